Source: an optimization exercise on an open RTL-to-GDS flow (aim: small area). Production flows keep margins and buffers that such runs may drop.
At most, simulation tests tie the RTL to the original design; equivalence was not proved.
Runs are listed by start time; runs that overlapped did not see each other's results, and the first one shown may already differ from the original design.
The series may have gaps, and a smaller design here may also do less where the tests do not look.
No functional check of the RTL was part of run 3.
No activity file was given, so power comes from the tool's default toggle rates. No driver is modelled on the clock port, so clocking that relies on it looks cheaper here than on a real chip.

### flow/design.v
package mips_mem_pkg;
    typedef enum logic [1:0] {
        MW_NONE = 2'b00,
        MW_SW   = 2'b01,
        MW_SH   = 2'b10,
        MW_SB   = 2'b11
    } memwrite_t;
    typedef enum logic [1:0] {
        LS_WORD = 2'b00,
        LS_HALF = 2'b01,
        LS_BYTE = 2'b10
    } loadsize_t;
    localparam int unsigned STORE_CNT_W = 16;
endpackage
module dmem_lane_steer (
    input  logic [1:0]  memwrite,
    input  logic [1:0]  a_lo,
    input  logic [31:0] wd,
    output logic [3:0]  byte_en,
    output logic [31:0] wdata_steered,
    output logic        aligned
);
    always_comb begin
        byte_en       = '0;
        wdata_steered = wd;
        aligned       = 1'b1;
        case (memwrite)
            mips_mem_pkg::MW_SW: begin
                aligned = (a_lo == 2'b00);
                byte_en = aligned ? 4'b1111 : 4'b0000;
            end
            mips_mem_pkg::MW_SH: begin
                wdata_steered = {2{wd[15:0]}};
                aligned       = ~a_lo[0];
                if (aligned) byte_en = a_lo[1] ? 4'b1100 : 4'b0011;
            end
            mips_mem_pkg::MW_SB: begin
                wdata_steered = {4{wd[7:0]}};
                byte_en       = 4'b0001 << a_lo;
            end
            default: begin
                byte_en = '0;
            end
        endcase
    end
endmodule
module dmem_subword #(
    parameter int unsigned DEPTH  = 64,
    parameter int unsigned ADDR_W = 6
) (
    input  logic                   clk,
    input  logic                   reset,
    input  logic [31:0]            a,
    input  logic [31:0]            wd,
    input  logic [1:0]             memwrite,
    input  logic [1:0]             loadsize,
    input  logic                   loadsigned,
    output logic [31:0]            rd,
    output logic                   misaligned,
    output logic [31:0]            err_addr,
    output logic [mips_mem_pkg::STORE_CNT_W-1:0] store_cnt
);
    logic [31:0]       mem_q [DEPTH];
    logic [ADDR_W-1:0] widx;
    logic [3:0]        byte_en;
    logic [31:0]       wdata;
    logic              aligned;
    logic              commit;
    logic              bad_store;
    logic              misaligned_q;
    logic [31:0]       err_addr_q;
    logic              unused_a_hi;
    assign widx        = a[ADDR_W+1:2];
    assign unused_a_hi = ^a[31:ADDR_W+2];
    dmem_lane_steer u_steer (
        .memwrite      (memwrite),
        .a_lo          (a[1:0]),
        .wd            (wd),
        .byte_en       (byte_en),
        .wdata_steered (wdata),
        .aligned       (aligned)
    );
    assign commit    = ~reset & (|byte_en);
    assign bad_store = ~reset & (memwrite != mips_mem_pkg::MW_NONE) & ~aligned;
    always_ff @(posedge clk) begin
        if (commit) begin
            for (int unsigned k = 0; k < 4; k++) begin
                if (byte_en[k]) mem_q[widx][8*k +: 8] <= wdata[8*k +: 8];
            end
        end
    end
    always_ff @(posedge clk) begin
        if (reset) begin
            misaligned_q <= 1'b0;
            err_addr_q   <= '0;
        end else if (bad_store && !misaligned_q) begin
            misaligned_q <= 1'b1;
            err_addr_q   <= a;
        end
    end
    assign misaligned = misaligned_q;
    assign err_addr   = err_addr_q;
    logic [mips_mem_pkg::STORE_CNT_W-1:0] store_cnt_q;
    always_ff @(posedge clk) begin
        if (reset) begin
            store_cnt_q <= '0;
        end else if (commit && store_cnt_q != '1) begin
            store_cnt_q <= store_cnt_q + mips_mem_pkg::STORE_CNT_W'(1);
        end
    end
    assign store_cnt = store_cnt_q;
    logic [31:0] word;
    logic [15:0] half;
    logic [7:0]  byte_v;
    always_comb begin
        word   = mem_q[widx];
        half   = a[1] ? word[31:16] : word[15:0];
        byte_v = word[7:0];
        case (a[1:0])
            2'b01:   byte_v = word[15:8];
            2'b10:   byte_v = word[23:16];
            2'b11:   byte_v = word[31:24];
            default: byte_v = word[7:0];
        endcase
        case (loadsize)
            mips_mem_pkg::LS_HALF: rd = {{16{loadsigned & half[15]}}, half};
            mips_mem_pkg::LS_BYTE: rd = {{24{loadsigned & byte_v[7]}}, byte_v};
            default: rd = word;
        endcase
    end
endmodule
### flow/run.sh
#!/bin/bash
# synth_recipe.tcl (not shown) runs the flow's synth.tcl, then flattens the netlist and writes it again
# the make line also repeats each setting of config.mk as NAME=value (left out here)
make -C /OpenROAD-flow-scripts/flow DESIGN_CONFIG=/design/flow/config.mk WORK_HOME=/design/flow/orfs CLKGATE_MAP_FILE= SYNTH_SCRIPT=/design/flow/synth_recipe.tcl finish
### flow/config.mk
export PLATFORM = sky130hd
export DESIGN_NAME = dmem_subword
export DESIGN_NICKNAME = dmem_subword
export VERILOG_FILES = /design/flow/design.v
export SDC_FILE = /design/flow/constraint.sdc
export NUM_CORES = 4
export LEC_CHECK = 0
export CAP_MARGIN = 20
export CORE_MARGIN = 2
export CORE_UTILIZATION = 40
export SETUP_SLACK_MARGIN = 0.5
export SLEW_MARGIN = 20
### flow/constraint.sdc
create_clock -name core_clock -period 6.5 [get_ports {clk}]
set_input_delay 1.3000 -clock core_clock [delete_from_list [all_inputs] [get_ports {clk}]]
set_output_delay 1.3000 -clock core_clock [all_outputs]
set_load 0.01 [all_outputs]
==> results.cfg, run 1 <==
[synthesis]
synth.area.top_cells = edfxtp_1, a22oi_1, mux4_2
ys_warn_count = 2
synth_cells = 4745
synth_seq_cells = 2097
synth_edf_count = 2048
yosysUniqueCellTypes = 85
yosys.area.top_type = edfxtp_1
synth_area_per_cell_sq_um = 17.13
synth_most_common_cell = edfxtp_1
yosys.area.top_type_share = 0.7566
synth_commonest_cells = edfxtp_1, a22oi_1, nor2_1, nand2_1, mux2i_1
syn_nets = 4823
netlist_area_sq_um = 81290
synth_ff_type = edfxtp_1
synth_sequential_area_ratio = 0.7686
async_reset_ff_frac = 0

[detailed_routing]
remaining_drc_errors = 0
drt-initial-drc-count = 8924
wl_microns = 289200
viasPerCell = 6.374
antenna_left = 0
post_drt_wl_per_cell_microns = 35.96
firstDrtPassIters = 9
vias = 51250

[floorplanning]
initial_utilization = 0.4022
die_h_microns = 454.8
dieArea_sq_um = 206800
core-area_sq_um = 202100
fp-row-count = 165
ioPinCount = 152
dieWidth_microns = 454.8

[placement]
routabilityCongestion = 0.9691
portBuffers = 151
dpl.hpwl_microns = 185600
post-place-cells = 7602

[clock_tree]
tritoncts = built
clk_latency_ps = 850
clock-sinks = 2097
holdBufCountCts = 0
cts.path.max_buffers = 3
clockRootBuffer = clkbuf_16
cts.reportedPaths.clkPinSlew_ps = 60
cts_buffers = 201
htree_levels = 4

[timing]
fin_crit_ps = 6065
tns_ps = 0
final-setup-viol-count = 0
slew_viol_final = 0
rsz0062_at_grt = yes
worstMarginPinSlew_ps = 1225
fin_worst_skew_ps = 12.93
fmax_ghz = 0.1649
finalCritPeriodShare = 0.9331
hold_violations = 0
relSlewSlack = 0.1800

[critical_path]
cp_slowest_stage_delay_ps = 430
crit_required_ps = 5200
critPathLaunchType = input pin
cp_max_fo = 30
crit_path_frequent_cell = buf_4
critPathBufInv = 6
cp_cell_sequence = buf_16 -> buf_12 -> nor2b_4 -> buf_4 -> a221oi_1 -> nor2_1 -> o21ai_0 -> nor4b_1 -> buf_4 -> o2111ai_2 -> buf_4 -> a2bb2oi_1 -> or3_4 -> dlygate4sd2_1
critical-path-top-delay-family = buffers and inverters
cp_slowest_cell = or3_4
reg2reg_slack_ps = 4030
arrival_ps = 4770
path_class = in2out
cp-end-kind = primary output

[grt]
grt_overflow = 0
grt_usage = 0.2743
grt_pass1_vias = 48040
grt_pass1_wl_microns = 394200
grt_max_degree = 67
antenna_found_initial = 11

[power]
irDropWorstVdd_uv = 329.7
power.leakage_nw = 30.23
p_per_area_nw_per_um2 = 299.3

[finish]
fin_nets = 5271
drive_gt1_frac = 0.1983
post-route-util = 0.4750
final_cells = 8041
area_growth_pct = 18.10

[hold_path]
hp-class = reg2reg

[run]
cap_viol_max_count = 0

[run_status]
status = complete, no violations
==> worst paths after layout <==
| kind | start | cells past startpoint | end |
|---|---|---|---|
| hold / removal | err_addr_q[1] | 2 | err_addr_q[1] |
| setup / recovery | a[3] | 14 | rd[1] |
| hold reg to reg | err_addr_q[1] | 2 | err_addr_q[1] |
| setup reg to reg | store_cnt_q[8] | 8 | store_cnt_q[13] |
==> logic make-up (layout without fill, tap and decap cells) <==
logic type | after synthesis | count (layout) | synth area share
flip-flops | 2097 | 2097 | 0.7686
AO/OA/AOI/OAI | 1074 | 1074 | 0.1003
XOR/XNOR | 13 | 13 | 0.001401
multiplexers | 377 | 377 | 0.06225
buffers and inverters | 352 | 967 | 0.02127
adder cells (fa/ha/maj) | 7 | 7 | 0.001077
AND/OR/NAND/NOR | 825 | 826 | 0.04512
other | 0 | 8 | 0
==> final cells by class <==
class / count / area (sq um)
clock inverters: 122 / 1130
diodes: 8 / 20.02
repair buffers: 579 / 5948
well taps: 2672 / 3343
clock buffers: 249 / 5253
flip-flops and latches: 2097 / 62480
inverters: 17 / 85.08
multi-input cells: 2297 / 17740
fillers: 16800 / 106100
==> layout by cell type, fill, tap and decap left out, drive strengths merged, types with 13 or more instances in the layout <==
cell,n
a21oi,120
a221o,47
a221oi,132
a222oi,28
a22o,75
a22oi,348
a31oi,55
a41oi,20
and3,18
buf,429
bufinv,13
clkbuf,254
clkdlybuf4s50,124
clkinv,100
dfxtp,49
edfxtp,2048
inv,19
mux2,128
mux2i,159
mux4,90
nand2,279
nand3,47
nand4,27
nor2,347
nor3,14
o211ai,21
o21ai,61
o221ai,23
o22ai,54
o2bb2ai,14
==> per-layer routing <==
layer	vias up	share of wire	global-route usage
met2	3864	0.44	0.4006
met5	-	0.00025	0
met4	10	0.076	0.1791
met3	822	0.13	0.07847
met1	26300	0.36	0.3583
li1	20260	-	-
==> registers in the layout (all words and copies together) (netlist names) <==
name / cells
misaligned_q: 1
store_cnt_q: 16
err_addr_q: 32
mem_q: 2048
==> through the flow <==
stage                     setup slack, ps  cell area [sq um]  total power (W)  hold WS (ps)
after global placement             -180.6              88240          0.01731         441.8
after global routing                489.8              95980          0.02931         479.5
final                               434.7              96000          0.02873         452.2
after CTS                           425.9              95530          0.02865         453.7
after detailed placement           -144.4              88250          0.01733         445.6
after floorplan                      1432              81290          0.01621         480.5
==> worst register-to-register path, delay by kind of cell, from the launching register on <==
family,cells,cell delay (ps)
DFF,1,350
and+or+nand+nor,6,1270
xor gates and xnor gates,1,150
AOI/OAI and AO/OA,1,550
==> timing repair <==
item / 4_1_cts / 5_1_grt
gates resized for setup: 68 / 55
pin swaps: 8 / 13
cloned: 11 / 3
setup buffers: 31 / 11
endpoints found under the setup margin: 32 / 31
hold endpoints to repair: 0 / 0
==> power breakdown <==
part	leakage [nW]	total, W	switching, W	internal (W)
combinational	8.71	0.00225	0.00152	0.000733
sequential	18.4	0.0150	0.0000106	0.0150
clock	3.11	0.0115	0.00521	0.00628
==> run 2: changes to the inputs <==
--- a/flow/design.v
+++ b/flow/design.v
@@ -44,6 +44,45 @@
         endcase
     end
 endmodule
+module dmem_word_dec (
+    input  logic [5:0]  idx,
+    output logic [63:0] sel,
+    output logic [63:0] sel_n
+);
+    always_comb begin
+        for (int unsigned i = 0; i < 64; i++) begin
+            sel[i]   = (idx == 6'(i));
+            sel_n[i] = ~(idx == 6'(i));
+        end
+    end
+endmodule
+module dmem_rd_aoi3 (
+    input  logic [2:0]  s,
+    input  logic [31:0] d0,
+    input  logic [31:0] d1,
+    input  logic [31:0] d2,
+    output logic [31:0] y_n
+);
+    assign y_n = ~(({32{s[0]}} & d0) | ({32{s[1]}} & d1) | ({32{s[2]}} & d2));
+endmodule
+module dmem_rd_nand1 (
+    input  logic        s,
+    input  logic [31:0] d,
+    output logic [31:0] y_n
+);
+    assign y_n = ~({32{s}} & d);
+endmodule
+module dmem_rd_or (
+    input  logic [22*32-1:0] y_n,
+    output logic [31:0]      word
+);
+    always_comb begin
+        for (int unsigned j = 0; j < 32; j++) begin
+            word[j] = 1'b0;
+            for (int unsigned t = 0; t < 22; t++) word[j] = word[j] | ~y_n[32*t + j];
+        end
+    end
+endmodule
 module dmem_subword #(
     parameter int unsigned DEPTH  = 64,
     parameter int unsigned ADDR_W = 6
@@ -61,17 +100,21 @@
     output logic [mips_mem_pkg::STORE_CNT_W-1:0] store_cnt
 );
     logic [31:0]       mem_q [DEPTH];
-    logic [ADDR_W-1:0] widx;
+    logic [DEPTH-1:0]  sel;
+    logic [DEPTH-1:0]  sel_n;
     logic [3:0]        byte_en;
+    logic [3:0]        lane_we_n;
     logic [31:0]       wdata;
     logic              aligned;
     logic              commit;
     logic              bad_store;
     logic              misaligned_q;
     logic [31:0]       err_addr_q;
-    logic              unused_a_hi;
-    assign widx        = a[ADDR_W+1:2];
-    assign unused_a_hi = ^a[31:ADDR_W+2];
+    dmem_word_dec u_dec (
+        .idx   (a[ADDR_W+1:2]),
+        .sel   (sel),
+        .sel_n (sel_n)
+    );
     dmem_lane_steer u_steer (
         .memwrite      (memwrite),
         .a_lo          (a[1:0]),
@@ -82,10 +125,11 @@
     );
     assign commit    = ~reset & (|byte_en);
     assign bad_store = ~reset & (memwrite != mips_mem_pkg::MW_NONE) & ~aligned;
+    assign lane_we_n = ~(byte_en & {4{~reset}});
     always_ff @(posedge clk) begin
-        if (commit) begin
+        for (int unsigned i = 0; i < DEPTH; i++) begin
             for (int unsigned k = 0; k < 4; k++) begin
-                if (byte_en[k]) mem_q[widx][8*k +: 8] <= wdata[8*k +: 8];
+                if (!(sel_n[i] | lane_we_n[k])) mem_q[i][8*k +: 8] <= wdata[8*k +: 8];
             end
         end
     end
@@ -109,13 +153,30 @@
         end
     end
     assign store_cnt = store_cnt_q;
-    logic [31:0] word;
+    logic [22*32-1:0] rd_terms_n;
+    logic [31:0]      word;
+    for (genvar g = 0; g < 21; g++) begin : g_rd
+        dmem_rd_aoi3 u_aoi (
+            .s   (sel[3*g +: 3]),
+            .d0  (mem_q[3*g]),
+            .d1  (mem_q[3*g+1]),
+            .d2  (mem_q[3*g+2]),
+            .y_n (rd_terms_n[32*g +: 32])
+        );
+    end
+    dmem_rd_nand1 u_rd_last (
+        .s   (sel[63]),
+        .d   (mem_q[63]),
+        .y_n (rd_terms_n[32*21 +: 32])
+    );
+    dmem_rd_or u_rd_or (
+        .y_n  (rd_terms_n),
+        .word (word)
+    );
     logic [15:0] half;
     logic [7:0]  byte_v;
     always_comb begin
-        word   = mem_q[widx];
         half   = a[1] ? word[31:16] : word[15:0];
-        byte_v = word[7:0];
         case (a[1:0])
             2'b01:   byte_v = word[15:8];
             2'b10:   byte_v = word[23:16];
--- a/flow/config.mk
+++ b/flow/config.mk
@@ -10,3 +10,4 @@
 export CORE_UTILIZATION = 40
 export SETUP_SLACK_MARGIN = 0.5
 export SLEW_MARGIN = 20
+export SYNTH_HIERARCHICAL = 1
==> run 2 against run 1 <==
Against the previous run:
- via count shrank 12%
- total power shrank 2.5%
- die area shrank 5.1%
- synthesized area shrank 5.1%
- clock skew grew 8.5 ps
- synthesized cell count shrank 14%
- first-iteration DRC count shrank 21%
- sequential cell count is the same
==> results.cfg, run 2 <==
[run_status]
status = complete, no violations

[finish]
largest_reg_flops = 2048
area_growth_pct = 18.71
fillers = 15950
final_common_cell = edfxtp_1
top_regs = mem_q (2048), err_addr_q (32), store_cnt_q (16)
layout_common_cells = edfxtp_1, a222oi_1, buf_4, nor2_1, clkbuf_16
final_area_sq_um = 91530
fin_nets = 4793
drive_gt1_frac = 0.2165
regArea_sq_um = 62480
multi_input_area_sq_um = 13280
regMostFlops = mem_q
antenna_cells = 0

[detailed_routing]
antenna_left = 0
drt-initial-drc-count = 7048
wl_microns = 217300
vias = 44880
post_drt_wl_per_cell_microns = 29.32
remaining_drc_errors = 0
viasPerCell = 6.054
firstDrtPassIters = 9

[grt]
grt_usage = 0.2158
grt_pass1_vias = 44420
antenna_found_initial = 3
grt_overflow = 0
grt_pass1_wl_microns = 310700
grt_max_degree = 68

[power]
p_total_w = 0.02801
irDropWorstVdd_uv = 218.2
power.leakage_nw = 28.34
p_per_area_nw_per_um2 = 306.0

[placement]
portBuffers = 151
placed_cell_area_sq_um = 83800
dpl.hpwl_microns = 150300
routabilityCongestion = 0.9003

[critical_path]
cp-end-kind = primary output
crit_required_ps = 5200
reg2reg_slack_ps = 4230
cp_max_fo = 7
cp_cell_sequence = buf_6 -> buf_12 -> buf_12 -> or4b_4 -> nor2_4 -> buf_4 -> buf_4 -> a222oi_1 -> nand4_1 -> nor4_4 -> buf_4 -> nand4_1 -> mux4_2 -> nand2_4 -> nor2_4 -> buf_12 -> a221o_1 -> buf_2
cp_slowest_stage_delay_ps = 620
path_class = in2out
cp_slowest_cell = mux4_2
critPathLaunchType = input pin
arrival_ps = 5090

[synthesis]
async_reset_ff_frac = 0
synth_ff_type = edfxtp_1
synth_commonest_cells = edfxtp_1, a222oi_1, nor2_1, nand2_1, nand4_1
yosys.area.top_type_share = 0.7976
synth_edf_count = 2048
synth_sequential_area_ratio = 0.8103
ys_warn_count = 12
synth_area_per_cell_sq_um = 18.88
synth.area.top_cells = edfxtp_1, a222oi_1, buf_6
yosys.area.top_type = edfxtp_1
synth_cells = 4084
netlist_area_sq_um = 77100
yosysUniqueCellTypes = 70
synth_most_common_cell = edfxtp_1
syn_nets = 4164
synth_seq_cells = 2097

[clock_tree]
htree_levels = 4
cts_buffers = 203
tritoncts = built
clockRootBuffer = clkbuf_16
cts.reportedPaths.clkPinSlew_ps = 60
cts.path.max_buffers = 3
clk_latency_ps = 830
clock-sinks = 2097

[floorplanning]
dieWidth_microns = 443.0
ioPinCount = 152
core-area_sq_um = 192000
die_h_microns = 443.0
fp-row-count = 161
initial_utilization = 0.4016
dieArea_sq_um = 196300

[timing]
finalCritPeriodShare = 0.9833
fin_crit_ps = 6391
final-setup-viol-count = 0
fin_worst_skew_ps = 21.46
rsz0062_at_grt = yes
hold_violations = 0
fmax_ghz = 0.1565
slew_viol_final = 0
worstMarginPinSlew_ps = 1144
relSlewSlack = 0.2345

[hold_path]
hp-class = reg2reg

[run]
cap_viol_max_count = 0
## run 2: layout make-up
cell class | instances | area share
inverters | 9 | 0.0003691
well taps | 2526 | 0.03453
multi-input cells | 1694 | 0.1451
clock inverters | 119 | 0.01187
clock buffers | 260 | 0.05818
repair buffers | 708 | 0.06729
flip-flops and latches | 2097 | 0.6826
## run 2: what timing repair did
item / 4_1_cts / 5_1_grt
endpoints found under the setup margin: 32 / 32
endpoints found under the hold margin: 0 / 0
hold buffers: 0 / 0
setup buffers: 38 / 22
resized for setup: 202 / 106
pin swaps: 60 / 59
gates cloned: 3 / 1
## run 2: critical path: cells and delay by family
| family | cells | cell delay, ps |
|---|---|---|
| and+or+nand+nor | 7 | 1180 |
| AOI/OAI and AO/OA | 2 | 800 |
| muxes | 1 | 620 |
| buffers and inverters | 8 | 1150 |
## run 2: cells by family after synthesis
logic type               after synthesis  synth area share
flip-flops                          2097            0.8103
AO/OA/AOI/OAI                        826            0.1014
multiplexers                          10          0.001558
AND/OR/NAND/NOR                      848           0.05582
buffers and inverters                294           0.02945
adder cells (fa/ha/maj)                9          0.001461
## run 2: layer usage
layer | vias up | wire length (microns) | track usage
met4 | 2 | 6455 | 0.06773
li1 | 19110 | - | -
met3 | 326 | 18170 | 0.03753
met2 | 2251 | 107900 | 0.3656
met1 | 23190 | 84780 | 0.2828
met5 | - | 13 | 0
## run 2: per-module statistics from Yosys, one instance, submodules excluded
module | cell area [sq um] | flip-flops and latches
dmem_rd_or | 1481 | 0
dmem_rd_nand1 | 153.9 | 0
dmem_lane_steer | 673.1 | 0
dmem_word_dec | 1032 | 0
dmem_subword | 65300 | 2097
dmem_rd_aoi3 | 402.9 | 0
## run 2: final timing paths
path / from / end / cells after the start
hold reg to reg: err_addr_q[31] / err_addr_q[31] / 2
setup reg to reg: store_cnt_q[0] / store_cnt_q[13] / 5
setup / recovery: a[4] / rd[8] / 18
hold / removal: err_addr_q[31] / err_addr_q[31] / 2
## run 2: power breakdown
group / leakage (nW) / total [W] / switching, W / internal [W]
clock network: 3.12 / 0.0114 / 0.00500 / 0.00643
logic: 6.93 / 0.00156 / 0.00105 / 0.000513
registers: 18.3 / 0.0150 / 0.0000126 / 0.0150
## run 2: through the flow
step	utilization	TNS [ps]	cells	hold WS [ps]	setup WS [ps]
5_1_grt	0.4768	0	7413	477.8	112.7
6_report	0.4768	0	7413	451.7	108.7
2_1_floorplan	-	0	4084	480.5	1294
3_3_place_gp	0.4365	-20980	6970	442.2	-886.0
4_1_cts	0.4745	0	7390	453.6	270.9
3_5_place_dp	0.4365	-19550	6970	446.7	-816.1
==> run 3: changes to the inputs <==
--- a/flow/design.v
+++ b/flow/design.v
@@ -44,6 +44,32 @@
         endcase
     end
 endmodule
+module dmem_wmux8 (
+    input  logic [7:0] q,
+    input  logic [7:0] d,
+    input  logic       we,
+    input  logic       we_n,
+    output logic [7:0] y
+);
+    assign y = (q & {8{we_n}}) | (d & {8{we}});
+endmodule
+module dmem_we_gen (
+    input  logic [63:0]  sel,
+    input  logic [63:0]  sel_n,
+    input  logic [3:0]   lane,
+    input  logic [3:0]   lane_n,
+    output logic [255:0] we,
+    output logic [255:0] we_n
+);
+    always_comb begin
+        for (int unsigned i = 0; i < 64; i++) begin
+            for (int unsigned k = 0; k < 4; k++) begin
+                we[4*i+k]   = ~(sel_n[i] | lane_n[k]);
+                we_n[4*i+k] = ~(sel[i] & lane[k]);
+            end
+        end
+    end
+endmodule
 module dmem_word_dec (
     input  logic [5:0]  idx,
     output logic [63:0] sel,
@@ -99,7 +125,11 @@
     output logic [31:0]            err_addr,
     output logic [mips_mem_pkg::STORE_CNT_W-1:0] store_cnt
 );
-    logic [31:0]       mem_q [DEPTH];
+    logic [DEPTH-1:0][31:0] mem_q;
+    logic [DEPTH-1:0][31:0] mem_d;
+    logic [4*DEPTH-1:0]     we;
+    logic [4*DEPTH-1:0]     we_n;
+    logic [3:0]             lane_we;
     logic [DEPTH-1:0]  sel;
     logic [DEPTH-1:0]  sel_n;
     logic [3:0]        byte_en;
@@ -125,13 +155,29 @@
     );
     assign commit    = ~reset & (|byte_en);
     assign bad_store = ~reset & (memwrite != mips_mem_pkg::MW_NONE) & ~aligned;
-    assign lane_we_n = ~(byte_en & {4{~reset}});
+    assign lane_we   = byte_en & {4{~reset}};
+    assign lane_we_n = ~lane_we;
+    dmem_we_gen u_we (
+        .sel    (sel),
+        .sel_n  (sel_n),
+        .lane   (lane_we),
+        .lane_n (lane_we_n),
+        .we     (we),
+        .we_n   (we_n)
+    );
+    for (genvar i = 0; i < DEPTH; i++) begin : g_word
+        for (genvar k = 0; k < 4; k++) begin : g_lane
+            dmem_wmux8 u_wmux (
+                .q    (mem_q[i][8*k +: 8]),
+                .d    (wdata[8*k +: 8]),
+                .we   (we[4*i+k]),
+                .we_n (we_n[4*i+k]),
+                .y    (mem_d[i][8*k +: 8])
+            );
+        end
+    end
     always_ff @(posedge clk) begin
-        for (int unsigned i = 0; i < DEPTH; i++) begin
-            for (int unsigned k = 0; k < 4; k++) begin
-                if (!(sel_n[i] | lane_we_n[k])) mem_q[i][8*k +: 8] <= wdata[8*k +: 8];
-            end
-        end
+        mem_q <= mem_d;
     end
     always_ff @(posedge clk) begin
         if (reset) begin
--- a/flow/config.mk
+++ b/flow/config.mk
@@ -7,7 +7,8 @@
 export LEC_CHECK = 0
 export CAP_MARGIN = 20
 export CORE_MARGIN = 2
-export CORE_UTILIZATION = 40
-export SETUP_SLACK_MARGIN = 0.5
+export CORE_UTILIZATION = 60
+export CTS_BUF_LIST = sky130_fd_sc_hd__clkbuf_8
+export PLACE_DENSITY = 0.7
 export SLEW_MARGIN = 20
 export SYNTH_HIERARCHICAL = 1
==> run 3 against run 2 <==
Against the previous run:
- the layout now fails its checks (negative setup slack)
- worst setup slack lost 200 ps
- maximum frequency decreased by 3.0%
- count of clock-buffer cells in the layout is 167 higher
- wire length increased by 30%
- via count rose by 50%
- sequential share of layout area fell by 21 points
- clock power is essentially flat
- die area down 29%
- combinational power grew 13%
- utilization grew 18 points
- sequential power is 9% lower
- largest cell class unchanged
==> results.cfg, run 3 <==
[placement]
dpl.hpwl_microns = 190500
routabilityCongestion = 0.9865
placed_cell_area_sq_um = 82470
portBuffers = 151

[grt]
grt_max_degree = 68
antenna_found_initial = 8
grt_pass1_vias = 63610
grt_overflow = 0
top_usage_layer = met2
grtUsageMet1 = 0.5348
use_met2 = 0.5482
use_met3 = 0.1044
grt_usage = 0.3883
grt_pass1_wl_microns = 415400

[critical_path]
crit_required_ps = 5200
crit_path_frequent_cell = buf_4
cp-end-kind = primary output
arrival_ps = 5290
critPathLaunchType = input pin
cp_max_fo = 13
path_class = in2out
cp_slowest_cell = nor2_2
cp_cell_sequence = dlygate4sd2_1 -> buf_12 -> nand4_1 -> buf_4 -> buf_4 -> nor2_2 -> buf_4 -> buf_4 -> nand2_1 -> nand4_1 -> nor4_1 -> buf_4 -> nand4_1 -> buf_4 -> o2bb2ai_1 -> clkdlybuf4s50_1
reg2reg_slack_ps = 4140
cp_slowest_stage_delay_ps = 770

[power]
p_total_w = 0.02685
comb_power_share = 0.066
power_switching_w = 0.006539
p_per_area_nw_per_um2 = 300.1
sw_frac_of_total = 0.2435
irDropWorstVdd_uv = 256.4
power_frac_clock = 0.424
power_frac_seq = 0.510
power.leakage_nw = 34.30
intPower_w = 0.02031

[timing]
finalCritPeriodShare = 1.014
slew_viol_final = 0
fin_crit_ps = 6592
worstMarginPinSlew_ps = 1173
final-setup-viol-count = 24
relSlewSlack = 0.2180
fin_ws_ps = -92.19
fmax_ghz = 0.1517
fin_worst_skew_ps = 17.11
hold_violations = 0

[synthesis]
yosys.area.top_type_share = 0.5142
ys_warn_count = 11
async_reset_ff_frac = 0
synth_most_common_cell = dfxtp_1
yosysUniqueCellTypes = 59
synth_area_per_cell_sq_um = 11.77
syn_nets = 7018
synth.area.top_cells = dfxtp_1, a22o_1, buf_6
synth_edf_count = 0
synth_cells = 6938
synth_commonest_cells = dfxtp_1, a22o_1, buf_6, a222oi_1, nand2_1
netlist_area_sq_um = 81640
synth_sequential_area_ratio = 0.5142
synth_seq_cells = 2097
yosys.area.top_type = dfxtp_1
synth_ff_type = dfxtp_1

[finish]
final_area_sq_um = 89480
drive_gt1_frac = 0.1714
top_regs = mem_q (2048), err_addr_q (32), store_cnt_q (16)
layout_common_cells = dfxtp_1, a22o_1, a222oi_1, buf_4, nand2_1
largest_reg_flops = 2048
regMostFlops = mem_q
final_common_cell = dfxtp_1
fillers = 10400
fin_nets = 7298
area_growth_pct = 9.608

[detailed_routing]
viasPerCell = 7.271
wl_microns = 283100
firstDrtPassIters = 15
antenna_left = 0
drt-initial-drc-count = 11880
remaining_drc_errors = 0
vias = 67190
post_drt_wl_per_cell_microns = 30.63

[floorplanning]
fp-row-count = 135
dieWidth_microns = 372.9
die_h_microns = 372.9
initial_utilization = 0.6034
core-area_sq_um = 135300
dieArea_sq_um = 139000
ioPinCount = 152

[run_status]
failed_checks = negative setup slack
status = complete, but fails checks

[hold_path]
hp-class = reg2reg

[clock_tree]
cts.reportedPaths.clkPinSlew_ps = 60
cts_buffers = 337
cts.path.max_buffers = 4
clockRootBuffer = clkbuf_8
tritoncts = built
clk_latency_ps = 1030
clock-sinks = 2097
htree_levels = 5

[run]
cap_viol_max_count = 0
==> run 3: final cells by class <==
type,count,area (sq um),area share
sequential,2097,41980,0.4692
tap,1781,2228,0.02490
antenna,9,22.52,0.0002517
multi-input combinational,4003,31840,0.3558
inverter,13,48.80,0.0005453
clock buffer,427,5877,0.06568
clock inverter,145,852.1,0.009522
timing repair buffer,766,6630,0.07410
==> run 3: timing repair <==
item,CTS,global route
cloned,2,1
pin swaps,13,19
gates resized for setup,120,28
setup buffers,11,5
hold buffers,0,0
setup endpoints to repair,32,29
==> run 3: power by group through the flow <==
stage	clock network [W]	logic (W)	registers (W)
after floorplan	0	0.000987	0.0139
after global placement	0	0.00165	0.0140
after detailed placement	0	0.00168	0.0140
after CTS	0.0115	0.00169	0.0137
after global routing	0.0120	0.00181	0.0137
final	0.0114	0.00176	0.0137
==> run 3: worst paths after layout <==
check	startpoint	endpoint	cells after the start
setup / recovery	a[7]	rd[0]	16
hold / removal	err_addr_q[18]	err_addr_q[18]	2
setup reg to reg	store_cnt_q[0]	store_cnt_q[10]	5
hold reg to reg	err_addr_q[18]	err_addr_q[18]	2
==> run 3: logic make-up after synthesis <==
family,Yosys count,synth area share
adder cells (fa/ha/maj),9,0.001379
multiplexers,5,0.0008123
flip-flops,2097,0.5142
AND/OR/NAND/NOR,1111,0.06434
AO/OA/AOI/OAI,2878,0.3153
buffers and inverters,838,0.1040
==> run 3: Yosys stat by module, one instance, submodules excluded <==
module           cell area (sq um)  flops+latches  cells inside  copies in the design
dmem_lane_steer              674.4              0            89                     1
dmem_rd_nand1                153.9              0            35                     1
dmem_wmux8                   92.59              0            10                   256
dmem_rd_aoi3                 402.9              0            41                    21
dmem_subword                 43660           2097          2407                     1
dmem_we_gen                   2470              0           568                     1
dmem_rd_or                    1481              0           224                     1
dmem_word_dec                 1032              0           194                     1
==> run 3: metrics by stage <==
step	hold WS, ps	std cells	setup WS [ps]	utilization	setup TNS, ps
5_1_grt	469.5	9235	-1.703	0.6612	-1.703
6_report	452.1	9241	-92.19	0.6613	-797.4
3_3_place_gp	441.1	8642	-1082	0.6096	-26900
2_1_floorplan	454.5	6938	1141	-	0
4_1_cts	454.0	9227	0.08571	0.6608	0
3_5_place_dp	446.5	8642	-1118	0.6096	-27890
==> run 3: worst max-delay path, delay by kind of cell <==
family	cells	cell delay, ps
buffers and inverters	9	2030
AND/OR/NAND/NOR	6	1800
AO/OA/AOI/OAI	1	120
==> run 3: layer usage <==
layer | wire, microns | up-vias
met5 | 46 | -
met4 | 16900 | 8
met3 | 37340 | 869
met2 | 116300 | 4737
met1 | 112500 | 32970
li1 | - | 28610
==> run 4: changes to the inputs <==
--- a/flow/design.v
+++ b/flow/design.v
@@ -44,32 +44,6 @@
         endcase
     end
 endmodule
-module dmem_wmux8 (
-    input  logic [7:0] q,
-    input  logic [7:0] d,
-    input  logic       we,
-    input  logic       we_n,
-    output logic [7:0] y
-);
-    assign y = (q & {8{we_n}}) | (d & {8{we}});
-endmodule
-module dmem_we_gen (
-    input  logic [63:0]  sel,
-    input  logic [63:0]  sel_n,
-    input  logic [3:0]   lane,
-    input  logic [3:0]   lane_n,
-    output logic [255:0] we,
-    output logic [255:0] we_n
-);
-    always_comb begin
-        for (int unsigned i = 0; i < 64; i++) begin
-            for (int unsigned k = 0; k < 4; k++) begin
-                we[4*i+k]   = ~(sel_n[i] | lane_n[k]);
-                we_n[4*i+k] = ~(sel[i] & lane[k]);
-            end
-        end
-    end
-endmodule
 module dmem_word_dec (
     input  logic [5:0]  idx,
     output logic [63:0] sel,
@@ -107,6 +81,39 @@
             word[j] = 1'b0;
             for (int unsigned t = 0; t < 22; t++) word[j] = word[j] | ~y_n[32*t + j];
         end
+    end
+endmodule
+module dmem_ld_align (
+    input  logic [31:0] word,
+    input  logic [1:0]  a_lo,
+    input  logic [1:0]  loadsize,
+    input  logic        loadsigned,
+    output logic [31:0] rd
+);
+    logic is_half, is_byte, is_word;
+    logic l0, l1, l2, l3;
+    logic m1, m3;
+    logic c7, c15, c23, c31;
+    logic sgn;
+    always_comb begin
+        is_half = (loadsize == mips_mem_pkg::LS_HALF);
+        is_byte = (loadsize == mips_mem_pkg::LS_BYTE);
+        is_word = ~is_half & ~is_byte;
+        l0 = is_word | (is_half & ~a_lo[1]) | (is_byte & (a_lo == 2'd0));
+        l1 = is_byte & (a_lo == 2'd1);
+        l2 = (is_half & a_lo[1]) | (is_byte & (a_lo == 2'd2));
+        l3 = is_byte & (a_lo == 2'd3);
+        m1 = is_word | (is_half & ~a_lo[1]);
+        m3 = is_half & a_lo[1];
+        c7  = loadsigned & is_byte & (a_lo == 2'd0);
+        c15 = loadsigned & ((is_byte & (a_lo == 2'd1)) | (is_half & ~a_lo[1]));
+        c23 = loadsigned & is_byte & (a_lo == 2'd2);
+        c31 = loadsigned & ((is_byte & (a_lo == 2'd3)) | (is_half & a_lo[1]));
+        sgn = (c7 & word[7]) | (c15 & word[15]) | (c23 & word[23]) | (c31 & word[31]);
+        rd[7:0]   = ({8{l0}} & word[7:0]) | ({8{l1}} & word[15:8])
+                  | ({8{l2}} & word[23:16]) | ({8{l3}} & word[31:24]);
+        rd[15:8]  = ({8{m1}} & word[15:8]) | ({8{m3}} & word[31:24]) | {8{is_byte & sgn}};
+        rd[31:16] = ({16{is_word}} & word[31:16]) | {16{~is_word & sgn}};
     end
 endmodule
 module dmem_subword #(
@@ -125,11 +132,7 @@
     output logic [31:0]            err_addr,
     output logic [mips_mem_pkg::STORE_CNT_W-1:0] store_cnt
 );
-    logic [DEPTH-1:0][31:0] mem_q;
-    logic [DEPTH-1:0][31:0] mem_d;
-    logic [4*DEPTH-1:0]     we;
-    logic [4*DEPTH-1:0]     we_n;
-    logic [3:0]             lane_we;
+    logic [31:0]       mem_q [DEPTH];
     logic [DEPTH-1:0]  sel;
     logic [DEPTH-1:0]  sel_n;
     logic [3:0]        byte_en;
@@ -155,29 +158,13 @@
     );
     assign commit    = ~reset & (|byte_en);
     assign bad_store = ~reset & (memwrite != mips_mem_pkg::MW_NONE) & ~aligned;
-    assign lane_we   = byte_en & {4{~reset}};
-    assign lane_we_n = ~lane_we;
-    dmem_we_gen u_we (
-        .sel    (sel),
-        .sel_n  (sel_n),
-        .lane   (lane_we),
-        .lane_n (lane_we_n),
-        .we     (we),
-        .we_n   (we_n)
-    );
-    for (genvar i = 0; i < DEPTH; i++) begin : g_word
-        for (genvar k = 0; k < 4; k++) begin : g_lane
-            dmem_wmux8 u_wmux (
-                .q    (mem_q[i][8*k +: 8]),
-                .d    (wdata[8*k +: 8]),
-                .we   (we[4*i+k]),
-                .we_n (we_n[4*i+k]),
-                .y    (mem_d[i][8*k +: 8])
-            );
-        end
-    end
+    assign lane_we_n = ~(byte_en & {4{~reset}});
     always_ff @(posedge clk) begin
-        mem_q <= mem_d;
+        for (int unsigned i = 0; i < DEPTH; i++) begin
+            for (int unsigned k = 0; k < 4; k++) begin
+                if (!(sel_n[i] | lane_we_n[k])) mem_q[i][8*k +: 8] <= wdata[8*k +: 8];
+            end
+        end
     end
     always_ff @(posedge clk) begin
         if (reset) begin
@@ -219,20 +206,11 @@
         .y_n  (rd_terms_n),
         .word (word)
     );
-    logic [15:0] half;
-    logic [7:0]  byte_v;
-    always_comb begin
-        half   = a[1] ? word[31:16] : word[15:0];
-        case (a[1:0])
-            2'b01:   byte_v = word[15:8];
-            2'b10:   byte_v = word[23:16];
-            2'b11:   byte_v = word[31:24];
-            default: byte_v = word[7:0];
-        endcase
-        case (loadsize)
-            mips_mem_pkg::LS_HALF: rd = {{16{loadsigned & half[15]}}, half};
-            mips_mem_pkg::LS_BYTE: rd = {{24{loadsigned & byte_v[7]}}, byte_v};
-            default: rd = word;
-        endcase
-    end
-endmodule
+    dmem_ld_align u_align (
+        .word       (word),
+        .a_lo       (a[1:0]),
+        .loadsize   (loadsize),
+        .loadsigned (loadsigned),
+        .rd         (rd)
+    );
+endmodule
==> flow/flow/run.sh (new file) <==
#!/bin/bash
# Standard ORFS layout with two changes: the port buffers are plain buf_2
# cells, and the clock tree uses clkbuf_16 clusters of up to 30 sinks without
# dummy loads. Each tool's output goes to orfs/logs; make's to standard.log.
set -euo pipefail
export BUFFER_PORTS_ARGS="-buffer_cell sky130_fd_sc_hd__buf_2"
export CTS_ARGS="-sink_clustering_enable -repair_clock_nets -buf_list sky130_fd_sc_hd__clkbuf_16 -sink_clustering_size 30 -sink_clustering_max_diameter 100 -dont_use_dummy_load"
bash standard.sh finish > standard.log 2>&1
==> flow/standard.sh (new file) <==
#!/bin/bash
# synth_recipe.tcl (not shown) runs the flow's synth.tcl, then flattens the netlist and writes it again
# the make line also repeats each setting of config.mk as NAME=value (left out here)
make -C /OpenROAD-flow-scripts/flow DESIGN_CONFIG=/design/flow/config.mk WORK_HOME=/design/flow/orfs CLKGATE_MAP_FILE= SYNTH_SCRIPT=/design/flow/synth_recipe.tcl "${@:-finish}"
--- a/flow/config.mk
+++ b/flow/config.mk
@@ -8,7 +8,7 @@
 export CAP_MARGIN = 20
 export CORE_MARGIN = 2
 export CORE_UTILIZATION = 60
-export CTS_BUF_LIST = sky130_fd_sc_hd__clkbuf_8
 export PLACE_DENSITY = 0.7
+export SETUP_SLACK_MARGIN = 0.2
 export SLEW_MARGIN = 20
 export SYNTH_HIERARCHICAL = 1
removed: flow/run.sh
==> run 4 against run 3 <==
Against the previous run:
- now clean on timing, DRC and antenna
- register-to-register slack improved by 100 ps
- clock power is 48% lower
- worst hold slack improved by 5.0 ps
- sequential power grew 9%
- utilization is 1.6 points lower
- non-clock buffer count down 363
- cell area is 8.1% lower
==> results.cfg, run 4 <==
[finish]
drive_gt1_frac = 0.1487
largest_reg_flops = 2048
final_common_cell = edfxtp_1
top_regs = mem_q (2048), err_addr_q (32), store_cnt_q (16)
post-route-util = 0.6451
regMostFlops = mem_q
area_growth_pct = 6.860
layout_common_cells = edfxtp_1, a222oi_1, nor2_1, buf_4, nand2_1
fin_nets = 4353

[timing]
hold_violations = 0
slew_viol_final = 0
tns_ps = 0
relSlewSlack = 0.2363
fin_worst_skew_ps = 11.39
fin_crit_ps = 6327
fmax_ghz = 0.1581
rsz0062_at_grt = yes
worstMarginPinSlew_ps = 1144
finalCritPeriodShare = 0.9734
final-setup-viol-count = 0

[critical_path]
critPathLaunchType = input pin
reg2reg_slack_ps = 4240
arrival_ps = 5030
cp-end-kind = primary output
path_class = in2out
r2r-start = store_cnt_q[1]
crit_required_ps = 5200
cp-startpoint = a[3]
cp_max_fo = 15

[power]
power.leakage_nw = 24.49
p_total_w = 0.02218
irDropWorstVdd_uv = 251.7
p_per_area_nw_per_um2 = 269.6

[clock_tree]
cts.path.max_buffers = 3
cts_buffers = 80
cts.reportedPaths.clkPinSlew_ps = 110
htree_levels = 3
tritoncts = built
clock-sinks = 2097
holdBufCountCts = 0
clk_latency_ps = 710
clockRootBuffer = clkbuf_16

[placement]
dpl.hpwl_microns = 129600
routabilityCongestion = 0.9320
portBuffers = 151

[hold_path]
hp-class = reg2reg
min_from = err_addr_q[29]

[detailed_routing]
remaining_drc_errors = 0
wl_microns = 186200
drt-initial-drc-count = 8074
post_drt_wl_per_cell_microns = 31.39
firstDrtPassIters = 10
viasPerCell = 7.091
antenna_left = 0
vias = 42080

[synthesis]
yosysUniqueCellTypes = 60
synth_commonest_cells = edfxtp_1, a222oi_1, nor2_1, nand2_1, nand4_1
synth_most_common_cell = edfxtp_1
netlist_area_sq_um = 76990
synth_area_per_cell_sq_um = 18.93
synth.area.top_cells = edfxtp_1, a222oi_1, buf_6
synth_sequential_area_ratio = 0.8116
synth_edf_count = 2048
yosys.area.top_type = edfxtp_1
ys_warn_count = 13
yosys.area.top_type_share = 0.7988
synth_ff_type = edfxtp_1
syn_nets = 4147
synth_cells = 4067
synth_seq_cells = 2097
async_reset_ff_frac = 0

[grt]
grt_max_degree = 68
antenna_found_initial = 1
grt_usage = 0.2809
grt_overflow = 0
grt_pass1_vias = 40640
grt_pass1_wl_microns = 270000

[run]
cap_viol_max_count = 0

[floorplanning]
fp-row-count = 131
dieArea_sq_um = 131200
ioPinCount = 152
dieWidth_microns = 362.2
core-area_sq_um = 127500
initial_utilization = 0.6037
die_h_microns = 362.2

[run_status]
status = complete, no violations
run 4: changes by cell type in the layout (fill, tap and decap cells not counted), moves of 94 or more:
cell | previous run | this run
clkdlybuf4s50_1 | 110 | 0
nand2_1 | 452 | 183
buf_4 | 569 | 237
edfxtp_1 | 0 | 2048
dfxtp_1 | 2097 | 49
clkbuf_8 | 427 | 0
buf_2 | 19 | 145
a22o_1 | 2048 | 0
inv_1 | 102 | 8
run 4: final timing paths:
path / to / cells after the start
max reg2reg: store_cnt_q[7] / 5
max: rd[12] / 15
min reg2reg: err_addr_q[29] / 2
min: err_addr_q[29] / 2
run 4: through the flow:
step	hold slack (ps)	instances	worst slack (ps)	area, sq um
finish	457.0	5934	173.0	82270
global route	483.4	5933	174.5	82270
detailed placement	443.1	5819	-333.8	79650
CTS	458.6	5900	200.7	81810
floorplan	480.5	4067	1405	76990
global placement	438.9	5819	-248.9	79650
run 4: logic make-up (layout without fill, tap and decap cells):
family	count (synthesis)	after routing	synth area share
buffers and inverters	289	493	0.02895
adder cells (fa/ha/maj)	9	9	0.001463
flip-flops	2097	2097	0.8116
other	0	1	0
AND/OR/NAND/NOR	861	861	0.05695
multiplexers	13	13	0.001918
AO/OA/AOI/OAI	798	798	0.09915
run 4: power breakdown:
group / internal [W] / total, W / switching (W)
registers: 0.0150 / 0.0150 / 0.0000168
logic: 0.000373 / 0.00130 / 0.000928
clock network: 0.00223 / 0.00589 / 0.00366
total: 0.0176 / 0.0222 / 0.00460
run 4: Yosys stat by module (local to each module, per instance):
module | times used | flip-flops and latches | cells inside | cell area [sq um]
dmem_lane_steer | 1 | 0 | 89 | 673.1
dmem_ld_align | 1 | 0 | 89 | 615.6
dmem_rd_aoi3 | 21 | 0 | 41 | 402.9
dmem_rd_nand1 | 1 | 0 | 35 | 153.9
dmem_rd_or | 1 | 0 | 224 | 1481
dmem_subword | 1 | 2097 | 2575 | 64570
dmem_word_dec | 1 | 0 | 194 | 1032
run 4: cell type report:
cell class | count | area [sq um]
Antenna cell | 1 | 2.502
Clock buffer | 80 | 2002
Fill cell | 8621 | 45250
Inverter | 10 | 37.54
Multi-Input combinational cell | 1681 | 12850
Sequential cell | 2097 | 62480
Tap cell | 1662 | 2079
Timing Repair Buffer | 403 | 2820
run 4: repair_timing:
item / CTS / global route
pin swaps: 7 / 25
gates resized for setup: 26 / 30
setup endpoints to repair: 32 / 31
setup buffers: 1 / 31
run 4: per-layer routing:
layer | wire [microns] | global-route usage | vias to the layer above | share of wire
met3 | 16730 | 0.04164 | 341 | 0.090
met4 | 7049 | 0.09055 | 2 | 0.038
met2 | 92960 | 0.4771 | 2498 | 0.50
met1 | 69490 | 0.3781 | 21260 | 0.37
met5 | 13 | 0 | - | 0.000070
li1 | - | - | 17980 | -
run 4: critical path: stages:
cell      delay (ps)
clkbuf_4         180
nand2b_1         170
buf_12           190
buf_4            140
nor2_2           130
buf_4            250
a222oi_1         370
nand4_1          220
nor4_1           520
buf_4            240
nand4_1          180
mux2_4           360
a32o_2           290
a221o_1          300
buf_2            150
==> run 5: changes to the inputs <==
--- a/flow/design.v
+++ b/flow/design.v
@@ -44,16 +44,34 @@
         endcase
     end
 endmodule
+module dmem_wmux8 (
+    input  logic [7:0] q,
+    input  logic [7:0] d,
+    input  logic       sel,
+    input  logic       hold,
+    output logic [7:0] y
+);
+    assign y = (q & {8{hold}}) | (d & {8{sel}});
+endmodule
+module dmem_hold_gen (
+    input  logic [63:0]  sel,
+    input  logic [3:0]   lane,
+    output logic [255:0] hold
+);
+    always_comb begin
+        for (int unsigned i = 0; i < 64; i++) begin
+            for (int unsigned k = 0; k < 4; k++) begin
+                hold[4*i+k] = ~(sel[i] & lane[k]);
+            end
+        end
+    end
+endmodule
 module dmem_word_dec (
     input  logic [5:0]  idx,
-    output logic [63:0] sel,
-    output logic [63:0] sel_n
-);
-    always_comb begin
-        for (int unsigned i = 0; i < 64; i++) begin
-            sel[i]   = (idx == 6'(i));
-            sel_n[i] = ~(idx == 6'(i));
-        end
+    output logic [63:0] sel
+);
+    always_comb begin
+        for (int unsigned i = 0; i < 64; i++) sel[i] = (idx == 6'(i));
     end
 endmodule
 module dmem_rd_aoi3 (
@@ -132,11 +150,14 @@
     output logic [31:0]            err_addr,
     output logic [mips_mem_pkg::STORE_CNT_W-1:0] store_cnt
 );
-    logic [31:0]       mem_q [DEPTH];
+    logic [DEPTH-1:0][31:0] mem_q;
+    logic [DEPTH-1:0][31:0] mem_d;
+    logic [4*DEPTH-1:0]     hold;
+    logic [3:0]             lane_we;
+    logic [31:0]            wdata_g;
     logic [DEPTH-1:0]  sel;
-    logic [DEPTH-1:0]  sel_n;
+    logic [DEPTH-1:0]  sel_w;
     logic [3:0]        byte_en;
-    logic [3:0]        lane_we_n;
     logic [31:0]       wdata;
     logic              aligned;
     logic              commit;
@@ -145,8 +166,11 @@
     logic [31:0]       err_addr_q;
     dmem_word_dec u_dec (
         .idx   (a[ADDR_W+1:2]),
-        .sel   (sel),
-        .sel_n (sel_n)
+        .sel   (sel)
+    );
+    dmem_word_dec u_dec_w (
+        .idx   (a[ADDR_W+1:2]),
+        .sel   (sel_w)
     );
     dmem_lane_steer u_steer (
         .memwrite      (memwrite),
@@ -158,13 +182,26 @@
     );
     assign commit    = ~reset & (|byte_en);
     assign bad_store = ~reset & (memwrite != mips_mem_pkg::MW_NONE) & ~aligned;
-    assign lane_we_n = ~(byte_en & {4{~reset}});
+    assign lane_we = byte_en & {4{~reset}};
+    assign wdata_g = wdata & {{8{lane_we[3]}}, {8{lane_we[2]}}, {8{lane_we[1]}}, {8{lane_we[0]}}};
+    dmem_hold_gen u_hold (
+        .sel  (sel_w),
+        .lane (lane_we),
+        .hold (hold)
+    );
+    for (genvar i = 0; i < DEPTH; i++) begin : g_word
+        for (genvar k = 0; k < 4; k++) begin : g_lane
+            dmem_wmux8 u_wmux (
+                .q    (mem_q[i][8*k +: 8]),
+                .d    (wdata_g[8*k +: 8]),
+                .sel  (sel_w[i]),
+                .hold (hold[4*i+k]),
+                .y    (mem_d[i][8*k +: 8])
+            );
+        end
+    end
     always_ff @(posedge clk) begin
-        for (int unsigned i = 0; i < DEPTH; i++) begin
-            for (int unsigned k = 0; k < 4; k++) begin
-                if (!(sel_n[i] | lane_we_n[k])) mem_q[i][8*k +: 8] <= wdata[8*k +: 8];
-            end
-        end
+        mem_q <= mem_d;
     end
     always_ff @(posedge clk) begin
         if (reset) begin
==> run 5 against run 4 <==
Against the previous run:
- still clean
- total power is 4.9% lower
- combinational power hardly changed
- sequential share of layout area is 24 points lower
- global-route usage is 8.8 points higher
- first-iteration DRC count is 39% higher
- die area is 4.7% higher
- synthesized cell count is 64% higher
- synthesized area is 4.7% higher
- largest power group unchanged
==> results.cfg, run 5 <==
[synthesis]
synth_seq_cells = 2097
synth.area.top_cells = dfxtp_1, a22o_1, buf_6
synth_ff_type = dfxtp_1
yosys.area.top_type_share = 0.5207
synth_edf_count = 0
synth_most_common_cell = dfxtp_1
yosys.area.top_type = dfxtp_1
syn_nets = 6747
ys_warn_count = 12
async_reset_ff_frac = 0
synth_sequential_area_ratio = 0.5207
netlist_area_sq_um = 80620
synth_cells = 6667
synth_commonest_cells = dfxtp_1, a22o_1, a222oi_1, buf_6, nand2_1
synth_area_per_cell_sq_um = 12.09
yosysUniqueCellTypes = 57

[critical_path]
rr_worst_depth = 4
cp-startpoint = a[6]
path_class = in2out
cp-end-kind = primary output
cp_num_cells = 13
critPathLaunchType = input pin
cp_slowest_cell = nand4_1
r2r-start = store_cnt_q[9]
cp-endpoint = rd[14]
cp_slowest_stage_delay_ps = 570
critical-path-top-delay-family = simple AND/OR/NAND/NOR gates
cp_max_fo = 19
reg2reg_slack_ps = 4540
crit_required_ps = 5200
arrival_ps = 5030
cp_cell_sequence = buf_6 -> buf_4 -> nand4bb_4 -> nor2_2 -> buf_4 -> a222oi_1 -> nand4_1 -> nor4_1 -> buf_4 -> nand4_1 -> buf_4 -> a221o_1 -> buf_2
rr_endpoint = store_cnt_q[15]
critPathBufInv = 6
crit_path_frequent_cell = buf_4

[floorplanning]
ioPinCount = 152
dieWidth_microns = 370.6
fp-row-count = 134
dieArea_sq_um = 137300
core-area_sq_um = 133500
die_h_microns = 370.6
initial_utilization = 0.6041

[clock_tree]
clock-sinks = 2097
cts_buffers = 80
tritoncts = built
cts.path.max_buffers = 3
htree_levels = 3
clockRootBuffer = clkbuf_16
clk_latency_ps = 720
cts.reportedPaths.clkPinSlew_ps = 110

[power]
p_per_area_nw_per_um2 = 260.1
power.leakage_nw = 29.92
power_frac_clock = 0.292
intPower_w = 0.01621
power_frac_seq = 0.648
power_switching_w = 0.004894
sw_frac_of_total = 0.2320
comb_power_share = 0.061
irDropWorstVdd_uv = 199.6

[hold_path]
hp-class = reg2reg

[finish]
final_common_cell = dfxtp_1
post-route-util = 0.6078
layout_common_cells = dfxtp_1, a22o_1, a222oi_1, nand2_1, buf_4
regMostFlops = mem_q
final_cells = 8232
top_regs = mem_q (2048), err_addr_q (32), store_cnt_q (16)
fin_nets = 6544
drive_gt1_frac = 0.1236
largest_reg_flops = 2048
area_growth_pct = 0.6192

[detailed_routing]
firstDrtPassIters = 10
vias = 62220
remaining_drc_errors = 0
antenna_left = 0
wl_microns = 264700
post_drt_wl_per_cell_microns = 32.16
drt-initial-drc-count = 11220
viasPerCell = 7.558

[placement]
post-place-cells = 8119
routabilityCongestion = 0.9317
portBuffers = 151
dpl.hpwl_microns = 172800

[timing]
rsz0062_at_grt = no
fin_crit_ps = 6332
finalCritPeriodShare = 0.9742
worstMarginPinSlew_ps = 1236
fmax_ghz = 0.1579
final-setup-viol-count = 0
slew_viol_final = 0
relSlewSlack = 0.1757
tns_ps = 0
hold_violations = 0
fin_worst_skew_ps = 9.976

[grt]
grt_pass1_wl_microns = 387400
grt_usage = 0.3685
grt_overflow = 0
antenna_found_initial = 8
grt_pass1_vias = 57800
grt_max_degree = 65

[run_status]
status = complete, no violations

[run]
cap_viol_max_count = 0
## run 5: changes by cell type after synthesis, sizes merged, moves of 5 or more
cell,previous run,this run
a22o,16,2064
and2,2,34
and4bb,6,0
buf,225,756
clkbuf,54,40
dfxtp,49,2097
edfxtp,2048,0
nand2,187,375
nand4bb,6,12
nor2,334,138
nor4,42,34
or4b,4,9
## run 5: layout make-up
| cell class | instances | area (sq um) |
|---|---|---|
| Clock buffer | 80 | 2002 |
| Antenna cell | 2 | 5.005 |
| Multi-Input combinational cell | 3765 | 31150 |
| Inverter | 12 | 45.04 |
| Sequential cell | 2097 | 41980 |
| Fill cell | 10920 | 52340 |
| Tap cell | 1768 | 2212 |
| Timing Repair Buffer | 508 | 3727 |
## run 5: through the flow
stage | setup WS (ps) | hold slack (ps) | power, W | area (sq um)
after global routing | 227.9 | 485.5 | 0.02168 | 81110
after CTS | 201.1 | 459.0 | 0.02107 | 80780
final | 168.0 | 458.2 | 0.02110 | 81120
after global placement | -633.3 | 439.6 | 0.01511 | 78310
after detailed placement | -551.9 | 443.1 | 0.01515 | 78440
after floorplan | 1331 | 454.5 | 0.01471 | 80620
## run 5: worst reg2reg max path, stage by stage (launching register included)
cell and delay [ps]:
dfxtp_1 480, nand4_1 190, or4b_4 570, or4_1 520, a21oi_1 150
## run 5: power groups by stage
stage	Combinational (W)	Clock [W]	Sequential (W)
2_1_floorplan	0.000857	0	0.0139
3_3_place_gp	0.00119	0	0.0139
3_5_place_dp	0.00122	0	0.0139
4_1_cts	0.00123	0.00619	0.0136
5_1_grt	0.00134	0.00662	0.0137
6_report	0.00128	0.00615	0.0137
## run 5: worst min-delay path by stage
stage,start,to,cells past startpoint
after global routing,err_addr_q[27],err_addr_q[27],2
after global placement,err_addr_q[21],err_addr_q[21],2
after CTS,err_addr_q[25],err_addr_q[25],2
final,err_addr_q[19],err_addr_q[19],2
after detailed placement,err_addr_q[25],err_addr_q[25],2
after floorplan,mem_q[1086],mem_q[1086],1
## run 5: layer usage
layer	vias to the layer above	track usage	share of wire	wire length, microns
met5	-	0	0.00025	67
met4	10	0.1692	0.055	14560
met3	600	0.07943	0.12	31810
met2	3980	0.5368	0.42	111500
met1	30980	0.5216	0.40	106800
li1	26640	-	-	-
## run 5: cell families after synthesis
group           synth area share
simple gates             0.05593
flops                     0.5207
buf+inv                   0.1031
compound gates            0.3176
mux                     0.001288
fa+ha+maj               0.001397
## run 5: modules after synthesis (local to each module, per instance), excerpt
module,cells,flops+latches
dmem_subword,2335,2097
dmem_rd_or,224,0
dmem_hold_gen,284,0
dmem_word_dec,95,0
dmem_rd_aoi3,41,0
dmem_rd_nand1,35,0
dmem_wmux8,10,0
## run 5: repair_timing
action	4_1_cts	5_1_grt
cloned	0	4
resized for setup	47	27
endpoints found under the setup margin	32	29
pin swaps	17	39
setup buffers	9	15
hold buffers	0	0
==> run 6: changes to the inputs <==
==> flow/flow/run.sh (replaced) <==
#!/bin/bash
# Standard ORFS layout with these changes: the port buffers are plain buf_1
# cells, the clock tree uses clkbuf_16 clusters of up to 30 sinks without
# dummy loads, and after global routing non-critical gates are downsized
# (repair_timing -recover_power). Each tool's output goes to orfs/logs;
# make's to standard.log.
set -euo pipefail
export BUFFER_PORTS_ARGS="-buffer_cell sky130_fd_sc_hd__buf_1"
export CTS_ARGS="-sink_clustering_enable -repair_clock_nets -buf_list sky130_fd_sc_hd__clkbuf_16 -sink_clustering_size 30 -sink_clustering_max_diameter 100 -dont_use_dummy_load"
export RECOVER_POWER=100
bash standard.sh finish > standard.log 2>&1
--- a/flow/config.mk
+++ b/flow/config.mk
@@ -5,10 +5,10 @@
 export SDC_FILE = /design/flow/constraint.sdc
 export NUM_CORES = 4
 export LEC_CHECK = 0
-export CAP_MARGIN = 20
+export CAP_MARGIN = 10
 export CORE_MARGIN = 2
 export CORE_UTILIZATION = 60
 export PLACE_DENSITY = 0.7
 export SETUP_SLACK_MARGIN = 0.2
-export SLEW_MARGIN = 20
+export SLEW_MARGIN = 10
 export SYNTH_HIERARCHICAL = 1
==> run 6 against run 5 <==
Against the previous run:
- the layout now fails its checks (max-capacitance violations, max-slew violations, negative setup slack)
- sequential share of layout area fell by 0.21 points
- highest routed layer unchanged
- sequential power about the same
- synthesized cell count unchanged
- cell area up 0.40%
- critical endpoint is now rd[3]
- wire length up 1.1%
- global-route usage barely moved
- critical path type unchanged
- final cell count grew 0.68%
==> results.cfg, run 6 <==
[detailed_routing]
remaining_drc_errors = 0
antenna_left = 0
viasPerCell = 7.558
vias = 62640
wl_microns = 267500
firstDrtPassIters = 12
drt-initial-drc-count = 10720
post_drt_wl_per_cell_microns = 32.28

[critical_path]
path_class = in2out
cp_max_fo = 8
cp-startpoint = a[6]
rr_worst_depth = 4
arrival_ps = 5250
critPathLaunchType = input pin
rr_endpoint = store_cnt_q[15]
cp-end-kind = primary output
cp-endpoint = rd[3]
crit_required_ps = 5200
reg2reg_slack_ps = 4490
r2r-start = store_cnt_q[9]

[finish]
regMostFlops = mem_q
drive_gt1_frac = 0.1056
area_growth_pct = 1.020
top_regs = mem_q (2048), err_addr_q (32), store_cnt_q (16)
final_common_cell = dfxtp_1
layout_common_cells = dfxtp_1, a22o_1, a222oi_1, nand2_1, buf_4
largest_reg_flops = 2048
fin_nets = 6600

[synthesis]
netlist_area_sq_um = 80620
synth_edf_count = 0
synth_commonest_cells = dfxtp_1, a22o_1, a222oi_1, buf_6, nand2_1
synth_area_per_cell_sq_um = 12.09
syn_nets = 6747
yosys.area.top_type = dfxtp_1
synth_most_common_cell = dfxtp_1
synth_ff_type = dfxtp_1
async_reset_ff_frac = 0
synth_sequential_area_ratio = 0.5207
synth.area.top_cells = dfxtp_1, a22o_1, buf_6
ys_warn_count = 12
yosysUniqueCellTypes = 57
yosys.area.top_type_share = 0.5207
synth_cells = 6667
synth_seq_cells = 2097

[power]
comb_power_share = 0.062
irDropWorstVdd_uv = 219.4
power_frac_seq = 0.648
p_per_area_nw_per_um2 = 259.0
sw_frac_of_total = 0.2312
p_total_w = 0.02110
intPower_w = 0.01622
power_frac_clock = 0.290
power_switching_w = 0.004878
power.leakage_nw = 29.68

[clock_tree]
cts.reportedPaths.clkPinSlew_ps = 110
clockRootBuffer = clkbuf_16
clock-sinks = 2097
cts.path.max_buffers = 3
clk_latency_ps = 710
htree_levels = 3
cts_buffers = 80
tritoncts = built

[hold_path]
hp-class = reg2reg
min_path_cells = 2

[run]
cap_viol_max_count = 16

[grt]
antenna_found_initial = 11
grt_pass1_vias = 57870
grt_max_degree = 73
grt_overflow = 0
grt_usage = 0.3688
grt_pass1_wl_microns = 388100

[placement]
dpl.hpwl_microns = 172600
dp_slack_ps = -619.4
portBuffers = 151
routabilityCongestion = 0.9611

[run_status]
failed_checks = max-capacitance violations, max-slew violations, negative setup slack
status = complete, but fails checks

[floorplanning]
core-area_sq_um = 133500
dieArea_sq_um = 137300
die_h_microns = 370.6
ioPinCount = 152
initial_utilization = 0.6041
dieWidth_microns = 370.6
fp-row-count = 134

[timing]
finalCritPeriodShare = 1.008
fmax_ghz = 0.1527
fin_ws_ps = -48.80
holdWs_ps = 459.2
slew_viol_final = 751
worstMarginPinSlew_ps = 3005
final-setup-viol-count = 3
fin_crit_ps = 6549
relSlewSlack = -1.004
fin_worst_skew_ps = 7.719
hold_violations = 0
rsz0062_at_grt = yes
run 6: cell counts after synthesis:
Identical to the previous run, type by type.
run 6: worst min path at each step:
stage                           to           start
floorplan              mem_q[1086]     mem_q[1086]
global placement    err_addr_q[31]  err_addr_q[31]
detailed placement   err_addr_q[9]   err_addr_q[9]
CTS                  err_addr_q[8]   err_addr_q[8]
global route         err_addr_q[8]   err_addr_q[8]
finish               err_addr_q[8]   err_addr_q[8]
run 6: cell type report:
cell class                      count  area (sq um)
Fill cell                       10930         52020
Sequential cell                  2097         41980
Multi-Input combinational cell   3763         31060
Timing Repair Buffer              566          4134
Tap cell                         1768          2212
Clock buffer                       80          2002
Inverter                           12         45.04
Antenna cell                        2         5.005
run 6: worst max-delay path, stage by stage:
cell and delay, ps:
clkbuf_16 150, buf_8 120, nand4b_1 230, buf_4 170, nor2_4 60, a222oi_1 550, nand4_1 680, nor4_4 720
clkbuf_1 220, nand4_1 140, mux2_4 320, nor2b_4 130, a221o_1 280, buf_2 150
run 6: cell families (layout without fill, tap and decap cells):
kind of cell    after synthesis  count (layout)  share of synthesized area
flops                      2097            2097                     0.5207
mux                           9               9                   0.001288
compound gates             2852            2852                     0.3176
other cells                   0               2                          0
simple gates                892             893                    0.05593
buf+inv                     808             658                     0.1031
fa+ha+maj                     9               9                   0.001397
run 6: what timing repair did:
item	CTS	global route
cloned	4	4
pin swaps	21	19
setup endpoints to repair	32	30
setup buffers	19	47
gates resized for setup	84	44
hold buffers	0	0
run 6: power by group through the flow:
stage	Combinational, W	Clock [W]	Sequential [W]
floorplan	0.000857	0	0.0139
global placement	0.00118	0	0.0139
detailed placement	0.00121	0	0.0139
CTS	0.00124	0.00615	0.0136
global route	0.00136	0.00659	0.0137
finish	0.00131	0.00613	0.0137
run 6: modules after synthesis (local to each module, per instance), a selection:
module	times used	cells	cell area [sq um]	flops+latches
dmem_hold_gen	1	284	1371	0
dmem_lane_steer	1	89	674.4	0
dmem_ld_align	1	89	615.6	0
dmem_rd_aoi3	21	41	402.9	0
dmem_rd_or	1	224	1481	0
dmem_subword	1	2335	43230	2097
dmem_wmux8	256	10	92.59	0
dmem_word_dec	2	95	465.4	0
run 6: metrics by stage:
stage,TNS [ps],area (sq um),cells,util
after floorplan,0,80620,6667,-
after global placement,-13460,78340,8131,0.5870
after detailed placement,-12700,78350,8132,0.5871
after CTS,0,81000,8235,0.6070
after global routing,0,81440,8286,0.6102
final,-126.7,81440,8288,0.6102
run 6: routing by layer:
metal / track usage / share of wire / vias up
met5: 0 / 0.00029 / -
met4: 0.1851 / 0.059 / 14
met3: 0.08203 / 0.12 / 663
met2: 0.5434 / 0.42 / 4203
met1: 0.5090 / 0.40 / 31020
li1: - / - / 26740
==> run 7: changes to the inputs <==
==> flow/flow/run.sh (replaced) <==
#!/bin/bash
# Standard ORFS layout with two changes: the port buffers are plain buf_1
# cells, and the clock tree uses clkbuf_16 clusters of up to 30 sinks without
# dummy loads. Each tool's output goes to orfs/logs; make's to standard.log.
set -euo pipefail
export BUFFER_PORTS_ARGS="-buffer_cell sky130_fd_sc_hd__buf_1"
export CTS_ARGS="-sink_clustering_enable -repair_clock_nets -buf_list sky130_fd_sc_hd__clkbuf_16 -sink_clustering_size 30 -sink_clustering_max_diameter 100 -dont_use_dummy_load"
bash standard.sh finish > standard.log 2>&1
==> run 7 against run 6 <==
Against the previous run:
- the layout fails its checks (negative setup slack)
- sequential cell count unchanged
- die area unchanged
- sequential power about the same
==> results.cfg, run 7 <==
[timing]
relSlewSlack = 0.1796
fin_crit_ps = 6563
fin_ws_ps = -62.78
worstMarginPinSlew_ps = 1229
final-setup-viol-count = 1
hold_violations = 0
fin_worst_skew_ps = 8.184
slew_viol_final = 0
tns_ps = -62.78
fmax_ghz = 0.1524
finalCritPeriodShare = 1.010
rsz0062_at_grt = yes
holdWs_ps = 459.7

[synthesis]
synth_cells = 6667
synth_sequential_area_ratio = 0.5207
synth_most_common_cell = dfxtp_1
yosys.area.top_type = dfxtp_1
yosys.area.top_type_share = 0.5207
synth_area_per_cell_sq_um = 12.09
synth_commonest_cells = dfxtp_1, a22o_1, a222oi_1, buf_6, nand2_1
synth.area.top_cells = dfxtp_1, a22o_1, buf_6
yosysUniqueCellTypes = 57
synth_seq_cells = 2097
ys_warn_count = 12
syn_nets = 6747
synth_ff_type = dfxtp_1
netlist_area_sq_um = 80620
async_reset_ff_frac = 0
synth_edf_count = 0

[floorplanning]
ioPinCount = 152
fp-row-count = 134
core-area_sq_um = 133500
dieArea_sq_um = 137300
die_h_microns = 370.6
dieWidth_microns = 370.6
initial_utilization = 0.6041

[detailed_routing]
viasPerCell = 7.524
remaining_drc_errors = 0
wl_microns = 267400
post_drt_wl_per_cell_microns = 32.25
drt-initial-drc-count = 10840
vias = 62380
antenna_left = 0
firstDrtPassIters = 10

[finish]
regMostFlops = mem_q
final_common_cell = dfxtp_1
drive_gt1_frac = 0.1102
post-route-util = 0.6120
area_growth_pct = 1.315
top_regs = mem_q (2048), err_addr_q (32), store_cnt_q (16)
layout_common_cells = dfxtp_1, a22o_1, a222oi_1, nand2_1, buf_4
fin_nets = 6600
largest_reg_flops = 2048

[run_status]
status = complete, but fails checks
failed_checks = negative setup slack

[critical_path]
cp_max_fo = 8
arrival_ps = 5260
r2r-start = store_cnt_q[9]
critPathLaunchType = input pin
path_class = in2out
crit_required_ps = 5200
cp-startpoint = a[4]
cp-end-kind = primary output

[clock_tree]
cts.reportedPaths.clkPinSlew_ps = 110
clk_latency_ps = 710
cts_buffers = 80
cts.path.max_buffers = 3
holdBufCountCts = 0
htree_levels = 3
clockRootBuffer = clkbuf_16
tritoncts = built
clock-sinks = 2097

[grt]
antenna_found_initial = 10
grt_pass1_wl_microns = 388100
grt_overflow = 0
grt_max_degree = 73
grt_usage = 0.3688
grt_pass1_vias = 57870

[placement]
portBuffers = 151
dp_slack_ps = -619.4
routabilityCongestion = 0.9611
dpl.hpwl_microns = 172600

[power]
power.leakage_nw = 29.81
irDropWorstVdd_uv = 221.2
p_per_area_nw_per_um2 = 258.3

[hold_path]
hp-class = reg2reg
min_from = err_addr_q[12]

[run]
cap_viol_max_count = 0
[run 7: cell types whose count changed in the layout (fill, tap and decap cells not counted), sizes merged]
| cell | previous run | this run |
|---|---|---|
| buf | 520 | 556 |
| clkbuf | 124 | 88 |
| diode | 2 | 5 |
[run 7: kinds of logic after synthesis]
logic type      share of synthesized area
compound gates                     0.3176
flops                              0.5207
simple gates                      0.05593
buf+inv                            0.1031
mux                              0.001288
fa+ha+maj                        0.001397
[run 7: worst max-delay path: stages]
cell and delay, ps:
buf_12 130, buf_12 150, nand4b_1 220, buf_4 170, nor2_4 60, a222oi_1 550, nand4_1 670, nor4_4 740
buf_4 240, nand4_1 120, mux2_4 320, nor2b_4 130, a221o_1 280, buf_2 150
[run 7: worst paths after layout]
| kind | depth (start not counted) | slack (ps) | end |
|---|---|---|---|
| hold reg to reg | 2 | 460 | err_addr_q[12] |
| hold / removal | 2 | 460 | err_addr_q[12] |
| setup reg to reg | 4 | 4540 | store_cnt_q[15] |
| setup / recovery | 14 | -60 | rd[3] |
[run 7: through the flow]
step	area, sq um	std cells	power, W
global route	81670	8286	0.02169
floorplan	80620	6667	0.01471
finish	81680	8291	0.02110
CTS	81000	8235	0.02105
global placement	78340	8131	0.01510
detailed placement	78350	8132	0.01514
[run 7: Yosys stat by module, one instance, submodules excluded, a selection]
module	cell area, sq um	flip-flops and latches	copies in the design	cells
dmem_rd_or	1481	0	1	224
dmem_wmux8	92.59	0	256	10
dmem_rd_aoi3	402.9	0	21	41
dmem_rd_nand1	153.9	0	1	35
dmem_hold_gen	1371	0	1	284
dmem_ld_align	615.6	0	1	89
dmem_word_dec	465.4	0	2	95
dmem_subword	43230	2097	1	2335
[run 7: power by group]
part           total [W]  internal, W  switching [W]  leakage, nW
Combinational    0.00132     0.000625       0.000692         11.8
Clock            0.00612      0.00224        0.00388        0.986
Sequential        0.0137       0.0134       0.000298         17.0
[run 7: layer usage]
layer  share of wire  vias up  global-route usage
met5         0.00030        -                   0
met4           0.057       12              0.1851
met3            0.12      606             0.08203
met2            0.42     4145              0.5434
met1            0.40    30870              0.5090
li1                -    26750                   -
[run 7: cell type report]
cell class | count | area (sq um)
Timing Repair Buffer | 566 | 4270
Clock buffer | 80 | 2002
Tap cell | 1768 | 2212
Multi-Input combinational cell | 3763 | 31160
Inverter | 12 | 45.04
Fill cell | 10900 | 51780
Sequential cell | 2097 | 41980
Antenna cell | 5 | 12.51
[run 7: repair_timing]
| action | in CTS | in global routing |
|---|---|---|
| gates cloned | 4 | 4 |
| setup endpoints to repair | 32 | 30 |
| pin swaps | 21 | 19 |
| resized for setup | 84 | 44 |
| setup buffers | 19 | 47 |
==> run 8: changes to the inputs <==
--- a/flow/design.v
+++ b/flow/design.v
@@ -94,12 +94,62 @@
     input  logic [22*32-1:0] y_n,
     output logic [31:0]      word
 );
-    always_comb begin
-        for (int unsigned j = 0; j < 32; j++) begin
-            word[j] = 1'b0;
-            for (int unsigned t = 0; t < 22; t++) word[j] = word[j] | ~y_n[32*t + j];
-        end
-    end
+    logic [6*32-1:0] or6;
+    logic [2*32-1:0] nor2g;
+    for (genvar g = 0; g < 4; g++) begin : g_n4
+        dmem_nand4x32 u_n (
+            .a (y_n[32*(4*g)   +: 32]),
+            .b (y_n[32*(4*g+1) +: 32]),
+            .c (y_n[32*(4*g+2) +: 32]),
+            .d (y_n[32*(4*g+3) +: 32]),
+            .y (or6[32*g +: 32])
+        );
+    end
+    for (genvar g = 0; g < 2; g++) begin : g_n3
+        dmem_nand3x32 u_n (
+            .a (y_n[32*(16+3*g)   +: 32]),
+            .b (y_n[32*(16+3*g+1) +: 32]),
+            .c (y_n[32*(16+3*g+2) +: 32]),
+            .y (or6[32*(4+g) +: 32])
+        );
+    end
+    for (genvar g = 0; g < 2; g++) begin : g_r3
+        dmem_nor3x32 u_r (
+            .a (or6[32*(3*g)   +: 32]),
+            .b (or6[32*(3*g+1) +: 32]),
+            .c (or6[32*(3*g+2) +: 32]),
+            .y (nor2g[32*g +: 32])
+        );
+    end
+    dmem_nand2x32 u_root (
+        .a (nor2g[31:0]),
+        .b (nor2g[63:32]),
+        .y (word)
+    );
+endmodule
+module dmem_nand4x32 (
+    input  logic [31:0] a, b, c, d,
+    output logic [31:0] y
+);
+    assign y = ~(a & b & c & d);
+endmodule
+module dmem_nand3x32 (
+    input  logic [31:0] a, b, c,
+    output logic [31:0] y
+);
+    assign y = ~(a & b & c);
+endmodule
+module dmem_nor3x32 (
+    input  logic [31:0] a, b, c,
+    output logic [31:0] y
+);
+    assign y = ~(a | b | c);
+endmodule
+module dmem_nand2x32 (
+    input  logic [31:0] a, b,
+    output logic [31:0] y
+);
+    assign y = ~(a & b);
 endmodule
 module dmem_ld_align (
     input  logic [31:0] word,
==> flow/flow/run.sh (replaced) <==
#!/bin/bash
# Standard ORFS layout with two changes: the port buffers are plain buf_2
# cells, and the clock tree uses clkbuf_16 clusters of up to 30 sinks without
# dummy loads. Each tool's output goes to orfs/logs; make's to standard.log.
set -euo pipefail
export BUFFER_PORTS_ARGS="-buffer_cell sky130_fd_sc_hd__buf_2"
export CTS_ARGS="-sink_clustering_enable -repair_clock_nets -buf_list sky130_fd_sc_hd__clkbuf_16 -sink_clustering_size 30 -sink_clustering_max_diameter 100 -dont_use_dummy_load"
bash standard.sh finish > standard.log 2>&1
==> flow/config.mk (replaced) <==
export PLATFORM = sky130hd
export DESIGN_NAME = dmem_subword
export DESIGN_NICKNAME = dmem_subword
export VERILOG_FILES = /design/flow/design.v
export SDC_FILE = /design/flow/constraint.sdc
export NUM_CORES = 4
export LEC_CHECK = 0
export CAP_MARGIN = 20
export CORE_MARGIN = 2
export CORE_UTILIZATION = 60
export PLACE_DENSITY = 0.85
export SETUP_SLACK_MARGIN = 0.2
export SLEW_MARGIN = 20
export SYNTH_HIERARCHICAL = 1
==> run 8 against run 7 <==
Against the previous run:
- synthesized cell count is 0.96% higher
- worst setup slack better by 87 ps
- cell area is 1.4% lower
- final cell count is 0.72% lower
- combinational power is 5% lower
- worst hold slack hardly changed
- critical path depth is 2 lower
- first-iteration DRC count is 16% higher
- global-route usage is 2.0 points lower
- count of clock-buffer cells in the layout stayed put
- now clean on timing, DRC and antenna
- highest routed layer unchanged
- sequential cell count stayed put
- die area is 0.49% higher
==> results.cfg, run 8 <==
[detailed_routing]
drt-initial-drc-count = 12560
post_drt_wl_per_cell_microns = 30.95
wl_microns = 254700
antenna_left = 0
firstDrtPassIters = 14
viasPerCell = 7.756
vias = 63840
remaining_drc_errors = 0

[clock_tree]
cts_buffers = 80
htree_levels = 3
cts.path.max_buffers = 3
clk_latency_ps = 710
clockRootBuffer = clkbuf_16
clock-sinks = 2097
cts.reportedPaths.clkPinSlew_ps = 110
tritoncts = built

[timing]
worstMarginPinSlew_ps = 1248
rsz0062_at_grt = yes
slew_viol_final = 0
hold_violations = 0
fmax_ghz = 0.1544
final-setup-viol-count = 0
fin_crit_ps = 6476
fin_worst_skew_ps = 26.69
relSlewSlack = 0.1679
fin_ws_ps = 23.73
finalCritPeriodShare = 0.9963

[synthesis]
synth_cells = 6731
synth_seq_cells = 2097
synth.area.top_cells = dfxtp_1, a22o_1, buf_6
synth_area_per_cell_sq_um = 12.04
synth_sequential_area_ratio = 0.5181
synth_edf_count = 0
yosys.area.top_type = dfxtp_1
yosys.area.top_type_share = 0.5181
netlist_area_sq_um = 81020
yosysUniqueCellTypes = 58
synth_most_common_cell = dfxtp_1
synth_commonest_cells = dfxtp_1, a22o_1, a222oi_1, buf_6, nand2_1
async_reset_ff_frac = 0
ys_warn_count = 11
syn_nets = 6811
synth_ff_type = dfxtp_1

[placement]
portBuffers = 151
dpl.hpwl_microns = 164700
routabilityCongestion = 0.9727
placed_cell_area_sq_um = 78330
dp_slack_ps = -0.1856

[grt]
grt_max_degree = 65
grt_pass1_vias = 59030
grt_usage = 0.3492
grt_overflow = 0
grt_pass1_wl_microns = 373200
antenna_found_initial = 7

[run]
cap_viol_max_count = 0

[finish]
top_regs = mem_q (2048), err_addr_q (32), store_cnt_q (16)
drive_gt1_frac = 0.1207
regMostFlops = mem_q
regArea_sq_um = 41980
final_area_sq_um = 80570
layout_common_cells = dfxtp_1, a22o_1, a222oi_1, nand2_1, buf_4
fin_nets = 6543
multi_input_area_sq_um = 31230
area_growth_pct = -0.5528
largest_reg_flops = 2048
final_common_cell = dfxtp_1
fillers = 10370

[critical_path]
crit_required_ps = 5200
cp_cell_sequence = buf_2 -> or2_4 -> buf_4 -> nor2_2 -> a222oi_1 -> nand4_1 -> nor3_4 -> nand2_1 -> mux2_4 -> a32o_2 -> a221o_1 -> buf_2
cp_max_fo = 19
cp_slowest_cell = nand4_1
cp-end-kind = primary output
crit_path_frequent_cell = buf_2
reg2reg_slack_ps = 4550
arrival_ps = 5180
path_class = in2out
cp_slowest_stage_delay_ps = 650
critPathLaunchType = input pin

[floorplanning]
initial_utilization = 0.6056
die_h_microns = 371.5
dieWidth_microns = 371.5
fp-row-count = 134
core-area_sq_um = 133800
dieArea_sq_um = 138000
ioPinCount = 152

[hold_path]
hp-class = reg2reg

[power]
irDropWorstVdd_uv = 258.7
power.leakage_nw = 29.99
p_per_area_nw_per_um2 = 260.6

[run_status]
status = complete, no violations
[run 8: changes by cell type after synthesis]
cell     previous run  this run
nand3_1            23        87
nand2_1           373       405
nand4_1           167       135
nor4_1             34         2
and4_1             36         4
nor3_2              0        64
[run 8: area by class of cell]
class                      instances  area share
antenna                            2  0.00006212
clock buffer                      80     0.02485
inverter                          12   0.0005590
multi-input combinational       3826      0.3876
sequential                      2097      0.5210
tap                             1768     0.02746
timing repair buffer             446     0.03842
[run 8: Yosys stat by module (local to each module, per instance), a selection]
module / area [sq um] / copies in the design
dmem_hold_gen: 1371 / 1
dmem_lane_steer: 674.4 / 1
dmem_ld_align: 615.6 / 1
dmem_nand2x32: 120.1 / 1
dmem_nand4x32: 200.2 / 4
dmem_nor3x32: 320.3 / 2
dmem_rd_nand1: 153.9 / 1
dmem_wmux8: 92.59 / 256
[run 8: per-stage QoR]
stage	TNS, ps	utilization	total power, W	cells	hold slack, ps
5_1_grt	0	0.6022	0.02149	8229	477.1
2_1_floorplan	0	-	0.01472	6731	454.5
4_1_cts	0	0.6005	0.02088	8214	460.9
6_report	0	0.6022	0.02100	8231	459.8
3_5_place_dp	-0.1856	0.5854	0.01513	8134	444.8
3_3_place_gp	0	0.5853	0.01506	8134	438.2
[run 8: final timing paths]
path	from	end	cells past startpoint
setup reg to reg	store_cnt_q[7]	store_cnt_q[14]	4
hold / removal	err_addr_q[25]	err_addr_q[25]	2
setup / recovery	a[2]	rd[13]	12
hold reg to reg	err_addr_q[25]	err_addr_q[25]	2
[run 8: kinds of logic after synthesis]
group,count (synthesis),share of synthesized area
AOI/OAI and AO/OA,2852,0.3160
DFF,2097,0.5181
and+or+nand+nor,956,0.06060
buffers and inverters,808,0.1025
muxes,9,0.001282
adders and majority gates,9,0.001390
[run 8: what timing repair did]
action                                  4_1_cts  5_1_grt
hold buffers                                  0        0
endpoints found under the setup margin       26       28
setup buffers                                 0       14
resized for setup                             6       11
pin swaps                                     1        5
[run 8: worst max-delay path, delay by kind of cell]
family | cells | cell delay (ps)
muxes | 1 | 310
AOI/OAI and AO/OA | 3 | 1240
buffers and inverters | 3 | 520
and+or+nand+nor | 5 | 1770
[run 8: power breakdown]
part,internal (W),total [W],switching (W)
Sequential,0.0134,0.0137,0.000304
Combinational,0.000579,0.00125,0.000675
Clock,0.00223,0.00608,0.00384
[run 8: layer usage]
| layer | wire, microns | track usage |
|---|---|---|
| met3 | 40270 | 0.1229 |
| met1 | 91500 | 0.4510 |
| met2 | 104600 | 0.4971 |
| met4 | 18240 | 0.2177 |
| met5 | 107 | 0 |

[port drivers added, routing unchanged]
How much do the figures lean on ideal ports? The routed layouts below were timed once more, with nothing changed but the port constraints. Step 1: set_driving_cell puts a clkbuf_16 on clk and a buf_2 on each other input, an assumption about the parent block. Step 2 adds t to the input delays and takes it off the output delays; t is the mean of the earliest and latest rising clock arrival at the registers after step 1. Input paths then give back, and output paths get back, about the clock's delay inside the block. a / b / c = ideal / step 1 / step 2; a / b = the first two.
run	t, ns	setup WS [ns]	hold slack, ns	worst register clock-pin slew, ns
run 1	0.937	0.435 / 0.179 / 0.179	0.452 / 0.452 / 0.452	0.07 / 0.07
run 2	0.897	0.109 / 0.066 / 0.066	0.452 / 0.452 / 0.452	0.07 / 0.07
run 3	1.095	-0.092 / -0.120 / -0.120	0.452 / 0.452 / 0.452	0.07 / 0.07
run 4	0.759	0.173 / 0.121 / 0.121	0.457 / 0.457 / 0.457	0.11 / 0.11
run 5	0.795	0.168 / 0.129 / 0.129	0.458 / 0.458 / 0.458	0.12 / 0.12
run 6	0.805	-0.049 / -0.106 / -0.540	0.459 / 0.459 / 0.459	0.12 / 0.12
run 7	0.805	-0.063 / -0.116 / -0.116	0.460 / 0.460 / 0.460	0.12 / 0.12
run 8	0.774	0.024 / -0.128 / -0.128	0.460 / 0.460 / 0.460	0.12 / 0.12
With both steps, setup timing fails in run 8, where it was met with ideal ports. The setup slack of run 6, which loses most, moves by -0.057 ns with the drivers and by -0.491 ns with both steps.
